Source: an optimization exercise on an open RTL-to-GDS flow (aim: small area and a short achievable clock period). Production flows keep margins and buffers that such runs may drop. In this exercise RTL edits were held to simulation tests only and were not proved equivalent to the original. The runs stand in the order in which they began. Some may have run side by side, so a run need not build on the results above it, and the first need not be the original design. Some runs may be left out. An edit can pass the tests and still lose a function that they never use. The flow treats the clock pin as an ideal source, which a real chip does not have.

`flow/run.sh`:
```
#!/bin/bash
# synth_recipe.tcl (not shown) runs the flow's synth.tcl, then flattens the netlist and writes it again
# the make line also repeats each setting of config.mk as NAME=value (left out here)
make -C /OpenROAD-flow-scripts/flow DESIGN_CONFIG=/design/flow/config.mk WORK_HOME=/design/flow/orfs CLKGATE_MAP_FILE= SYNTH_SCRIPT=/design/flow/synth_recipe.tcl finish
```
`flow/constraint.sdc`:
```
create_clock -name core_clock -period 4.0 [get_ports {clk}]
set_input_delay 0.8000 -clock core_clock [delete_from_list [all_inputs] [get_ports {clk}]]
set_output_delay 0.8000 -clock core_clock [all_outputs]
set_load 0.01 [all_outputs]
```
`flow/config.mk`:
```
export PLATFORM = sky130hd
export DESIGN_NAME = regfile_4r2w
export DESIGN_NICKNAME = regfile_4r2w
export VERILOG_FILES = /design/flow/design.v
export SDC_FILE = /design/flow/constraint.sdc
export NUM_CORES = 8
export LEC_CHECK = 0
export CAP_MARGIN = 20
export CORE_MARGIN = 2
export CORE_UTILIZATION = 40
export SLEW_MARGIN = 20
```
`flow/design.v`:
```
module regfile_4r2w (
  input  logic         clk,
  input  logic         rst,
  input  logic [19:0]  rd_addr,
  output logic [127:0] rd_data,
  input  logic [1:0]   wr_en,
  input  logic [9:0]   wr_addr,
  input  logic [63:0]  wr_data,
  output logic         ready,
  output logic         wr_conflict
);
  regfile_multiport #(
    .DATA_W(32), .ADDR_W(5), .NUM_RD(4), .NUM_WR(2), .ZERO_REG(1)
  ) u_rf (
    .clk(clk), .rst(rst), .rd_addr(rd_addr), .rd_data(rd_data), .wr_en(wr_en),
    .wr_addr(wr_addr), .wr_data(wr_data), .ready(ready), .wr_conflict(wr_conflict)
  );
endmodule

module regfile_multiport #(
  parameter int DATA_W   = 32,
  parameter int ADDR_W   = 5,
  parameter int NUM_RD   = 2,
  parameter int NUM_WR   = 2,
  parameter int ZERO_REG = 1
) (
  input  logic                     clk,
  input  logic                     rst,
  input  logic [NUM_RD*ADDR_W-1:0] rd_addr,
  output logic [NUM_RD*DATA_W-1:0] rd_data,
  input  logic [NUM_WR-1:0]        wr_en,
  input  logic [NUM_WR*ADDR_W-1:0] wr_addr,
  input  logic [NUM_WR*DATA_W-1:0] wr_data,
  output logic                     ready,
  output logic                     wr_conflict
);
  localparam int DEPTH = 1 << ADDR_W;
  typedef enum logic {
    S_CLEAR = 1'b0,
    S_READY = 1'b1
  } state_t;
  state_t state, state_nxt;
  logic [ADDR_W-1:0] cnt;
  logic              clearing;
  logic              accepting;
  logic [ADDR_W-1:0] ra [NUM_RD];
  logic [ADDR_W-1:0] wa [NUM_WR];
  logic [DATA_W-1:0] wd [NUM_WR];
  logic [DATA_W-1:0] rd_next [NUM_RD];
  logic [NUM_WR-1:0] wr_live;
  logic              conflict_nxt;
  logic [DATA_W-1:0] mem [DEPTH];
  for (genvar p = 0; p < NUM_RD; p++) begin : g_rd_unpack
    assign ra[p] = rd_addr[p*ADDR_W +: ADDR_W];
  end
  for (genvar w = 0; w < NUM_WR; w++) begin : g_wr_unpack
    assign wa[w] = wr_addr[w*ADDR_W +: ADDR_W];
    assign wd[w] = wr_data[w*DATA_W +: DATA_W];
  end
  always_ff @(posedge clk) begin
    if (rst) begin
      state <= S_CLEAR;
    end else begin
      state <= state_nxt;
    end
  end
  always_comb begin
    state_nxt = state;
    unique case (state)
      S_CLEAR: if (cnt == ADDR_W'(DEPTH - 1)) state_nxt = S_READY;
      S_READY: state_nxt = S_READY;
      default: state_nxt = S_CLEAR;
    endcase
  end
  always_comb begin
    clearing  = 1'b0;
    accepting = 1'b0;
    ready     = 1'b0;
    unique case (state)
      S_CLEAR: clearing = 1'b1;
      S_READY: begin
        accepting = 1'b1;
        ready     = 1'b1;
      end
      default: clearing = 1'b1;
    endcase
  end
  always_ff @(posedge clk) begin
    if (rst) begin
      cnt <= '0;
    end else if (clearing) begin
      cnt <= cnt + 1'b1;
    end
  end
  always_comb begin
    for (int w = 0; w < NUM_WR; w++) begin
      wr_live[w] = accepting && wr_en[w] && !((ZERO_REG != 0) && (wa[w] == '0));
    end
  end
  always_comb begin
    conflict_nxt = 1'b0;
    for (int i = 0; i < NUM_WR; i++) begin
      for (int j = i + 1; j < NUM_WR; j++) begin
        if (accepting && wr_en[i] && wr_en[j] && (wa[i] == wa[j])) begin
          conflict_nxt = 1'b1;
        end
      end
    end
  end
  always_ff @(posedge clk) begin
    if (rst) begin
      wr_conflict <= 1'b0;
    end else begin
      wr_conflict <= conflict_nxt;
    end
  end
  always_ff @(posedge clk) begin
    if (!rst) begin
      if (clearing) begin
        mem[cnt] <= '0;
      end
      for (int w = 0; w < NUM_WR; w++) begin
        if (wr_live[w]) begin
          mem[wa[w]] <= wd[w];
        end
      end
    end
  end
  always_comb begin
    for (int p = 0; p < NUM_RD; p++) begin
      rd_next[p] = mem[ra[p]];
      for (int w = 0; w < NUM_WR; w++) begin
        if (wr_live[w] && (wa[w] == ra[p])) begin
          rd_next[p] = wd[w];
        end
      end
      if ((ZERO_REG != 0) && (ra[p] == '0)) begin
        rd_next[p] = '0;
      end
    end
  end
  always_ff @(posedge clk) begin
    if (rst || !accepting) begin
      rd_data <= '0;
    end else begin
      for (int p = 0; p < NUM_RD; p++) begin
        rd_data[p*DATA_W +: DATA_W] <= rd_next[p];
      end
    end
  end
endmodule
```
==> metrics.cfg, run 1 <==
[timing]
min_period_over_period=0.884
worstMarginPinSlew_ns=1.19
finalSetupViolCount=0
fin_crit_ns=3.54
grt_setup_unrepaired=false
slew_headroom=0.206
timing.fmax_ghz=0.283
drv_slew=0
skew_ns=0.0471
finalHoldViolCount=0

[setup_path]
cp_top_family=simple AND/OR/NAND/NOR gates
critPathArrivalTime_ns=4.24
worstPathRequired_ns=4.71
cp-end-kind=register
crit_chain=clkdlybuf4s50_1, or4_4, o21ai_4, a21oi_2, a211oi_4, and2_4, mux2i_1, o21ai_1
worstSetupPathType=input port to register
crit_fanout=13
crit_buf_inv=1
critical_path.startpoint=wr_addr[3]
reg2reg_from=u_rf.state$_SDFF_PP0_
critPathMaxStageDelay_ns=0.83
critPathSlowestCell=mux2i_1
worst_setup_path_start_kind=input port

[global_route]
antenna_found_initial=24
grt.overflow.total=0
first_global_vias=70400
grt_max_degree=65
grt_pass1_wl_mm=597
grtUsageTotal=0.423

[die]
die_w_um=453
start_util=0.403
die_area_um2=205000
core_um2=200000
ios=228
fp.dieH_um=453
rows=164

[clocking]
cts_tree=built
cts_setup_buffers=0
clk_latency_ns=0.86
cts_root_buffer=clkbuf_16
numCtsBuffers=139
clockBufferDepth=3
post_cts_resized=0
clock_sinks=1159
clk_pin_slew_worst_paths_ns=0.06
htreeDepth=4
holdBufCountCts=0

[synth]
ys.flop_type=edfxtp_1
synth_seq_cells=1159
synth-edff-count=1024
synth_area_leaders=edfxtp_1 38%, mux4_2 17%, mux2i_1 12%, o21ai_0 6.5%, nand2_1 5.8%
yosys_warnings=5
synth_top_cell_by_area=edfxtp_1
synthArstFlopShare=0
seq_area_frac_synth=0.415
syn_avg_cell_area_um2=10.8
syn_inst=7441
yosys.cell_types.count=83
netlist.area_leader.share=0.382
synthesis.area_um2=80600

[cells_and_area]
fin_cells=10300
fin_area_um2=95300
syn2layout_area_growth_pct=18.2
n_fill_cell=18000
drive_gt1_frac=0.211
final_nets=7608

[worst_hold_path]
timing.hold.worst.start=wr_data[39]
min_path_type=input port to register

[placement]
placed_cells_incl_taps=10000
place_area_um2=90700
globalplace.congestion=1.03
port_buffers=227
hpwlAfterDp_mm=285

[route]
first_pass_iters=8
drtIter0Drc=15500
wl_per_cell_um=43.2
wl_mm=445
antenna_left=0
remaining_drc_errors=0
vias=76200
vias_per_cell=7.39

[status]
run_status=complete, no violations

[job]
max_cap_viol_count=0

-- through the flow --
step / util / TNS [ns] / worst slack, ns / hold slack [ns]
global route: 0.476 / 0 / 0.540 / 0.544
CTS: 0.476 / 0 / 0.782 / 0.492
detailed placement: 0.453 / -0.0902 / -0.0902 / 0.668
finish: 0.476 / 0 / 0.465 / 0.500
floorplan: - / -98.18 / -0.394 / 0.569
global placement: 0.453 / -0.0641 / -0.0641 / 0.645
-- cell families (layout without fill, tap and decap cells) --
logic type	Yosys count	in the layout	synth area share
buf+inv	962	1146	0.0486
simple gates	1660	1660	0.0873
flops	1159	1159	0.415
mux	1558	1558	0.286
fa+ha+maj	2	2	0.000310
compound gates	2065	2065	0.158
other cells	0	26	0
xor+xnor	35	35	0.00380
-- worst register-to-register path: cells and delay by family (launching register included) --
family          cells  cell delay (ns)
flops               1             0.46
mux                 2             1.21
simple gates        3             1.25
compound gates      2             0.43
-- final timing paths --
| path | to | slack, ns | depth (start not counted) |
|---|---|---|---|
| worst max-delay path | u_rf.rd_data[39]$_SDFF_PP0_ | 0.46 | 8 |
| worst min-delay path | u_rf.rd_data[39]$_SDFF_PP0_ | 0.50 | 3 |
| worst max register to register | u_rf.rd_data[39]$_SDFF_PP0_ | 0.50 | 7 |
| worst min register to register | u_rf.cnt[3]$_SDFFE_PP0N_ | 0.71 | 2 |
-- state kept, by name, indices dropped and copies added (netlist names) --
register	cells
u_rf.mem	1024
u_rf.rd_data	128
u_rf.cnt	5
u_rf.state	1
u_rf.wr_conflict	1
-- cells in the final DEF (no fill, tap or decap), drive strengths merged, types with 8 or more instances in the layout --
cell type | netlist | routed
a211oi | 40 | 40
a21oi | 131 | 131
a221oi | 18 | 18
a22o | 64 | 64
a22oi | 467 | 467
a311oi | 11 | 11
a31oi | 50 | 50
a32o | 60 | 60
and2 | 9 | 9
buf | 238 | 630
bufinv | 0 | 9
clkbuf | 677 | 187
clkdlybuf4s50 | 0 | 208
clkinv | 0 | 50
dfxtp | 135 | 135
diode | 0 | 26
edfxtp | 1024 | 1024
inv | 47 | 56
mux2 | 35 | 35
mux2i | 930 | 930
mux4 | 593 | 593
nand2 | 1238 | 1238
nand2b | 8 | 8
nand3 | 152 | 152
nand4 | 64 | 64
nand4b | 29 | 29
nor2 | 69 | 69
nor2b | 20 | 20
nor3 | 25 | 25
nor3b | 9 | 9
o2111ai | 21 | 21
o211ai | 8 | 8
o21ai | 1073 | 1073
o221ai | 22 | 22
o22a | 8 | 8
o22ai | 61 | 61
xnor2 | 18 | 18
xor2 | 17 | 17
-- cell type report --
class,instances,area (um^2),share of cell area
multi-input cells,5320,44200,0.464
clock buffers,184,3830,0.0402
well taps,2656,3320,0.0349
diodes,26,65.1,0.000683
inverters,47,178,0.00186
repair buffers,841,9530,0.100
flip-flops and latches,1159,33500,0.351
clock inverters,74,722,0.00758
-- cell usage after synthesis, types with 73 or more instances --
| cell | n |
|---|---|
| mux4_2 | 593 |
| buf_1 | 73 |
| dfxtp_1 | 135 |
| clkbuf_1 | 676 |
| edfxtp_1 | 1024 |
| nand3_1 | 152 |
| buf_2 | 148 |
| a22oi_1 | 467 |
| nand2_1 | 1237 |
| o21ai_0 | 1045 |
| mux2i_1 | 930 |
| a21oi_1 | 129 |
-- routing by layer --
layer / wire length [um] / up-vias / track usage
li1: - / 29100 / -
met1: 149000 / 37100 / 0.517
met2: 179000 / 7987 / 0.580
met3: 74000 / 1997 / 0.184
met4: 42800 / 35 / 0.335
met5: 291 / - / 0
Power of run 1 is not shown: the default activity estimate is doubtful for this run.
==> run 2, diff against run 1 <==
==> flow/design.v (replaced) <==
module regfile_4r2w (
  input  logic         clk,
  input  logic         rst,
  input  logic [19:0]  rd_addr,
  output logic [127:0] rd_data,
  input  logic [1:0]   wr_en,
  input  logic [9:0]   wr_addr,
  input  logic [63:0]  wr_data,
  output logic         ready,
  output logic         wr_conflict
);
  regfile_multiport #(
    .DATA_W(32), .ADDR_W(5), .NUM_RD(4), .NUM_WR(2), .ZERO_REG(1)
  ) u_rf (
    .clk(clk), .rst(rst), .rd_addr(rd_addr), .rd_data(rd_data), .wr_en(wr_en),
    .wr_addr(wr_addr), .wr_data(wr_data), .ready(ready), .wr_conflict(wr_conflict)
  );
endmodule

module regfile_mp_entry #(
  parameter int DATA_W = 32,
  parameter int NUM_WR = 2
) (
  input  logic                     clk,
  input  logic [NUM_WR-1:0]        wsel,
  input  logic                     hold_n,
  input  logic [NUM_WR*DATA_W-1:0] wdata,
  output logic [DATA_W-1:0]        q_n
);
  logic [DATA_W-1:0] keep;    
  logic [DATA_W-1:0] d_n;
  regfile_mp_nor2s #(.DATA_W(DATA_W)) u_keep (.a(q_n), .b(hold_n), .y(keep));
  regfile_mp_aoi #(.DATA_W(DATA_W), .NUM_WR(NUM_WR)) u_aoi (
    .sel(wsel), .data(wdata), .c(keep), .y_n(d_n)
  );
  always_ff @(posedge clk) begin
    q_n <= d_n;
  end
endmodule
module regfile_mp_nor2s #(
  parameter int DATA_W = 32
) (
  input  logic [DATA_W-1:0] a,
  input  logic              b,
  output logic [DATA_W-1:0] y
);
  assign y = ~(a | {DATA_W{b}});
endmodule
module regfile_mp_aoi #(
  parameter int DATA_W = 32,
  parameter int NUM_WR = 2
) (
  input  logic [NUM_WR-1:0]        sel,
  input  logic [NUM_WR*DATA_W-1:0] data,
  input  logic [DATA_W-1:0]        c,
  output logic [DATA_W-1:0]        y_n
);
  always_comb begin
    logic [DATA_W-1:0] y;
    y = c;
    for (int w = 0; w < NUM_WR; w++) begin
      y |= {DATA_W{sel[w]}} & data[w*DATA_W +: DATA_W];
    end
    y_n = ~y;
  end
endmodule
module regfile_mp_wctl #(
  parameter int NUM_WR = 2
) (
  input  logic              ready_n,
  input  logic [NUM_WR-1:0] lo_n,
  input  logic [NUM_WR-1:0] hi_n,
  output logic [NUM_WR-1:0] wsel,
  output logic              hold_n
);
  always_comb begin
    logic taken;
    taken = 1'b0;
    for (int w = NUM_WR - 1; w >= 0; w--) begin
      wsel[w] = !(lo_n[w] || hi_n[w] || ready_n || taken);
      taken   = taken || !(lo_n[w] || hi_n[w]);
    end
    hold_n = ready_n || taken;
  end
endmodule
module regfile_mp_predec #(
  parameter int N   = 2,
  parameter int EN  = 0,
  parameter int POL = 0
) (
  input  logic              en,
  input  logic [N-1:0]      a,
  input  logic [N-1:0]      a_n,
  output logic [(1<<N)-1:0] y
);
  always_comb begin
    for (int i = 0; i < (1 << N); i++) begin
      if (POL != 0) begin
        logic t;
        t = 1'b0;
        for (int b = 0; b < N; b++) begin
          t |= ((i >> b) & 1) ? a_n[b] : a[b];
        end
        y[i] = !t;
      end else begin
        logic t;
        t = (EN != 0) ? en : 1'b1;
        for (int b = 0; b < N; b++) begin
          t &= ((i >> b) & 1) ? a[b] : a_n[b];
        end
        y[i] = !t;
      end
    end
  end
endmodule
module regfile_mp_inv #(
  parameter int N = 1
) (
  input  logic [N-1:0] a,
  output logic [N-1:0] y
);
  assign y = ~a;
endmodule
module regfile_mp_rleaf #(
  parameter int DATA_W = 32,
  parameter int N      = 2
) (
  input  logic [N-1:0]        sel_n,
  input  logic [N*DATA_W-1:0] data_n,
  output logic [DATA_W-1:0]   y
);
  always_comb begin
    logic [DATA_W-1:0] t;
    t = '1;
    for (int k = 0; k < N; k++) begin
      t &= {DATA_W{sel_n[k]}} | data_n[k*DATA_W +: DATA_W];
    end
    y = ~t;
  end
endmodule
module regfile_mp_nor #(
  parameter int DATA_W = 32,
  parameter int N      = 2
) (
  input  logic [N*DATA_W-1:0] a,
  output logic [DATA_W-1:0]   y_n
);
  always_comb begin
    logic [DATA_W-1:0] t;
    t = '0;
    for (int k = 0; k < N; k++) begin
      t |= a[k*DATA_W +: DATA_W];
    end
    y_n = ~t;
  end
endmodule
module regfile_mp_nand #(
  parameter int DATA_W = 32,
  parameter int N      = 2
) (
  input  logic [N*DATA_W-1:0] a_n,
  output logic [DATA_W-1:0]   y
);
  always_comb begin
    logic [DATA_W-1:0] t;
    t = '1;
    for (int k = 0; k < N; k++) begin
      t &= a_n[k*DATA_W +: DATA_W];
    end
    y = ~t;
  end
endmodule
module regfile_mp_rbyp #(
  parameter int DATA_W = 32,
  parameter int NUM_WR = 2
) (
  input  logic [NUM_WR-1:0]        bsel,
  input  logic [NUM_WR*DATA_W-1:0] wdata,
  output logic [DATA_W-1:0]        y_n
);
  always_comb begin
    logic [DATA_W-1:0] y;
    y = '0;
    for (int w = 0; w < NUM_WR; w++) begin
      y |= {DATA_W{bsel[w]}} & wdata[w*DATA_W +: DATA_W];
    end
    y_n = ~y;
  end
endmodule
module regfile_mp_rout #(
  parameter int DATA_W = 32
) (
  input  logic [DATA_W-1:0] m_n,
  input  logic              men_n,
  input  logic [DATA_W-1:0] bw_n,
  output logic [DATA_W-1:0] y
);
  assign y = ~((m_n | {DATA_W{men_n}}) & bw_n);
endmodule
module regfile_mp_rctl #(
  parameter int ADDR_W = 5,
  parameter int NUM_WR = 2,
  parameter int FIRST  = 1
) (
  input  logic                     live,
  input  logic [ADDR_W-1:0]        ra,
  input  logic [NUM_WR-1:0]        wr_en,
  input  logic [NUM_WR*ADDR_W-1:0] wr_addr,
  output logic [NUM_WR-1:0]        bsel,
  output logic                     men_n
);
  always_comb begin
    logic taken;
    taken = 1'b0;
    for (int w = NUM_WR - 1; w >= 0; w--) begin
      bsel[w] = live && wr_en[w] && (wr_addr[w*ADDR_W +: ADDR_W] == ra) &&
                (ra >= ADDR_W'(FIRST)) && !taken;
      taken   = taken || bsel[w];
    end
    men_n = !(live && !taken);
  end
endmodule
module regfile_multiport #(
  parameter int DATA_W   = 32,
  parameter int ADDR_W   = 5,
  parameter int NUM_RD   = 2,
  parameter int NUM_WR   = 2,
  parameter int ZERO_REG = 1
) (
  input  logic                     clk,
  input  logic                     rst,
  input  logic [NUM_RD*ADDR_W-1:0] rd_addr,
  output logic [NUM_RD*DATA_W-1:0] rd_data,
  input  logic [NUM_WR-1:0]        wr_en,
  input  logic [NUM_WR*ADDR_W-1:0] wr_addr,
  input  logic [NUM_WR*DATA_W-1:0] wr_data,
  output logic                     ready,
  output logic                     wr_conflict
);
  localparam int DEPTH = 1 << ADDR_W;
  localparam int FIRST = (ZERO_REG != 0) ? 1 : 0;    
  localparam int NENT  = DEPTH - FIRST;               
  localparam int LO_W  = ADDR_W / 2;                  
  localparam int HI_W  = ADDR_W - LO_W;
  localparam int NLEAF = (NENT + 1) / 2;              
  localparam int NGRP  = (NLEAF + 3) / 4;             
  localparam int NPAIR = (NGRP + 1) / 2;              
  logic [ADDR_W-1:0] cnt;
  logic              live;
  logic [ADDR_W-1:0] ra [NUM_RD];
  logic [ADDR_W-1:0] wa [NUM_WR];
  logic [NENT*DATA_W-1:0] ent_n;
  for (genvar p = 0; p < NUM_RD; p++) begin : g_rd_unpack
    assign ra[p] = rd_addr[p*ADDR_W +: ADDR_W];
  end
  for (genvar w = 0; w < NUM_WR; w++) begin : g_wr_unpack
    assign wa[w] = wr_addr[w*ADDR_W +: ADDR_W];
  end
  always_ff @(posedge clk) begin
    if (rst) begin
      cnt   <= '0;
      ready <= 1'b0;
    end else if (!ready) begin
      cnt <= cnt + 1'b1;
      if (cnt == ADDR_W'(DEPTH - 1)) ready <= 1'b1;
    end
  end
  assign live = ready && !rst;
  always_ff @(posedge clk) begin
    wr_conflict <= 1'b0;
    if (live) begin
      for (int i = 0; i < NUM_WR; i++) begin
        for (int j = 0; j < NUM_WR; j++) begin
          if ((j > i) && wr_en[i] && wr_en[j] && (wa[i] == wa[j])) wr_conflict <= 1'b1;
        end
      end
    end
  end
  logic [(1<<LO_W)-1:0] wlo_n [NUM_WR];
  logic [(1<<HI_W)-1:0] whi_n [NUM_WR];
  logic                 ready_n;
  assign ready_n = !ready;
  for (genvar w = 0; w < NUM_WR; w++) begin : g_wdec
    logic [ADDR_W-1:0] wa_n;
    regfile_mp_inv #(.N(ADDR_W)) u_inv (.a(wa[w]), .y(wa_n));
    regfile_mp_predec #(.N(LO_W), .EN(1)) u_lo (
      .en(wr_en[w]), .a(wa[w][LO_W-1:0]), .a_n(wa_n[LO_W-1:0]), .y(wlo_n[w])
    );
    regfile_mp_predec #(.N(HI_W)) u_hi (
      .en(1'b1), .a(wa[w][ADDR_W-1:LO_W]), .a_n(wa_n[ADDR_W-1:LO_W]), .y(whi_n[w])
    );
  end
  for (genvar e = FIRST; e < DEPTH; e++) begin : g_ent
    logic [NUM_WR-1:0] lo_n;
    logic [NUM_WR-1:0] hi_n;
    logic [NUM_WR-1:0] wsel;
    logic              hold_n;
    for (genvar w = 0; w < NUM_WR; w++) begin : g_w
      assign lo_n[w] = wlo_n[w][e % (1 << LO_W)];
      assign hi_n[w] = whi_n[w][e >> LO_W];
    end
    regfile_mp_wctl #(.NUM_WR(NUM_WR)) u_ctl (
      .ready_n(ready_n), .lo_n(lo_n), .hi_n(hi_n), .wsel(wsel), .hold_n(hold_n)
    );
    regfile_mp_entry #(.DATA_W(DATA_W), .NUM_WR(NUM_WR)) u_ent (
      .clk(clk), .wsel(wsel), .hold_n(hold_n), .wdata(wr_data),
      .q_n(ent_n[(e-FIRST)*DATA_W +: DATA_W])
    );
  end
  for (genvar p = 0; p < NUM_RD; p++) begin : g_rd
    logic [(1<<LO_W)-1:0]    rlo;
    logic [(1<<HI_W)-1:0]    rhi;
    logic [ADDR_W-1:0]       ra_n;
    logic [DEPTH-1:0]        rrow_n;
    logic [NLEAF*DATA_W-1:0] leaf;
    logic [NGRP*DATA_W-1:0]  grp_n;
    logic [NPAIR*DATA_W-1:0] pair;
    logic [DATA_W-1:0]       m_n, bw_n, y;
    logic [NUM_WR-1:0]       bsel;
    logic                    men_n;
    regfile_mp_inv #(.N(ADDR_W)) u_inv (.a(ra[p]), .y(ra_n));
    regfile_mp_predec #(.N(LO_W), .POL(1)) u_lo (
      .en(1'b1), .a(ra[p][LO_W-1:0]), .a_n(ra_n[LO_W-1:0]), .y(rlo)
    );
    regfile_mp_predec #(.N(HI_W), .POL(1)) u_hi (
      .en(1'b1), .a(ra[p][ADDR_W-1:LO_W]), .a_n(ra_n[ADDR_W-1:LO_W]), .y(rhi)
    );
    for (genvar e = 0; e < DEPTH; e++) begin : g_dec
      assign rrow_n[e] = !(rlo[e % (1 << LO_W)] && rhi[e >> LO_W]);
    end
    for (genvar l = 0; l < NLEAF; l++) begin : g_leaf
      localparam int E0 = FIRST + 2 * l;
      localparam int N  = (DEPTH - E0 < 2) ? DEPTH - E0 : 2;
      regfile_mp_rleaf #(.DATA_W(DATA_W), .N(N)) u_leaf (
        .sel_n(rrow_n[E0 +: N]), .data_n(ent_n[(E0-FIRST)*DATA_W +: N*DATA_W]),
        .y(leaf[l*DATA_W +: DATA_W])
      );
    end
    for (genvar g = 0; g < NGRP; g++) begin : g_grp
      localparam int L0 = 4 * g;
      localparam int N  = (NLEAF - L0 < 4) ? NLEAF - L0 : 4;
      regfile_mp_nor #(.DATA_W(DATA_W), .N(N)) u_grp (
        .a(leaf[L0*DATA_W +: N*DATA_W]), .y_n(grp_n[g*DATA_W +: DATA_W])
      );
    end
    for (genvar k = 0; k < NPAIR; k++) begin : g_pair
      localparam int N = (NGRP - 2 * k < 2) ? NGRP - 2 * k : 2;
      regfile_mp_nand #(.DATA_W(DATA_W), .N(N)) u_pair (
        .a_n(grp_n[2*k*DATA_W +: N*DATA_W]), .y(pair[k*DATA_W +: DATA_W])
      );
    end
    regfile_mp_nor #(.DATA_W(DATA_W), .N(NPAIR)) u_m (.a(pair), .y_n(m_n));
    regfile_mp_rctl #(.ADDR_W(ADDR_W), .NUM_WR(NUM_WR), .FIRST(FIRST)) u_ctl (
      .live(live), .ra(ra[p]), .wr_en(wr_en), .wr_addr(wr_addr),
      .bsel(bsel), .men_n(men_n)
    );
    regfile_mp_rbyp #(.DATA_W(DATA_W), .NUM_WR(NUM_WR)) u_byp (
      .bsel(bsel), .wdata(wr_data), .y_n(bw_n)
    );
    regfile_mp_rout #(.DATA_W(DATA_W)) u_out (.m_n(m_n), .men_n(men_n), .bw_n(bw_n), .y(y));
    always_ff @(posedge clk) begin
      rd_data[p*DATA_W +: DATA_W] <= y;
    end
  end
endmodule
==> flow/flow/run.sh (new file) <==
#!/bin/bash
# ORFS layout (standard.sh) with:
# - every combinational cell set to its smallest drive after floorplan
#   (flow/post_fp.tcl); timing repair upsizes where paths need it;
# - a structured placement seed (flow/pre_gp.tcl): storage flops in a
#   bit-column x entry-row grid, read-data flops in a band across the middle,
#   ports next to the logic they connect to; global placement places the rest
#   around the fixed flops, which are freed afterwards (flow/post_gp.tcl);
# - plain buffers (buf_2) on the ports instead of the delay cells
#   buffer_ports picks by default;
# - the resizer may change a cell's footprint when sizing it;
# - the synthesis buffers are removed before placement;
# - clock tree without dummy loads, larger sink clusters.
set -euo pipefail
here=$(pwd)
bash standard.sh \
  "BUFFER_PORTS_ARGS=-buffer_cell sky130_fd_sc_hd__buf_2" \
  "MATCH_CELL_FOOTPRINT=0" \
  "REMOVE_ABC_BUFFERS=1" \
  "CTS_ARGS=-sink_clustering_enable -repair_clock_nets -dont_use_dummy_load -sink_clustering_size 30 -sink_clustering_max_diameter 60" \
  "POST_FLOORPLAN_TCL=$here/flow/post_fp.tcl" \
  "PRE_GLOBAL_PLACE_TCL=$here/flow/pre_gp.tcl" \
  "POST_GLOBAL_PLACE_TCL=$here/flow/post_gp.tcl" \
  finish > standard.log 2>&1
==> flow/flow/post_fp.tcl (new file) <==
# Start from the smallest drive of every combinational cell: timing repair
# later upsizes only where a path needs it.
namespace eval pl_ds {
  proc main {} {
    set db [ord::get_db]
    set libs [$db getLibs]
    # smallest-area master per cell function name (name without the _N drive suffix)
    array set best {}
    foreach lib $libs {
      foreach m [$lib getMasters] {
        set n [$m getName]
        if {![regexp {^(sky130_fd_sc_hd__[a-z0-9]+)_([0-9]+)$} $n -> base drv]} continue
        set a [expr {[$m getWidth] * [$m getHeight]}]
        if {![info exists best($base)] || $a < [lindex $best($base) 1] || \
            ($a == [lindex $best($base) 1] && $drv < [lindex $best($base) 2])} {
          set best($base) [list $n $a $drv]
        }
      }
    }
    set n 0
    foreach inst [[ord::get_db_block] getInsts] {
      set m [$inst getMaster]
      if {[$m getType] ne "CORE"} continue
      set name [$m getName]
      if {![regexp {^(sky130_fd_sc_hd__[a-z0-9]+)_([0-9]+)$} $name -> base drv]} continue
      if {[regexp {__(df|edf|sdf|dl|conb|tap|clkbuf|buf)} $base]} continue
      if {![info exists best($base)]} continue
      set target [lindex $best($base) 0]
      if {$target ne $name} {
        replace_cell [$inst getName] $target
        incr n
      }
    }
    puts "post_fp: downsized $n cells"
  }
}
pl_ds::main
==> flow/flow/post_gp.tcl (new file) <==
# Free the flops fixed for global placement.
foreach inst [[ord::get_db_block] getInsts] {
  if {[$inst getPlacementStatus] eq "FIRM"} { $inst setPlacementStatus PLACED }
}
==> flow/flow/pre_gp.tcl (new file) <==
# Structured placement seed: storage flops in a bit-column x entry-row grid,
# read-data flops under their columns, control flops at the left, and the
# ports next to the logic they feed. The flops are fixed during global
# placement (so the rest is placed around them) and freed afterwards.
namespace eval pl {
  variable P
  proc env {name def} { if {[info exists ::env($name)]} { return $::env($name) } ; return $def }
  proc um {v} { variable P; return [expr {int(round($v * $P(dbu)))}] }
  proc snapx {x} { variable P; return [expr {$P(cx0) + (($x - $P(cx0)) / 460) * 460}] }
  proc put {inst x ri} {
    variable P
    set r [lindex $P(rows) $ri]
    $inst setOrient [lindex $r 1]
    $inst setLocation [snapx $x] [lindex $r 0]
    $inst setPlacementStatus FIRM
  }
  proc pin {name layer x y} {
    variable P
    place_pin -pin_name $name -layer $layer \
      -location [list [expr {double($x)/$P(dbu)}] [expr {double($y)/$P(dbu)}]] -force_to_die_boundary
  }
  proc main {} {
    variable P
    set block [ord::get_db_block]
    set P(dbu) [$block getDbUnitsPerMicron]
    set core [$block getCoreArea]
    set P(cx0) [$core xMin]; set cy0 [$core yMin]; set cx1 [$core xMax]; set cy1 [$core yMax]
    set cx0 $P(cx0)
    set die [$block getDieArea]
    set dy1 [$die yMax]
    set NB 32; set NE 31; set NP 4; set NW 2
    set WL [um [env PL_LEFT 20]]
    set HB [env PL_BOTTOM_ROWS 6]
    set rows {}
    foreach r [$block getRows] {
      lappend rows [list [lindex [$r getOrigin] 1] [$r getOrient]]
    }
    set P(rows) [lsort -integer -index 0 $rows]
    set nrows [llength $P(rows)]
    set cw [expr {double($cx1 - $cx0 - $WL) / $NB}]
    set slot [expr {double($nrows - $HB - 2) / $NE}]
    # read-data band in the middle: entries 1..MID below it
    set MID [env PL_MID 15]
    set B0 1
    set n 0
    set nctl 0
    foreach inst [$block getInsts] {
      set nm [string map {\\ {}} [$inst getName]]
      set master [[$inst getMaster] getName]
      if {![string match *df* $master]} continue
      if {[regexp {g_ent\[(\d+)\]\.u_ent\.q(?:_n)?\[(\d+)\]} $nm -> e i]} {
        # entries 1..MID below the band, the rest above it
        set x [expr {$cx0 + $WL + int(($i + 0.15) * $cw)}]
        if {$e <= $MID} {
          set ri [expr {$B0 + int(($e - 1 + 0.5) * $slot)}]
        } else {
          set ri [expr {$B0 + $HB + int(($e - 1 + 0.5) * $slot)}]
        }
        put $inst $x $ri; incr n
      } elseif {[regexp {rd_data\[(\d+)\]} $nm -> k]} {
        set p [expr {$k / $NB}]; set i [expr {$k % $NB}]
        set x [expr {$cx0 + $WL + int(($i + 0.15) * $cw)}]
        put $inst $x [expr {$B0 + int($MID * $slot) + 1 + $p}]; incr n
      } else {
        set x [expr {$cx0 + [um 2]}]
        put $inst $x [expr {$nrows / 2 + $nctl}]; incr nctl
      }
    }
    puts "pre_gp: placed $n array flops and $nctl control flops, column pitch [expr {$cw / $P(dbu)}] um, entry slot $slot rows"
    for {set p 0} {$p < $NP} {incr p} {
      for {set i 0} {$i < $NB} {incr i} {
        set x [expr {$cx0 + $WL + int(($i + 0.5) * $cw) + int(($p - 1.5) * [um 2.3])}]
        pin "rd_data\[[expr {$p * $NB + $i}]\]" met2 $x 0
      }
    }
    for {set w 0} {$w < $NW} {incr w} {
      for {set i 0} {$i < $NB} {incr i} {
        set x [expr {$cx0 + $WL + int(($i + 0.5) * $cw) + int(($w - 0.5) * [um 3])}]
        pin "wr_data\[[expr {$w * $NB + $i}]\]" met2 $x $dy1
      }
    }
    set left {}
    for {set k 0} {$k < 20} {incr k} { lappend left "rd_addr\[$k\]" }
    for {set k 0} {$k < 10} {incr k} { lappend left "wr_addr\[$k\]" }
    lappend left "wr_en\[0\]" "wr_en\[1\]" rst clk ready wr_conflict
    set pitch [um 6]
    set y0 [expr {($dy1 - [llength $left] * $pitch) / 2}]
    set k 0
    foreach name $left {
      pin $name met3 0 [expr {$y0 + $k * $pitch}]
      incr k
    }
  }
}
pl::main
==> flow/standard.sh (new file) <==
#!/bin/bash
# synth_recipe.tcl (not shown) runs the flow's synth.tcl, then flattens the netlist and writes it again
# the make line also repeats each setting of config.mk as NAME=value (left out here)
make -C /OpenROAD-flow-scripts/flow DESIGN_CONFIG=/design/flow/config.mk WORK_HOME=/design/flow/orfs CLKGATE_MAP_FILE= SYNTH_SCRIPT=/design/flow/synth_recipe.tcl "${@:-finish}"
--- a/flow/config.mk
+++ b/flow/config.mk
@@ -8,4 +8,7 @@
 export CAP_MARGIN = 20
 export CORE_MARGIN = 2
-export CORE_UTILIZATION = 40
+export CORE_UTILIZATION = 45
+export GPL_TIMING_DRIVEN = 0
+export SETUP_SLACK_MARGIN = 2.0
 export SLEW_MARGIN = 20
+export SYNTH_HIERARCHICAL = 1
removed: flow/run.sh
==> run 2 against run 1 <==
Against the previous run:
- the run now fails in 5_1_grt
- synthesized cell count rose by 0.73%
- area after synthesis is 11% lower
==> metrics.cfg, run 2 <==
[status]
run_status=did not finish
stop_stage=5_1_grt
error=[ERROR GRT-0232] Routing congestion too high. Check the congestion heatmap in the GUI.

[synth]
syn_inst=7495  ; +0.73%
syn_avg_cell_area_um2=9.62  ; -11%
yosys_warnings=27  ; +22
synthesis.area_um2=72100  ; -11%

[placement]
hpwlAfterDp_mm=261  ; -8.4%
port_buffers=227  ; unchanged
placed_cells_incl_taps=9435  ; -5.9%
place_area_um2=64900  ; -28%
preCtsSetupSlack_ns=-0.0124  ; +0.0778 ns

[die]
fp.dieH_um=404  ; -11%
rows=146  ; -11%
ios=228  ; unchanged
start_util=0.454  ; +0.0511
die_w_um=404  ; -11%

[clocking]
numCtsBuffers=140  ; +0.72%
cts_root_buffer=clkbuf_16
htreeDepth=4  ; unchanged
holdBufCountCts=0  ; unchanged
clock_sinks=1127  ; -2.8%
clockBufferDepth=3  ; unchanged

[global_route]
grt_max_degree=43
grt.overflow.total=5
grtUsageTotal=0.660

==> run 2: metal layers <==
layer  global-route usage  overflow
met5                0.377         0
met4                0.597         1
met3                0.591         1
met2                0.743         1
met1                0.680         2
==> run 2: how the worst max path moves through the flow <==
stage,startpoint,endpoint,slack [ns],cells past startpoint
global placement,rst,u_rf.rd_data[62]$_DFF_P_,-4.48,7
CTS,u_rf.ready$_SDFF_PP0_,ready,1.78,2
detailed placement,rd_addr[8],u_rf.rd_data[63]$_DFF_P_,-0.01,9
floorplan,u_rf.ready$_SDFF_PP0_,u_rf.g_ent[10].u_ent.q_n[31]$_DFF_P_,-2.38,3
==> run 2: repair_timing <==
action | in CTS
setup endpoints to repair | 1250
pin swaps | 245
setup buffers | 260
gates resized for setup | 1461
cloned | 81
hold endpoints to repair | 0
==> run 2: per-stage QoR <==
step,hold WS [ns],util,setup TNS [ns]
global placement,0.490,0.377,-3406.00
CTS,0.312,0.497,0
floorplan,0.470,-,-2135.30
detailed placement,0.507,0.409,-0.0124
==> run 3, diff against run 2 <==
--- a/flow/design.v
+++ b/flow/design.v
@@ -68,7 +68,7 @@
   parameter int NUM_WR = 2
 ) (
-  input  logic              ready_n,
-  input  logic [NUM_WR-1:0] lo_n,
-  input  logic [NUM_WR-1:0] hi_n,
+  input  logic              rdy,
+  input  logic [NUM_WR-1:0] lo,
+  input  logic [NUM_WR-1:0] hi,
   output logic [NUM_WR-1:0] wsel,
   output logic              hold_n
@@ -78,8 +78,8 @@
     taken = 1'b0;
     for (int w = NUM_WR - 1; w >= 0; w--) begin
-      wsel[w] = !(lo_n[w] || hi_n[w] || ready_n || taken);
-      taken   = taken || !(lo_n[w] || hi_n[w]);
+      wsel[w] = lo[w] && hi[w] && rdy && !taken;
+      taken   = taken || (lo[w] && hi[w]);
     end
-    hold_n = ready_n || taken;
+    hold_n = !rdy || taken;
   end
 endmodule
@@ -98,5 +98,5 @@
       if (POL != 0) begin
         logic t;
-        t = 1'b0;
+        t = (EN != 0) ? !en : 1'b0;
         for (int b = 0; b < N; b++) begin
           t |= ((i >> b) & 1) ? a_n[b] : a[b];
@@ -244,7 +244,8 @@
   localparam int HI_W  = ADDR_W - LO_W;
   localparam int NLEAF = (NENT + 1) / 2;              
-  localparam int NGRP  = (NLEAF + 3) / 4;             
-  localparam int NPAIR = (NGRP + 1) / 2;              
+  localparam int NPAIR = (NLEAF + 1) / 2;             
+  localparam int NQUAD = (NPAIR + 3) / 4;             
   logic [ADDR_W-1:0] cnt;
+  logic              rdy;     
   logic              live;
   logic [ADDR_W-1:0] ra [NUM_RD];
@@ -266,5 +267,8 @@
     end
   end
-  assign live = ready && !rst;
+  always_ff @(posedge clk) begin
+    rdy <= !rst && (rdy || (cnt == ADDR_W'(DEPTH - 1)));
+  end
+  assign live = rdy && !rst;
   always_ff @(posedge clk) begin
     wr_conflict <= 1'b0;
@@ -277,29 +281,31 @@
     end
   end
-  logic [(1<<LO_W)-1:0] wlo_n [NUM_WR];
-  logic [(1<<HI_W)-1:0] whi_n [NUM_WR];
-  logic                 ready_n;
-  assign ready_n = !ready;
+  logic [(1<<LO_W)-1:0] wlo [NUM_WR];
+  logic [(1<<HI_W)-1:0] whi [NUM_WR];
   for (genvar w = 0; w < NUM_WR; w++) begin : g_wdec
     logic [ADDR_W-1:0] wa_n;
+    logic [(1<<LO_W)-1:0] wlo_n;
+    logic [(1<<HI_W)-1:0] whi_n;
     regfile_mp_inv #(.N(ADDR_W)) u_inv (.a(wa[w]), .y(wa_n));
     regfile_mp_predec #(.N(LO_W), .EN(1)) u_lo (
-      .en(wr_en[w]), .a(wa[w][LO_W-1:0]), .a_n(wa_n[LO_W-1:0]), .y(wlo_n[w])
+      .en(wr_en[w]), .a(wa[w][LO_W-1:0]), .a_n(wa_n[LO_W-1:0]), .y(wlo_n)
     );
     regfile_mp_predec #(.N(HI_W)) u_hi (
-      .en(1'b1), .a(wa[w][ADDR_W-1:LO_W]), .a_n(wa_n[ADDR_W-1:LO_W]), .y(whi_n[w])
+      .en(1'b1), .a(wa[w][ADDR_W-1:LO_W]), .a_n(wa_n[ADDR_W-1:LO_W]), .y(whi_n)
     );
+    regfile_mp_inv #(.N(1 << LO_W)) u_lo_inv (.a(wlo_n), .y(wlo[w]));
+    regfile_mp_inv #(.N(1 << HI_W)) u_hi_inv (.a(whi_n), .y(whi[w]));
   end
   for (genvar e = FIRST; e < DEPTH; e++) begin : g_ent
-    logic [NUM_WR-1:0] lo_n;
-    logic [NUM_WR-1:0] hi_n;
+    logic [NUM_WR-1:0] lo;
+    logic [NUM_WR-1:0] hi;
     logic [NUM_WR-1:0] wsel;
     logic              hold_n;
     for (genvar w = 0; w < NUM_WR; w++) begin : g_w
-      assign lo_n[w] = wlo_n[w][e % (1 << LO_W)];
-      assign hi_n[w] = whi_n[w][e >> LO_W];
+      assign lo[w] = wlo[w][e % (1 << LO_W)];
+      assign hi[w] = whi[w][e >> LO_W];
     end
     regfile_mp_wctl #(.NUM_WR(NUM_WR)) u_ctl (
-      .ready_n(ready_n), .lo_n(lo_n), .hi_n(hi_n), .wsel(wsel), .hold_n(hold_n)
+      .rdy(rdy), .lo(lo), .hi(hi), .wsel(wsel), .hold_n(hold_n)
     );
     regfile_mp_entry #(.DATA_W(DATA_W), .NUM_WR(NUM_WR)) u_ent (
@@ -314,16 +320,20 @@
     logic [DEPTH-1:0]        rrow_n;
     logic [NLEAF*DATA_W-1:0] leaf;
-    logic [NGRP*DATA_W-1:0]  grp_n;
-    logic [NPAIR*DATA_W-1:0] pair;
+    logic [NPAIR*DATA_W-1:0] pair_n;
+    logic [NQUAD*DATA_W-1:0] quad;
     logic [DATA_W-1:0]       m_n, bw_n, y;
     logic [NUM_WR-1:0]       bsel;
     logic                    men_n;
+    logic [(1<<LO_W)-1:0]    rlo_n;
+    logic [(1<<HI_W)-1:0]    rhi_n;
     regfile_mp_inv #(.N(ADDR_W)) u_inv (.a(ra[p]), .y(ra_n));
-    regfile_mp_predec #(.N(LO_W), .POL(1)) u_lo (
-      .en(1'b1), .a(ra[p][LO_W-1:0]), .a_n(ra_n[LO_W-1:0]), .y(rlo)
+    regfile_mp_predec #(.N(LO_W)) u_lo (
+      .en(1'b1), .a(ra[p][LO_W-1:0]), .a_n(ra_n[LO_W-1:0]), .y(rlo_n)
     );
-    regfile_mp_predec #(.N(HI_W), .POL(1)) u_hi (
-      .en(1'b1), .a(ra[p][ADDR_W-1:LO_W]), .a_n(ra_n[ADDR_W-1:LO_W]), .y(rhi)
+    regfile_mp_predec #(.N(HI_W)) u_hi (
+      .en(1'b1), .a(ra[p][ADDR_W-1:LO_W]), .a_n(ra_n[ADDR_W-1:LO_W]), .y(rhi_n)
     );
+    regfile_mp_inv #(.N(1 << LO_W)) u_lo_inv (.a(rlo_n), .y(rlo));
+    regfile_mp_inv #(.N(1 << HI_W)) u_hi_inv (.a(rhi_n), .y(rhi));
     for (genvar e = 0; e < DEPTH; e++) begin : g_dec
       assign rrow_n[e] = !(rlo[e % (1 << LO_W)] && rhi[e >> LO_W]);
@@ -337,18 +347,19 @@
       );
     end
-    for (genvar g = 0; g < NGRP; g++) begin : g_grp
-      localparam int L0 = 4 * g;
-      localparam int N  = (NLEAF - L0 < 4) ? NLEAF - L0 : 4;
-      regfile_mp_nor #(.DATA_W(DATA_W), .N(N)) u_grp (
-        .a(leaf[L0*DATA_W +: N*DATA_W]), .y_n(grp_n[g*DATA_W +: DATA_W])
+    for (genvar k = 0; k < NPAIR; k++) begin : g_pair
+      localparam int L0 = 2 * k;
+      localparam int N  = (NLEAF - L0 < 2) ? NLEAF - L0 : 2;
+      regfile_mp_nor #(.DATA_W(DATA_W), .N(N)) u_pair (
+        .a(leaf[L0*DATA_W +: N*DATA_W]), .y_n(pair_n[k*DATA_W +: DATA_W])
       );
     end
-    for (genvar k = 0; k < NPAIR; k++) begin : g_pair
-      localparam int N = (NGRP - 2 * k < 2) ? NGRP - 2 * k : 2;
-      regfile_mp_nand #(.DATA_W(DATA_W), .N(N)) u_pair (
-        .a_n(grp_n[2*k*DATA_W +: N*DATA_W]), .y(pair[k*DATA_W +: DATA_W])
+    for (genvar q = 0; q < NQUAD; q++) begin : g_quad
+      localparam int P0 = 4 * q;
+      localparam int N  = (NPAIR - P0 < 4) ? NPAIR - P0 : 4;
+      regfile_mp_nand #(.DATA_W(DATA_W), .N(N)) u_quad (
+        .a_n(pair_n[P0*DATA_W +: N*DATA_W]), .y(quad[q*DATA_W +: DATA_W])
       );
     end
-    regfile_mp_nor #(.DATA_W(DATA_W), .N(NPAIR)) u_m (.a(pair), .y_n(m_n));
+    regfile_mp_nor #(.DATA_W(DATA_W), .N(NQUAD)) u_m (.a(quad), .y_n(m_n));
     regfile_mp_rctl #(.ADDR_W(ADDR_W), .NUM_WR(NUM_WR), .FIRST(FIRST)) u_ctl (
       .live(live), .ra(ra[p]), .wr_en(wr_en), .wr_addr(wr_addr),
==> flow/flow/run.sh (replaced) <==
#!/bin/bash
# ORFS layout (standard.sh) with:
# - every combinational cell set to its smallest drive after floorplan, and
#   the decoder nets that fan out across the array given strong drivers
#   (flow/post_fp.tcl, flow/presize.tcl); timing repair upsizes the rest
#   where paths need it;
# - a structured placement seed (flow/pre_gp.tcl): storage flops in a
#   bit-column x entry-row grid, read-data flops in a band across the middle,
#   ports next to the logic they connect to; global placement places the rest
#   around the fixed flops, which are freed afterwards (flow/post_gp.tcl);
# - plain buffers on the ports (buf_4 on inputs, buf_2 on outputs, the
#   latter added in flow/pre_gp.tcl) instead of the delay cells buffer_ports
#   picks by default;
# - the resizer may change a cell's footprint when sizing it;
# - the synthesis buffers are removed before placement;
# - clock tree of clkbuf_16 without dummy loads, clusters of up to 24
#   flip-flops;
# - timing repair up to clock tree synthesis only: the repair after global
#   routing is skipped (it congests the routing).
set -euo pipefail
here=$(pwd)
args=(
  "BUFFER_PORTS_ARGS=-inputs -buffer_cell sky130_fd_sc_hd__buf_4"
  "MATCH_CELL_FOOTPRINT=0"
  "REMOVE_ABC_BUFFERS=1"
  "CTS_ARGS=-sink_clustering_enable -repair_clock_nets -dont_use_dummy_load -sink_clustering_size 24 -sink_clustering_max_diameter 100 -buf_list sky130_fd_sc_hd__clkbuf_16"
  "POST_FLOORPLAN_TCL=$here/flow/post_fp.tcl"
  "PRE_GLOBAL_PLACE_TCL=$here/flow/pre_gp.tcl"
  "POST_GLOBAL_PLACE_TCL=$here/flow/post_gp.tcl"
)
bash standard.sh "${args[@]}" cts > standard_cts.log 2>&1
bash standard.sh "${args[@]}" "SKIP_INCREMENTAL_REPAIR=1" finish > standard_finish.log 2>&1
--- a/flow/flow/post_fp.tcl
+++ b/flow/flow/post_fp.tcl
@@ -36,2 +36,3 @@
 }
 pl_ds::main
+source [file join [file dirname [info script]] presize.tcl]
--- a/flow/flow/pre_gp.tcl
+++ b/flow/flow/pre_gp.tcl
@@ -41,5 +41,5 @@
     set slot [expr {double($nrows - $HB - 2) / $NE}]
     # read-data band in the middle: entries 1..MID below it
-    set MID [env PL_MID 15]
+    set MID [env PL_MID 16]
     set B0 1
     set n 0
@@ -94,2 +94,5 @@
 }
 pl::main
+# Output ports get small buffers here; the input ports get larger ones from
+# the flow's own buffer_ports call (BUFFER_PORTS_ARGS -inputs).
+buffer_ports -outputs -buffer_cell sky130_fd_sc_hd__buf_2
==> flow/flow/presize.tcl (new file) <==
# Drive strengths for the decoder nets that fan out across the array (the
# rest keeps the smallest drive; timing repair upsizes where needed).
namespace eval pl_ps {
  variable rules {
    {g_rd\[\d+\]\.rrow_n\[\d+\]$}        4
    {g_rd\[\d+\]\.rlo\[\d+\]$}           4
    {g_rd\[\d+\]\.rhi\[\d+\]$}           4
    {g_rd\[\d+\]\.ra_n\[\d+\]$}          2
    {g_ent\[\d+\]\.wsel\[\d+\]$}         4
    {g_ent\[\d+\]\.hold_n$}              4
    {wlo_n?\[\d+\]\[\d+\]$}              4
    {whi_n?\[\d+\]\[\d+\]$}              2
    {g_wdec\[\d+\]\.wa_n\[\d+\]$}       2
  }
  proc main {} {
    variable rules
    set db [ord::get_db]
    set n 0
    foreach net [[ord::get_db_block] getNets] {
      set nm [string map {\\ {}} [$net getName]]
      set drv ""
      foreach {pat size} $rules {
        if {[regexp $pat $nm]} { set drv $size; break }
      }
      if {$drv eq ""} continue
      foreach it [$net getITerms] {
        if {![$it isOutputSignal]} continue
        set inst [$it getInst]
        set m [[$inst getMaster] getName]
        if {![regexp {^(sky130_fd_sc_hd__[a-z0-9]+)_([0-9]+)$} $m -> base cur]} continue
        if {[regexp {__(df|conb)} $base]} continue
        set target "${base}_$drv"
        if {$target eq $m || [$db findMaster $target] eq "NULL"} continue
        replace_cell [$inst getName] $target
        incr n
      }
    }
    puts "presize: resized $n drivers"
  }
}
pl_ps::main
--- a/flow/config.mk
+++ b/flow/config.mk
@@ -8,7 +8,7 @@
 export CAP_MARGIN = 20
 export CORE_MARGIN = 2
-export CORE_UTILIZATION = 45
+export CORE_UTILIZATION = 40
 export GPL_TIMING_DRIVEN = 0
-export SETUP_SLACK_MARGIN = 2.0
+export SETUP_SLACK_MARGIN = 1.9
 export SLEW_MARGIN = 20
 export SYNTH_HIERARCHICAL = 1
==> run 3 against run 2 <==
Against the previous run:
- the run now finishes clean
- synthesized cell count rose by 7.8%
- area after synthesis fell by 2.1%
==> metrics.cfg, run 3 <==
[status]
run_status=complete, no violations

[cells_and_area]
layout_commonest_cell=nor2_1
layout_common_cells=2,282 x nor2_1, 1,920 x o22ai_1, 1,119 x dfxtp_1
n_antenna_cell=0
largest_reg_flops=992
top_register=u_rf.g_ent.u_ent.q_n
fin_area_um2=66200
fin_cells=10000
syn2layout_area_growth_pct=-6.15
reg_top3=u_rf.g_ent.u_ent.q_n (992), u_rf.rd_data (128), u_rf.cnt (5)
post-route-util=0.377
final_nets=7806
drive_gt1_frac=0.0833

[route]
first_pass_iters=14
remaining_drc_errors=0
drtIter0Drc=14000
wl_mm=332
vias=72100
wl_per_cell_um=33.1
antenna_left=0
vias_per_cell=7.18

[setup_path]
critPathArrivalTime_ns=2.92
reg2reg_from=u_rf.rdy$_DFF_P_
cp-end-kind=register
crit_top_cell=nor2_1
worstPathRequired_ns=4.61
crit_fanout=32
crit_chain=buf_4, inv_2, nand3_1, inv_4, nand2_4, o22ai_1, nor2_1, nand4_1, nor2_1, o21ai_0
critPathSlowestCell=nand2_4
cp_top_family=simple AND/OR/NAND/NOR gates
critPathMaxStageDelay_ns=0.41
worst_setup_path_start_kind=input port
critical_path.startpoint=rd_addr[8]
crit_buf_inv=3
worstSetupPathType=input port to register

[synth]
synthesis.area_um2=70600  ; -2.1%
syn_avg_cell_area_um2=8.73  ; -9.2%
syn_inst=8082  ; +7.8%
yosys_warnings=25  ; -7.4%

[die]
die_area_um2=180000
ios=228  ; unchanged
rows=154  ; +5.5%
die_w_um=424  ; +4.9%
core_um2=176000
start_util=0.402  ; -0.0525
fp.dieH_um=424  ; +4.9%

[timing]
fin_crit_ns=2.31
skew_ns=0.0439
timing.fmax_ghz=0.433
slew_headroom=0.381
worstMarginPinSlew_ns=0.927
finalHoldViolCount=0
min_period_over_period=0.577
finalSetupViolCount=0
drv_slew=0

[clocking]
cts_tree=built
holdBufCountCts=0  ; unchanged
cts_setup_buffers=16  ; -94%
numCtsBuffers=58  ; -59%
clock_sinks=1128  ; +0.089%
clk_pin_slew_worst_paths_ns=0.11
cts_root_buffer=clkbuf_16
clk_latency_ns=0.74
clockBufferDepth=3  ; unchanged
post_cts_resized=267  ; -82%
htreeDepth=2  ; -2

[global_route]
grt.overflow.total=0
antenna_found_initial=0
grtUsageTotal=0.348
grt_max_degree=47
first_global_vias=63800
grt_pass1_wl_mm=468

[placement]
hpwlAfterDp_mm=258  ; -1.3%
placed_cells_incl_taps=9970  ; +5.7%
port_buffers=227  ; unchanged
place_area_um2=64100  ; -1.2%

[worst_hold_path]
min_path_type=input port to register
timing.hold.worst.start=rst

[job]
max_cap_viol_count=0

-- run 3: worst paths after layout --
kind,to,slack [ns],cells past startpoint
min,u_rf.ready$_SDFF_PP0_,0.30,2
max reg2reg,u_rf.rd_data[63]$_DFF_P_,1.98,8
min reg2reg,u_rf.cnt[3]$_SDFFE_PP0N_,0.53,2
max,u_rf.rd_data[63]$_DFF_P_,1.69,10
-- run 3: cell type report --
| class | instances | area, um^2 |
|---|---|---|
| multi-input combinational | 6151 | 36400 |
| timing repair buffer | 265 | 2280 |
| sequential | 1128 | 22600 |
| inverter | 102 | 526 |
| fill | 18200 | 110000 |
| clock buffer | 58 | 1450 |
| tap | 2340 | 2930 |
-- run 3: per-stage QoR --
step                      setup WS [ns]  TNS [ns]  hold WS, ns
after floorplan                   -1.27   -159.63        0.470
after global placement            -7.41  -3087.63        0.496
after detailed placement          0.663         0        0.504
after CTS                          1.90         0        0.269
after global routing               1.69         0        0.310
final                              1.69         0        0.300
-- run 3: worst reg2reg max path, cell delays in order, from the launching register on --
cell	delay, ns
dfxtp_4	0.35
nor2b_4	0.23
o21ai_0	0.16
nor3_2	0.23
buf_4	0.26
buf_4	0.24
buf_4	0.23
a22oi_1	0.09
o21ai_0	0.16
-- run 3: per-layer routing --
metal  part of all wire  vias to the layer above  global-route usage
li1                   -                    30900                   -
met5                  0                        -                   0
met2               0.42                     6460               0.526
met3               0.10                     1579              0.0509
met4               0.14                        0               0.384
met1               0.33                    33200               0.402
Power of run 3 is not shown: the default activity estimate is doubtful for this run.
==> run 4, diff against run 3 <==
--- a/flow/design.v
+++ b/flow/design.v
@@ -199,14 +199,12 @@
 endmodule
 module regfile_mp_rctl #(
-  parameter int ADDR_W = 5,
-  parameter int NUM_WR = 2,
-  parameter int FIRST  = 1
+  parameter int NUM_WR = 2
 ) (
-  input  logic                     live,
-  input  logic [ADDR_W-1:0]        ra,
-  input  logic [NUM_WR-1:0]        wr_en,
-  input  logic [NUM_WR*ADDR_W-1:0] wr_addr,
-  output logic [NUM_WR-1:0]        bsel,
-  output logic                     men_n
+  input  logic              live,
+  input  logic              nz,
+  input  logic [NUM_WR-1:0] wr_en,
+  input  logic [NUM_WR-1:0] eq,
+  output logic [NUM_WR-1:0] bsel,
+  output logic              men_n
 );
   always_comb begin
@@ -214,6 +212,5 @@
     taken = 1'b0;
     for (int w = NUM_WR - 1; w >= 0; w--) begin
-      bsel[w] = live && wr_en[w] && (wr_addr[w*ADDR_W +: ADDR_W] == ra) &&
-                (ra >= ADDR_W'(FIRST)) && !taken;
+      bsel[w] = live && nz && wr_en[w] && eq[w] && !taken;
       taken   = taken || bsel[w];
     end
@@ -221,4 +218,13 @@
   end
 endmodule
+module regfile_mp_eq #(
+  parameter int N = 5
+) (
+  input  logic [N-1:0] a,
+  input  logic [N-1:0] b,
+  output logic         y
+);
+  assign y = (a == b);
+endmodule
 module regfile_multiport #(
   parameter int DATA_W   = 32,
@@ -362,7 +368,12 @@
     end
     regfile_mp_nor #(.DATA_W(DATA_W), .N(NQUAD)) u_m (.a(quad), .y_n(m_n));
-    regfile_mp_rctl #(.ADDR_W(ADDR_W), .NUM_WR(NUM_WR), .FIRST(FIRST)) u_ctl (
-      .live(live), .ra(ra[p]), .wr_en(wr_en), .wr_addr(wr_addr),
-      .bsel(bsel), .men_n(men_n)
+    logic [NUM_WR-1:0]       eq;
+    logic                    nz;
+    for (genvar w = 0; w < NUM_WR; w++) begin : g_eq
+      regfile_mp_eq #(.N(ADDR_W)) u_eq (.a(ra[p]), .b(wa[w]), .y(eq[w]));
+    end
+    assign nz = (FIRST > 0) ? rrow_n[0] : 1'b1;
+    regfile_mp_rctl #(.NUM_WR(NUM_WR)) u_ctl (
+      .live(live), .nz(nz), .wr_en(wr_en), .eq(eq), .bsel(bsel), .men_n(men_n)
     );
     regfile_mp_rbyp #(.DATA_W(DATA_W), .NUM_WR(NUM_WR)) u_byp (
--- a/flow/flow/run.sh
+++ b/flow/flow/run.sh
@@ -12,10 +12,11 @@
 #   latter added in flow/pre_gp.tcl) instead of the delay cells buffer_ports
 #   picks by default;
-# - the resizer may change a cell's footprint when sizing it;
+# - the resizer may change a cell's footprint when sizing it, and sizes with
+#   1.5x the platform's wire parasitics estimate (flow/rc.tcl);
 # - the synthesis buffers are removed before placement;
 # - clock tree of clkbuf_16 without dummy loads, clusters of up to 24
 #   flip-flops;
-# - timing repair up to clock tree synthesis only: the repair after global
-#   routing is skipped (it congests the routing).
+# - if the repair after global routing congests the routing, global routing
+#   is redone without it.
 set -euo pipefail
 here=$(pwd)
@@ -28,5 +29,11 @@
   "PRE_GLOBAL_PLACE_TCL=$here/flow/pre_gp.tcl"
   "POST_GLOBAL_PLACE_TCL=$here/flow/post_gp.tcl"
+  "PRE_RESIZE_TCL=$here/flow/rc.tcl"
+  "PRE_CTS_TCL=$here/flow/rc.tcl"
+  "PRE_GLOBAL_ROUTE_TCL=$here/flow/rc.tcl"
 )
 bash standard.sh "${args[@]}" cts > standard_cts.log 2>&1
-bash standard.sh "${args[@]}" "SKIP_INCREMENTAL_REPAIR=1" finish > standard_finish.log 2>&1
+if ! bash standard.sh "${args[@]}" grt > standard_grt.log 2>&1; then
+  bash standard.sh "${args[@]}" "SKIP_INCREMENTAL_REPAIR=1" grt > standard_grt_retry.log 2>&1
+fi
+bash standard.sh "${args[@]}" finish > standard_finish.log 2>&1
--- a/flow/flow/presize.tcl
+++ b/flow/flow/presize.tcl
@@ -9,6 +9,6 @@
     {g_ent\[\d+\]\.wsel\[\d+\]$}         4
     {g_ent\[\d+\]\.hold_n$}              4
-    {wlo_n?\[\d+\]\[\d+\]$}              4
-    {whi_n?\[\d+\]\[\d+\]$}              2
+    {wlo(_n)?\[\d+\]\[\d+\]$}            4
+    {whi(_n)?\[\d+\]\[\d+\]$}            4
     {g_wdec\[\d+\]\.wa_n\[\d+\]$}       2
   }
==> flow/flow/rc.tcl (new file) <==
# Pessimistic wire parasitics for the resizer's estimates: routed nets in this
# design extract about 1.5x the capacitance the platform's estimate gives.
foreach {layer c r} {met1 1.72375E-04 8.929e-04 met2 1.36233E-04 8.929e-04 met3 2.14962E-04 1.567e-04 met4 1.48128E-04 1.567e-04 met5 1.54087E-04 1.781e-05} {
  set_layer_rc -layer $layer -capacitance [expr {$c * 1.5}] -resistance [expr {$r * 1.5}]
}
set_wire_rc -signal -layer met1
set_wire_rc -clock -layer met3
==> run 4 against run 3 <==
Against the previous run:
- count of clock-buffer cells in the layout did not move
- first-iteration DRC count up 3.0%
- sequential cell count stayed put
- die area rose by 0.12%
- still clean on timing, DRC and antenna
- sequential share of layout area shrank 0.58 points
- synthesized cell count grew 0.15%
- via count up 0.74%
- register-to-register slack about the same
- largest cell class unchanged
- cell area up 2.4%
==> metrics.cfg, run 4 <==
[setup_path]
crit_top_cell=nor2_1
r2r-end=u_rf.rd_data[96]$_DFF_P_
worstPathRequired_ns=4.55  ; -0.06 ns
worstSetupPathType=input port to register
critPathSlowestCell=nand4_1
reg2reg_from=u_rf.g_ent[1].u_ent.q_n[0]$_DFF_P_
critPathMaxStageDelay_ns=0.48  ; +0.07 ns
cp_top_family=simple AND/OR/NAND/NOR gates
critPathArrivalTime_ns=3.17  ; +0.25 ns
crit_chain=buf_4, inv_2, nand3_1, inv_4, nand2_8, o22ai_1, nor2_1, nand4_1, nor2_1, o21ai_0
worst_setup_path_start_kind=input port
crit_buf_inv=3  ; unchanged
cp-end-kind=register
reg2reg_slack_ns=1.99  ; about the same
worstRegToRegCells=5  ; -3
crit_fanout=32  ; unchanged

[route]
vias_per_cell=7.23  ; +0.69%
remaining_drc_errors=0  ; unchanged
wl_mm=337  ; +1.3%
vias=72600  ; +0.74%
drtIter0Drc=14500  ; +3.0%
antenna_left=0  ; unchanged
wl_per_cell_um=33.5  ; +1.3%
first_pass_iters=9  ; -5

[cells_and_area]
largest_reg_flops=992  ; unchanged
n_antenna_cell=0  ; unchanged
drive_gt1_frac=0.102  ; +0.0189
layout_common_cells=2,282 x nor2_1, 1,920 x o22ai_1, 997 x dfxtp_1
fin_area_um2=67800  ; +2.4%
final_nets=7811  ; +0.064%
top_register=u_rf.g_ent.u_ent.q_n
multiInputGateArea_um2=36700  ; +0.72%
layout_commonest_cell=nor2_1
ff_latch_area_um2=22800  ; +0.68%
n_fill_cell=18000  ; -0.75%
syn2layout_area_growth_pct=-4.00
reg_top3=u_rf.g_ent.u_ent.q_n (992), u_rf.rd_data (128), u_rf.cnt (5)

[die]
rows=154  ; unchanged
ios=228  ; unchanged
core_um2=176000  ; unchanged
fp.dieH_um=424  ; about the same
die_area_um2=180000  ; +0.12%
die_w_um=424  ; about the same
start_util=0.402  ; +0.000484

[timing]
min_period_over_period=0.656  ; +0.0786
drv_slew=0  ; unchanged
holdWs_ns=0.312  ; +0.0118 ns
slew_headroom=0.578  ; +0.197
worst_slack_ns=1.38  ; -0.314 ns
worstMarginPinSlew_ns=0.631  ; -0.297 ns
skew_ns=0.0524  ; +0.00850 ns
fin_crit_ns=2.62  ; +0.314 ns
finalSetupViolCount=0  ; unchanged
timing.fmax_ghz=0.381  ; -12%
tns_ns=0  ; unchanged
finalHoldViolCount=0  ; unchanged

[status]
run_status=complete, no violations

[worst_hold_path]
min_path_type=input port to register
timing.hold.worst.start=rst
worstHoldPathCells=2  ; unchanged
whs_endpoint=u_rf.cnt[0]$_SDFFE_PP0N_

[clocking]
clock_sinks=1128  ; unchanged
numCtsBuffers=58  ; unchanged
clk_latency_ns=0.76  ; +0.02 ns
cts_tree=built
clk_pin_slew_worst_paths_ns=0.11  ; about the same
holdBufCountCts=0  ; unchanged
post_cts_resized=698  ; +160%
cts_setup_buffers=17  ; +1

[global_route]
first_global_vias=64800  ; +1.6%
antenna_found_initial=0  ; unchanged
grtUsageTotal=0.352  ; +0.00412
grt_pass1_wl_mm=475  ; +1.5%
grt.overflow.total=0  ; unchanged
grt_max_degree=44  ; -6.4%

[synth]
syn_inst=8094  ; +0.15%
syn_avg_cell_area_um2=8.73  ; about the same
yosys_warnings=25  ; unchanged
synthesis.area_um2=70600  ; +0.12%

[job]
max_cap_viol_count=0  ; unchanged

[placement]
port_buffers=227  ; unchanged
preCtsSetupSlack_ns=1.10  ; +0.441 ns
hpwlAfterDp_mm=258  ; +0.17%
place_area_um2=64400  ; +0.46%

run 4: layout make-up:
| cell class | count | share of cell area |
|---|---|---|
| Clock buffer | 58 | 0.0214 |
| Inverter | 106 | 0.00856 |
| Multi-Input combinational cell | 6155 | 0.541 |
| Sequential cell | 1128 | 0.335 |
| Tap cell | 2340 | 0.0432 |
| Timing Repair Buffer | 262 | 0.0502 |
run 4: metrics by stage:
stage / std cells / utilization
floorplan: 7389 / -
global placement: 9956 / 0.363
detailed placement: 9974 / 0.366
CTS: 10000 / 0.386
global route: 10000 / 0.386
finish: 10000 / 0.386
run 4: worst register-to-register path, delay by kind of cell (launching register included):
family | cells | cell delay [ns]
compound gates | 2 | 0.26
simple gates | 3 | 1.09
flops | 1 | 0.49
run 4: worst max-delay path by stage:
stage	from	end	cells after the start
finish	rd_addr[18]	u_rf.rd_data[96]$_DFF_P_	10
floorplan	u_rf.rdy$_DFF_P_	u_rf.rd_data[0]$_DFF_P_	5
detailed placement	rst	u_rf.rd_data[63]$_DFF_P_	7
CTS	u_rf.rd_data[51]$_DFF_P_	rd_data[51]	1
global route	rd_addr[18]	u_rf.rd_data[96]$_DFF_P_	10
global placement	u_rf.rdy$_DFF_P_	u_rf.rd_data[63]$_DFF_P_	5
run 4: per-layer routing:
layer,vias up,share of wire,wire (um),track usage
li1,30900,-,-,-
met1,33800,0.33,111000,0.405
met2,6464,0.43,145000,0.540
met3,1487,0.11,36600,0.0566
met4,0,0.13,43700,0.370
met5,-,0,0,0
Power of run 4 is not shown: the default activity estimate is doubtful for this run.
==> run 5, diff against run 4 <==
--- a/flow/flow/run.sh
+++ b/flow/flow/run.sh
@@ -15,5 +15,5 @@
 #   1.5x the platform's wire parasitics estimate (flow/rc.tcl);
 # - the synthesis buffers are removed before placement;
-# - clock tree of clkbuf_16 without dummy loads, clusters of up to 24
+# - clock tree of clkbuf_16 without dummy loads, clusters of up to 20
 #   flip-flops;
 # - if the repair after global routing congests the routing, global routing
@@ -25,5 +25,5 @@
   "MATCH_CELL_FOOTPRINT=0"
   "REMOVE_ABC_BUFFERS=1"
-  "CTS_ARGS=-sink_clustering_enable -repair_clock_nets -dont_use_dummy_load -sink_clustering_size 24 -sink_clustering_max_diameter 100 -buf_list sky130_fd_sc_hd__clkbuf_16"
+  "CTS_ARGS=-sink_clustering_enable -repair_clock_nets -dont_use_dummy_load -sink_clustering_size 20 -sink_clustering_max_diameter 100 -buf_list sky130_fd_sc_hd__clkbuf_16"
   "POST_FLOORPLAN_TCL=$here/flow/post_fp.tcl"
   "PRE_GLOBAL_PLACE_TCL=$here/flow/pre_gp.tcl"
==> flow/flow/presize.tcl (replaced) <==
# Drive strengths for the nets that fan out across the array (the rest keeps
# the smallest drive; timing repair upsizes where needed): by net name for
# the predecoded address lines, and by fanout for everything else.
namespace eval pl_ps {
  variable rules {
    {g_rd\[\d+\]\.rlo\[\d+\]$}           4
    {g_rd\[\d+\]\.rhi\[\d+\]$}           4
    {g_rd\[\d+\]\.ra_n\[\d+\]$}          2
    {wlo(_n)?\[\d+\]\[\d+\]$}            8
    {whi(_n)?\[\d+\]\[\d+\]$}            4
    {g_wdec\[\d+\]\.wa_n\[\d+\]$}        2
  }
  proc resize {inst drv} {
    set db [ord::get_db]
    set m [[$inst getMaster] getName]
    if {![regexp {^(sky130_fd_sc_hd__[a-z0-9]+)_([0-9]+)$} $m -> base cur]} { return 0 }
    if {[regexp {__(df|conb|buf|clkbuf)} $base]} { return 0 }
    # largest available drive up to the one asked for
    for {set d $drv} {$d >= 1} {incr d -1} {
      set target "${base}_$d"
      if {[$db findMaster $target] ne "NULL"} break
    }
    if {$d <= $cur} { return 0 }
    replace_cell [$inst getName] $target
    return 1
  }
  proc main {} {
    variable rules
    set n 0
    foreach net [[ord::get_db_block] getNets] {
      set nm [string map {\\ {}} [$net getName]]
      set drv ""
      foreach {pat size} $rules {
        if {[regexp $pat $nm]} { set drv $size; break }
      }
      set fo 0
      set d ""
      foreach it [$net getITerms] {
        if {[$it isOutputSignal]} { set d [$it getInst] } elseif {[$it isInputSignal]} { incr fo }
      }
      if {$d eq ""} continue
      if {$drv eq ""} {
        if {$fo >= 40} { set drv 8 } elseif {$fo >= 10} { set drv 4 } else { continue }
      }
      incr n [resize $d $drv]
    }
    puts "presize: resized $n drivers"
  }
}
pl_ps::main
==> flow/flow/rc.tcl (replaced) <==
# Pessimistic signal wire parasitics for the resizer's estimates: routed
# signal nets in this design extract about 1.5x the capacitance the
# platform's estimate gives. The clock keeps the platform's estimate.
foreach {layer c r} {met1 1.72375E-04 8.929e-04 met2 1.36233E-04 8.929e-04 met3 2.14962E-04 1.567e-04 met4 1.48128E-04 1.567e-04 met5 1.54087E-04 1.781e-05} {
  set_layer_rc -layer $layer -capacitance [expr {$c * 1.5}] -resistance [expr {$r * 1.5}]
}
set_wire_rc -signal -layer met1
set_wire_rc -clock -resistance 1.567e-04 -capacitance 2.14962E-04
==> run 5 against run 4 <==
Against the previous run:
- utilization increased by 0.63 points
- first-iteration DRC count increased by 2.2%
- worst hold slack improved by 0.016 ns
- sequential cell count unchanged
- count of clock-buffer cells in the layout increased by 9
- register-to-register slack improved by 0.13 ns
- sequential share of layout area decreased by 0.74 points
==> metrics.cfg, run 5 <==
[global_route]
antenna_found_initial=2  ; +2
grtUsageTotal=0.372  ; +0.0197
grt.overflow.total=0  ; unchanged
grt_max_degree=42  ; -4.5%
met3_usage=0.0851  ; +0.0285
grt-busiest-layer=met2
first_global_vias=66400  ; +2.5%
grt.met2_usage=0.555  ; +0.0157
grt_pass1_wl_mm=495  ; +4.2%
met1_usage=0.437  ; +0.0319

[clocking]
holdBufCountCts=0  ; unchanged
cts_tree=built
clock_sinks=1128  ; unchanged
cts_setup_buffers=48  ; +31
post_cts_resized=579  ; -17%
numCtsBuffers=67  ; +16%
clk_latency_ns=0.73  ; -0.03 ns
clk_pin_slew_worst_paths_ns=0.09  ; -0.02 ns

[cells_and_area]
syn2layout_area_growth_pct=-2.43
layout_commonest_cell=nor2_1
layout_common_cells=2,272 x nor2_1, 1,920 x o22ai_1, 1,112 x dfxtp_1
largest_reg_flops=992  ; unchanged
top_register=u_rf.g_ent.u_ent.q_n
fin_area_um2=68900  ; +1.6%
reg_top3=u_rf.g_ent.u_ent.q_n (992), u_rf.rd_data (128), u_rf.cnt (5)
drive_gt1_frac=0.0975  ; -0.00472
final_nets=7866  ; +0.70%

[timing]
holdWs_ns=0.328  ; +0.0159 ns
finalSetupViolCount=0  ; unchanged
fin_crit_ns=2.35  ; -0.273 ns
finalHoldViolCount=0  ; unchanged
drv_slew=0  ; unchanged
worstMarginPinSlew_ns=0.823  ; +0.193 ns
skew_ns=0.0365  ; -0.0159 ns
timing.fmax_ghz=0.425  ; +12%
min_period_over_period=0.588  ; -0.0682
slew_headroom=0.451  ; -0.127

[setup_path]
crit_top_cell=nor2_1
worstSetupPathType=input port to register
critPathMaxStageDelay_ns=0.43  ; -0.05 ns
critPathArrivalTime_ns=2.95  ; -0.22 ns
worst_setup_path_start_kind=input port
cp-end-kind=register
crit_chain=buf_4, inv_2, nand3_4, bufinv_16, nand2_8, o22ai_1, nor2_1, nand4_1, nor2_1, o21ai_0
crit_fanout=8  ; -75%
critPathSlowestCell=nand4_1
worstPathRequired_ns=4.60  ; +0.05 ns

[route]
wl_per_cell_um=35.0  ; +4.5%
antenna_left=0  ; unchanged
first_pass_iters=7  ; -2
vias_per_cell=7.30  ; +1.0%
drtIter0Drc=14800  ; +2.2%
remaining_drc_errors=0  ; unchanged
vias=73800  ; +1.6%
wl_mm=354  ; +5.1%

[placement]
place_area_um2=64200  ; -0.31%
hpwlAfterDp_mm=260  ; +0.58%
port_buffers=227  ; unchanged

[die]
die_area_um2=180000  ; unchanged
rows=154  ; unchanged
fp.dieH_um=424  ; unchanged
ios=228  ; unchanged
start_util=0.402  ; unchanged
die_w_um=424  ; unchanged
core_um2=176000  ; unchanged

[synth]
yosys_warnings=25  ; unchanged
syn_avg_cell_area_um2=8.73  ; unchanged
synthesis.area_um2=70600  ; unchanged
syn_inst=8094  ; unchanged

[worst_hold_path]
min_path_type=input port to register

[status]
run_status=complete, no violations

[job]
max_cap_viol_count=0  ; unchanged

==> run 5: layer usage <==
| layer | wire, um | part of all wire |
|---|---|---|
| met1 | 120000 | 0.34 |
| met2 | 149000 | 0.42 |
| met3 | 42600 | 0.12 |
| met4 | 42900 | 0.12 |
| met5 | 23 | 0.000065 |
==> run 5: through the flow <==
stage	setup TNS, ns	instances	setup WS (ns)	util
after floorplan	0	7389	0.378	-
after global placement	-2448.27	9956	-2.36	0.364
after detailed placement	0	9962	0.800	0.365
after CTS	0	10100	1.87	0.392
after global routing	0	10100	1.25	0.392
final	0	10100	1.65	0.392
==> run 5: critical path: cells and delay by family <==
family | cells | cell delay [ns]
AND/OR/NAND/NOR | 5 | 1.37
AO/OA/AOI/OAI | 2 | 0.24
buffers and inverters | 3 | 0.50
==> run 5: final timing paths <==
path	cells after the start	endpoint	startpoint	slack, ns
setup / recovery	10	u_rf.rd_data[65]$_DFF_P_	rd_addr[13]	1.65
hold / removal	2	u_rf.rdy$_DFF_P_	rst	0.33
setup reg to reg	6	u_rf.rd_data[4]$_DFF_P_	u_rf.rdy$_DFF_P_	2.12
hold reg to reg	2	u_rf.cnt[4]$_SDFFE_PP0N_	u_rf.cnt[4]$_SDFFE_PP0N_	0.52
==> run 5: final cells by class <==
cell class	instances	area (um^2)
inverters	106	767
diodes	1	2.50
repair inverters	1	8.76
flip-flops and latches	1128	22600
multi-input cells	6181	38200
clock buffers	67	1680
fillers	17800	107000
well taps	2340	2930
repair buffers	281	2770
Power of run 5 is not shown: the default activity estimate is doubtful for this run.
==> run 6, diff against run 5 <==
--- a/flow/flow/run.sh
+++ b/flow/flow/run.sh
@@ -12,11 +12,9 @@
 #   latter added in flow/pre_gp.tcl) instead of the delay cells buffer_ports
 #   picks by default;
-# - the resizer may change a cell's footprint when sizing it, and sizes with
-#   1.5x the platform's wire parasitics estimate (flow/rc.tcl);
+# - the resizer may change a cell's footprint when sizing it;
 # - the synthesis buffers are removed before placement;
 # - clock tree of clkbuf_16 without dummy loads, clusters of up to 20
 #   flip-flops;
-# - if the repair after global routing congests the routing, global routing
-#   is redone without it.
+# - no timing repair after global routing (it congests the routing).
 set -euo pipefail
 here=$(pwd)
@@ -29,11 +27,5 @@
   "PRE_GLOBAL_PLACE_TCL=$here/flow/pre_gp.tcl"
   "POST_GLOBAL_PLACE_TCL=$here/flow/post_gp.tcl"
-  "PRE_RESIZE_TCL=$here/flow/rc.tcl"
-  "PRE_CTS_TCL=$here/flow/rc.tcl"
-  "PRE_GLOBAL_ROUTE_TCL=$here/flow/rc.tcl"
 )
 bash standard.sh "${args[@]}" cts > standard_cts.log 2>&1
-if ! bash standard.sh "${args[@]}" grt > standard_grt.log 2>&1; then
-  bash standard.sh "${args[@]}" "SKIP_INCREMENTAL_REPAIR=1" grt > standard_grt_retry.log 2>&1
-fi
-bash standard.sh "${args[@]}" finish > standard_finish.log 2>&1
+bash standard.sh "${args[@]}" "SKIP_INCREMENTAL_REPAIR=1" finish > standard_finish.log 2>&1
--- a/flow/flow/presize.tcl
+++ b/flow/flow/presize.tcl
@@ -4,4 +4,5 @@
 namespace eval pl_ps {
   variable rules {
+    {g_rd\[\d+\]\.quad\[\d+\]$}           2
     {g_rd\[\d+\]\.rlo\[\d+\]$}           4
     {g_rd\[\d+\]\.rhi\[\d+\]$}           4
removed: flow/flow/rc.tcl
==> run 6 against run 5 <==
Against the previous run:
- register-to-register slack got worse by 0.29 ns
- still clean
- worst setup slack got worse by 0.16 ns
- utilization down 0.46 points
- area after synthesis unchanged
- critical endpoint is now u_rf.rd_data[89]$_DFF_P_
- sequential share of layout area grew 0.36 points
==> metrics.cfg, run 6 <==
[status]
run_status=complete, no violations

[global_route]
antenna_found_initial=0  ; -2
grtUsageTotal=0.385  ; +0.0135
grt_pass1_wl_mm=516  ; +4.2%
grt.overflow.total=0  ; unchanged
first_global_vias=69100  ; +4.1%
grt_max_degree=49  ; +17%

[cells_and_area]
drive_gt1_frac=0.121  ; +0.0235
reg_top3=u_rf.g_ent.u_ent.q_n (992), u_rf.rd_data (128), u_rf.cnt (5)
final_nets=7828  ; -0.48%
fin_cells=10100  ; -0.38%
syn2layout_area_growth_pct=-3.58
layout_commonest_cell=nor2_1
fin_area_um2=68100  ; -1.2%
largest_reg_flops=992  ; unchanged
layout_common_cells=2,282 x nor2_1, 1,920 x o22ai_1, 1,126 x dfxtp_1
top_register=u_rf.g_ent.u_ent.q_n

[synth]
syn_avg_cell_area_um2=8.73  ; unchanged
synthesis.area_um2=70600  ; unchanged
syn_inst=8094  ; unchanged
yosys_warnings=25  ; unchanged

[die]
ios=228  ; unchanged
core_um2=176000  ; unchanged
fp.dieH_um=424  ; unchanged
die_w_um=424  ; unchanged
die_area_um2=180000  ; unchanged
start_util=0.402  ; unchanged
rows=154  ; unchanged

[timing]
skew_ns=0.0461  ; +0.00955 ns
timing.fmax_ghz=0.399  ; -6.3%
worst_slack_ns=1.49  ; -0.158 ns
finalSetupViolCount=0  ; unchanged
fin_crit_ns=2.51  ; +0.158 ns
finalHoldViolCount=0  ; unchanged
drv_slew=0  ; unchanged
worstMarginPinSlew_ns=0.802  ; -0.0209 ns
slew_headroom=0.465  ; +0.0140
min_period_over_period=0.627  ; +0.0395

[route]
first_pass_iters=8  ; +1
wl_mm=366  ; +3.4%
vias=75200  ; +1.9%
drtIter0Drc=14600  ; -1.4%
vias_per_cell=7.47  ; +2.3%
wl_per_cell_um=36.3  ; +3.8%
antenna_left=0  ; unchanged
remaining_drc_errors=0  ; unchanged

[setup_path]
worstPathRequired_ns=4.63  ; +0.03 ns
cp-end-kind=register
worst_setup_path_start_kind=input port
critical_path.startpoint=rd_addr[13]
reg2reg_from=u_rf.rdy$_DFF_P_
worstSetupPathType=input port to register
crit_fanout=32  ; +24
critPathArrivalTime_ns=3.13  ; +0.18 ns

[clocking]
cts_root_buffer=clkbuf_16
clk_latency_ns=0.76  ; +0.03 ns
post_cts_resized=81  ; -86%
clockBufferDepth=3
clk_pin_slew_worst_paths_ns=0.10  ; about the same
cts_tree=built
htreeDepth=3
cts_setup_buffers=32  ; -33%
numCtsBuffers=67  ; unchanged
clock_sinks=1128  ; unchanged
holdBufCountCts=0  ; unchanged

[worst_hold_path]
timing.hold.worst.start=rst
min_path_type=input port to register

[placement]
port_buffers=227  ; unchanged
place_area_um2=65700  ; +2.3%
preCtsSetupSlack_ns=0.760  ; -0.0405 ns
placed_cells_incl_taps=9958  ; -0.040%
hpwlAfterDp_mm=270  ; +4.1%

[job]
max_cap_viol_count=0  ; unchanged

[run 6: stage by stage]
step,hold slack (ns),setup TNS (ns),utilization
after floorplan,0.470,0,-
after global placement,0.507,-2277.00,0.373
after detailed placement,0.507,0,0.374
after CTS,0.322,0,0.388
after global routing,0.323,0,0.388
final,0.313,0,0.388
[run 6: worst paths after layout]
path                                                             to  slack (ns)  depth (start not counted)
worst min register to register  u_rf.g_ent[15].u_ent.q_n[4]$_DFF_P_        0.54                          2
worst min-delay path                       u_rf.cnt[0]$_SDFFE_PP0N_        0.31                          2
worst max register to register             u_rf.rd_data[70]$_DFF_P_        1.83                          9
worst max-delay path                       u_rf.rd_data[89]$_DFF_P_        1.49                         10
[run 6: critical path, cell delays in order]
cell,delay [ns]
buf_4,0.16
inv_2,0.07
nand3_1,0.50
inv_4,0.16
nand2_4,0.45
o22ai_1,0.18
nor2_1,0.33
nand4_2,0.19
nor2_1,0.12
o21ai_0,0.08
[run 6: cell type report]
class / instances / area [um^2]
fill: 17700 / 108000
sequential: 1128 / 22600
antenna: 1 / 2.50
timing repair buffer: 262 / 1960
tap: 2340 / 2930
multi-input combinational: 6163 / 38300
inverter: 106 / 618
clock buffer: 67 / 1680
[run 6: layer usage]
layer | wire length [um] | vias up | global-route usage
li1 | - | 30900 | -
met1 | 123000 | 36000 | 0.445
met2 | 157000 | 6638 | 0.592
met3 | 37400 | 1650 | 0.0608
met4 | 47400 | 0 | 0.398
met5 | 0 | - | 0.000529
Power of run 6 is not shown: the default activity estimate is doubtful for this run.
==> run 7, diff against run 6 <==
--- a/flow/flow/run.sh
+++ b/flow/flow/run.sh
@@ -12,5 +12,6 @@
 #   latter added in flow/pre_gp.tcl) instead of the delay cells buffer_ports
 #   picks by default;
-# - the resizer may change a cell's footprint when sizing it;
+# - the resizer may change a cell's footprint when sizing it, and sizes with
+#   1.5x the platform's wire parasitics estimate (flow/rc.tcl);
 # - the synthesis buffers are removed before placement;
 # - clock tree of clkbuf_16 without dummy loads, clusters of up to 20
@@ -27,4 +28,6 @@
   "PRE_GLOBAL_PLACE_TCL=$here/flow/pre_gp.tcl"
   "POST_GLOBAL_PLACE_TCL=$here/flow/post_gp.tcl"
+  "PRE_RESIZE_TCL=$here/flow/rc.tcl"
+  "PRE_CTS_TCL=$here/flow/rc.tcl"
 )
 bash standard.sh "${args[@]}" cts > standard_cts.log 2>&1
==> flow/flow/rc.tcl (new file) <==
# Pessimistic signal wire parasitics for the resizer's estimates: routed
# signal nets in this design extract about 1.25x the capacitance the
# platform estimate gives. The clock keeps the platform's estimate.
foreach {layer c r} {met1 1.72375E-04 8.929e-04 met2 1.36233E-04 8.929e-04 met3 2.14962E-04 1.567e-04 met4 1.48128E-04 1.567e-04 met5 1.54087E-04 1.781e-05} {
  set_layer_rc -layer $layer -capacitance [expr {$c * 1.25}] -resistance [expr {$r * 1.25}]
}
set_wire_rc -signal -layer met1
set_wire_rc -clock -resistance 1.567e-04 -capacitance 2.14962E-04
==> run 7 against run 6 <==
Against the previous run:
- die area unchanged
- final cell count grew 0.16%
- wire length rose by 1.2%
- non-clock buffer count is 7 higher
- sequential share of layout area shrank 0.66 points
- register-to-register slack improved by 0.23 ns
- count of clock-buffer cells in the layout unchanged
- first-iteration DRC count decreased by 3.7%
- worst hold slack gained 0.034 ns
- fmax is 8.7% higher
==> metrics.cfg, run 7 <==
[status]
run_status=complete, no violations

[clocking]
clk_pin_slew_worst_paths_ns=0.08  ; -0.02 ns
clock_sinks=1128  ; unchanged
clk_latency_ns=0.71  ; -0.05 ns
post_cts_resized=312  ; +290%
holdBufCountCts=0  ; unchanged
cts_setup_buffers=40  ; +25%
numCtsBuffers=67  ; unchanged
cts_tree=built

[timing]
min_period_over_period=0.577  ; -0.0502
finalSetupViolCount=0  ; unchanged
finalHoldViolCount=0  ; unchanged
worst_slack_ns=1.69  ; +0.201 ns
timing.fmax_ghz=0.433  ; +8.7%
holdWs_ns=0.348  ; +0.0343 ns
skew_ns=0.0309  ; -0.0152 ns
fin_crit_ns=2.31  ; -0.201 ns
tns_ns=0  ; unchanged
slew_headroom=0.497  ; +0.0318
drv_slew=0  ; unchanged
worstMarginPinSlew_ns=0.752  ; -0.0502 ns

[route]
antenna_left=0  ; unchanged
remaining_drc_errors=0  ; unchanged
wl_mm=370  ; +1.2%
drtIter0Drc=14000  ; -3.7%
wl_per_cell_um=36.7  ; +1.0%
vias_per_cell=7.49  ; +0.27%
vias=75500  ; +0.43%
first_pass_iters=7  ; -1

[die]
fp.dieH_um=424  ; unchanged
core_um2=176000  ; unchanged
start_util=0.402  ; unchanged
ios=228  ; unchanged
die_w_um=424  ; unchanged
rows=154  ; unchanged
die_area_um2=180000  ; unchanged

[setup_path]
worstRegToRegCells=9  ; unchanged
critPathArrivalTime_ns=2.90  ; -0.23 ns
path_depth=7  ; -3
crit_chain=buf_4, xnor2_1, nand3_1, nor3_4, and4_4, a22oi_1, o21ai_0
reg2reg_from=u_rf.rdy$_DFF_P_
critPathSlowestCell=and4_4
critPathMaxStageDelay_ns=0.68  ; +0.18 ns
cp-end-kind=register
r2r-end=u_rf.rd_data[82]$_DFF_P_
crit_fanout=32  ; unchanged
worstSetupPathType=input port to register
cp_top_family=simple AND/OR/NAND/NOR gates
worst_setup_path_start_kind=input port
reg2reg_slack_ns=2.06  ; +0.23 ns
worstPathRequired_ns=4.59  ; -0.04 ns
critical_path.startpoint=wr_addr[5]
crit_buf_inv=1  ; -2
endpoint=u_rf.rd_data[20]$_DFF_P_

[placement]
hpwlAfterDp_mm=270  ; about the same
preCtsSetupSlack_ns=0.744  ; -0.0156 ns
port_buffers=227  ; unchanged

[synth]
syn_inst=8094  ; unchanged
syn_avg_cell_area_um2=8.73  ; unchanged
yosys_warnings=25  ; unchanged
synthesis.area_um2=70600  ; unchanged

[cells_and_area]
n_fill_cell=17700  ; -0.15%
largest_reg_flops=992  ; unchanged
layout_common_cells=2,273 x nor2_1, 1,920 x o22ai_1, 1,126 x dfxtp_1
layout_commonest_cell=nor2_1
drive_gt1_frac=0.125  ; +0.00388
reg_top3=u_rf.g_ent.u_ent.q_n (992), u_rf.rd_data (128), u_rf.cnt (5)
top_register=u_rf.g_ent.u_ent.q_n
post-route-util=0.395  ; +0.00781
syn2layout_area_growth_pct=-1.63
final_nets=7844  ; +0.20%

[global_route]
grt_pass1_wl_mm=522  ; +1.2%
grtUsageTotal=0.390  ; +0.00511
first_global_vias=69800  ; +0.98%
grt_max_degree=46  ; -6.1%
antenna_found_initial=2  ; +2
grt.overflow.total=0  ; unchanged

[worst_hold_path]
timing.hold.worst.start=rst
min_path_type=input port to register

[job]
max_cap_viol_count=0  ; unchanged

## run 7: worst min path at each step
stage | slack, ns | to | cells after the start
6_report | 0.35 | u_rf.ready$_SDFF_PP0_ | 2
3_5_place_dp | 0.52 | u_rf.g_ent[8].u_ent.q_n[26]$_DFF_P_ | 2
5_1_grt | 0.35 | u_rf.ready$_SDFF_PP0_ | 2
2_1_floorplan | 0.47 | u_rf.cnt[4]$_SDFFE_PP0N_ | 2
3_3_place_gp | 0.51 | u_rf.g_ent[13].u_ent.q_n[22]$_DFF_P_ | 2
4_1_cts | 0.33 | u_rf.ready$_SDFF_PP0_ | 2
## run 7: layout make-up
class                           instances  area (um^2)  share of cell area
Timing Repair Buffer                  269         2250              0.0323
Sequential cell                      1128        22600               0.325
Antenna cell                            1         2.50           0.0000360
Multi-Input combinational cell       6172        39400               0.567
Clock buffer                           67         1680              0.0241
Inverter                              106          673             0.00969
Tap cell                             2340         2930              0.0421
## run 7: routing by layer
layer | GRT usage | share of wire | vias up | wire (um)
met5 | 0.00106 | 0.00011 | - | 39
met4 | 0.400 | 0.13 | 4 | 47100
met3 | 0.0682 | 0.11 | 1688 | 38900
met2 | 0.594 | 0.43 | 6744 | 158000
met1 | 0.453 | 0.34 | 36100 | 126000
li1 | - | - | 31000 | -
## run 7: through the flow
stage / cells / instance area (um^2)
detailed placement: 9958 / 65700
global placement: 9956 / 65600
floorplan: 7389 / 64000
CTS: 10100 / 69500
global route: 10100 / 69500
finish: 10100 / 69500
## run 7: worst register-to-register path: cells and delay by family, from the launching register on
kind	cells	cell delay, ns
flops	1	0.36
compound gates	3	0.33
simple gates	2	0.32
buf+inv	4	0.84
Power of run 7 is not shown: the default activity estimate is doubtful for this run.

==> re-timing with driven ports <==
The results above use ideal ports. As a check the final layouts listed here were re-extracted and re-timed, cells and wires unchanged.
Step 1: set_driving_cell puts a clkbuf_16 on clk and a buf_2 on each other input, an assumption about the parent block.
Step 2, shift: input delay + t, output delay - t, t = (earliest + latest rising clock arrival at the registers) / 2. This alone moves slack from input paths to output paths.
a / b / c = ideal ports / drivers / drivers and shift; a / b = the first two.
| run | t (ns) | slack for setup (ns) | worst setup path at the end | clock arrival spread, ns | pins driven straight from the clock port |
|---|---|---|---|---|---|
| run 1 | 0.939 | 0.465 / 0.500 / -0.407 | input to register | 0.048 / 0.048 | 1 |
| run 3 | 0.803 | 1.691 / 1.742 / 0.939 | input to register | 0.062 / 0.062 | 1 |
| run 4 | 0.796 | 1.377 / 1.430 / 0.634 | input to register | 0.084 / 0.084 | 1 |
| run 5 | 0.786 | 1.650 / 1.692 / 0.906 | input to register | 0.047 / 0.047 | 1 |
| run 6 | 0.802 | 1.492 / 1.534 / 0.732 | input to register | 0.058 / 0.058 | 1 |
| run 7 | 0.766 | 1.693 / 1.744 / 0.982 | input to register | 0.045 / 0.045 | 1 |
Met with ideal ports but missed after step 2: setup timing in run 1. The setup slack of run 1, which loses most, moves by +0.035 ns with the drivers and by -0.872 ns with both steps.
